Background: an optimization exercise with open tools, aiming at small area, a short achievable clock period and few clock cycles per item. Do not read the settings as production practice. Function was checked by simulation only, so behaviour that the tests miss may differ from the original. The runs stand in the order in which they began. Some may have run side by side, so a run need not build on the results above it, and the first need not be the original design. The series may have gaps, and a smaller design here may also do less where the tests do not look.

File: flow/run.sh
#!/bin/bash
# synth_recipe.tcl (not shown) runs the flow's synth.tcl, then flattens the netlist and writes it again
# the make line also repeats each setting of config.mk as NAME=value (left out here)
make -C /OpenROAD-flow-scripts/flow DESIGN_CONFIG=/design/flow/config.mk WORK_HOME=/design/flow/orfs CLKGATE_MAP_FILE= SYNTH_SCRIPT=/design/flow/synth_recipe.tcl finish
File: flow/config.mk
export PLATFORM = sky130hd
export DESIGN_NAME = dcache_top
export DESIGN_NICKNAME = dcache_top
export VERILOG_FILES = /design/flow/design.v
export SDC_FILE = /design/flow/constraint.sdc
export NUM_CORES = 4
export LEC_CHECK = 0
export CAP_MARGIN = 20
export CORE_MARGIN = 2
export CORE_UTILIZATION = 45
export SETUP_SLACK_MARGIN = 0.3
export SLEW_MARGIN = 20
File: flow/constraint.sdc
create_clock -name core_clock -period 8.0 [get_ports {CLK}]
set_input_delay 1.6000 -clock core_clock [delete_from_list [all_inputs] [get_ports {CLK}]]
set_output_delay 1.6000 -clock core_clock [all_outputs]
set_load 0.01 [all_outputs]
File: flow/design.v
package dcache_pkg;
   localparam int IDX_W           = 3;
   localparam int TAG_W           = 26;
   localparam int SETS            = 8;
   localparam int WAYS            = 2;
   localparam int WORDS_PER_BLOCK = 2;
   typedef logic [31:0] word_t;
   typedef logic [TAG_W-1:0] tag_t;
   typedef logic [IDX_W-1:0] idx_t;
   typedef logic [$clog2(WAYS)-1:0] way_t;
   typedef logic [$clog2(WORDS_PER_BLOCK)-1:0] blkoff_t;
   typedef struct packed {
      tag_t       tag;
      idx_t       idx;
      blkoff_t    blkoff;
      logic [1:0] bytoff;    
   } dcache_addr_t;
   typedef struct packed {
      logic                             valid;
      logic                             dirty;
      tag_t                             tag;
      word_t [WORDS_PER_BLOCK-1:0]      data;
   } frame_t;
   typedef struct packed {
      logic  ren;
      logic  wen;
      word_t addr;
      word_t wdata;
   } cpu_req_t;
   typedef struct packed {
      logic  ren;
      logic  wen;
      word_t addr;
      word_t wdata;
   } mem_req_t;
   typedef enum logic [2:0] {NONE, CPU_WRITE, FILL_WORD, FILL_DONE, CLEAN} frame_op_t;
   typedef struct packed {
      frame_op_t op;
      way_t      way;
      idx_t      idx;
      blkoff_t   blkoff;
      word_t     data;
   } frame_cmd_t;
   typedef enum logic [3:0] {
      IDLE, WB0, WB1, FILL0, FILL1, FLUSH_SCAN, FLUSH0, FLUSH1, HALTED
   } dcache_state_t;
endpackage
`timescale 1ns/1ns
module dcache_frames (
   input  logic                     CLK,
   input  logic                     nRST,
   input  dcache_pkg::dcache_addr_t addr,
   input  dcache_pkg::idx_t         sel_idx,
   input  dcache_pkg::way_t         sel_way,
   input  dcache_pkg::frame_cmd_t   cmd,
   output logic                     hit,
   output dcache_pkg::way_t         hit_way,
   output dcache_pkg::word_t        rdata,
   output dcache_pkg::frame_t       sel_frame
);
   localparam int LINES = dcache_pkg::WAYS * dcache_pkg::SETS;
   logic [LINES-1:0]                                                     valid_q, dirty_q;
   logic [LINES-1:0][dcache_pkg::TAG_W-1:0]                              tag_q;
   logic [LINES-1:0][dcache_pkg::WORDS_PER_BLOCK-1:0][31:0]              data_q;
   logic [dcache_pkg::WAYS-1:0]                                          match;
   logic [$clog2(LINES)-1:0]                                             cmd_line, hit_line,
                                                                         sel_line;
   always_comb begin
      for (int w = 0; w < dcache_pkg::WAYS; w++) begin
         match[w] = valid_q[{w[0], addr.idx}] && (tag_q[{w[0], addr.idx}] == addr.tag);
      end
   end
   assign hit             = |match;
   assign hit_way         = dcache_pkg::way_t'(match[1]);    
   assign hit_line        = {hit_way, addr.idx};
   assign rdata           = data_q[hit_line][addr.blkoff];
   assign sel_line        = {sel_way, sel_idx};              
   assign sel_frame.valid = valid_q[sel_line];
   assign sel_frame.dirty = dirty_q[sel_line];
   assign sel_frame.tag   = tag_q[sel_line];
   assign sel_frame.data  = data_q[sel_line];
   assign cmd_line        = {cmd.way, cmd.idx};
   always_ff @(posedge CLK, negedge nRST) begin
      if (!nRST) begin
         valid_q <= '0;
         dirty_q <= '0;
         tag_q   <= '0;
         data_q  <= '0;
      end else begin
         case (cmd.op)
            dcache_pkg::CPU_WRITE: begin
               data_q[cmd_line][cmd.blkoff] <= cmd.data;
               dirty_q[cmd_line]            <= 1'b1;
            end
            dcache_pkg::FILL_WORD: begin
               data_q[cmd_line][cmd.blkoff] <= cmd.data;
            end
            dcache_pkg::FILL_DONE: begin
               data_q[cmd_line][cmd.blkoff] <= cmd.data;
               tag_q[cmd_line]              <= addr.tag;
               valid_q[cmd_line]            <= 1'b1;
               dirty_q[cmd_line]            <= 1'b0;
            end
            dcache_pkg::CLEAN: begin
               dirty_q[cmd_line] <= 1'b0;    
            end
            default: begin
            end
         endcase
      end
   end
endmodule
`timescale 1ns/1ns
module dcache_lru (
   input  logic              CLK,
   input  logic              nRST,
   input  dcache_pkg::idx_t  idx,
   input  logic              touch,
   input  dcache_pkg::way_t  touch_way,
   output dcache_pkg::way_t  victim
);
   logic [dcache_pkg::SETS-1:0] use_q;    
   always_ff @(posedge CLK, negedge nRST) begin
      if (!nRST) begin
         use_q <= '0;
      end else if (touch) begin
         use_q[idx] <= ~touch_way;
      end
   end
   assign victim = dcache_pkg::way_t'(use_q[idx]);
endmodule
`timescale 1ns/1ns
module dcache_ctrl (
   input  logic                   CLK,
   input  logic                   nRST,
   input  dcache_pkg::cpu_req_t   cpu,
   input  logic                   halt,
   input  logic                   hit,
   input  dcache_pkg::way_t       hit_way,
   input  dcache_pkg::word_t      rdata,
   input  dcache_pkg::frame_t     sel_frame,
   input  dcache_pkg::way_t       victim,
   input  logic                   dwait,
   input  dcache_pkg::word_t      dload,
   output logic                   dhit,
   output dcache_pkg::word_t      dmemload,
   output logic                   flushed,
   output dcache_pkg::mem_req_t   mem,
   output dcache_pkg::frame_cmd_t cmd,
   output dcache_pkg::idx_t       sel_idx,
   output dcache_pkg::way_t       sel_way,
   output logic                   touch,
   output dcache_pkg::way_t       touch_way
);
   dcache_pkg::dcache_state_t state_q, state_d;
   dcache_pkg::idx_t          flush_idx_q, flush_idx_d;
   dcache_pkg::way_t          flush_way_q, flush_way_d;
   dcache_pkg::way_t          vict_q, vict_d;        
   dcache_pkg::dcache_addr_t  req_addr;
   logic                      flushing, flush_last, advance;
   function automatic dcache_pkg::word_t blk_addr(input dcache_pkg::tag_t tag,
                                                  input dcache_pkg::idx_t idx,
                                                  input dcache_pkg::blkoff_t word);
      blk_addr = {tag, idx, word, 2'b00};
   endfunction
   assign req_addr   = cpu.addr;
   assign dmemload   = rdata;
   assign flushing   = (state_q == dcache_pkg::FLUSH_SCAN) ||
                       (state_q == dcache_pkg::FLUSH0) || (state_q == dcache_pkg::FLUSH1);
   assign flush_last = (flush_idx_q == dcache_pkg::idx_t'(dcache_pkg::SETS - 1)) &&
                       (flush_way_q == dcache_pkg::way_t'(dcache_pkg::WAYS - 1));
   assign sel_idx    = flushing ? flush_idx_q : req_addr.idx;
   assign sel_way    = flushing ? flush_way_q :
                       (state_q == dcache_pkg::IDLE) ? victim : vict_q;
   always_ff @(posedge CLK, negedge nRST) begin
      if (!nRST) begin
         state_q     <= dcache_pkg::IDLE;
         flush_idx_q <= '0;
         flush_way_q <= '0;
         vict_q      <= '0;
      end else begin
         state_q     <= state_d;
         flush_idx_q <= flush_idx_d;
         flush_way_q <= flush_way_d;
         vict_q      <= vict_d;
      end
   end
   always_comb begin
      state_d     = state_q;
      flush_idx_d = flush_idx_q;
      flush_way_d = flush_way_q;
      vict_d      = vict_q;
      advance     = 1'b0;
      dhit        = 1'b0;
      flushed     = 1'b0;
      mem         = '0;
      cmd         = '0;
      cmd.idx     = req_addr.idx;
      cmd.way     = vict_q;
      touch       = 1'b0;
      touch_way   = hit_way;
      case (state_q)
         dcache_pkg::IDLE: begin
            if (halt) begin
               flush_idx_d = '0;
               flush_way_d = '0;
               state_d     = dcache_pkg::FLUSH_SCAN;
            end else if ((cpu.ren || cpu.wen) && hit) begin
               dhit  = 1'b1;
               touch = 1'b1;
               if (cpu.wen) begin
                  cmd.op     = dcache_pkg::CPU_WRITE;
                  cmd.way    = hit_way;
                  cmd.blkoff = req_addr.blkoff;
                  cmd.data   = cpu.wdata;
               end
            end else if (cpu.ren || cpu.wen) begin
               vict_d  = victim;
               state_d = (sel_frame.valid && sel_frame.dirty) ? dcache_pkg::WB0 :
                                                                dcache_pkg::FILL0;
            end
         end
         dcache_pkg::WB0, dcache_pkg::WB1: begin
            mem.wen   = 1'b1;
            mem.addr  = blk_addr(sel_frame.tag, req_addr.idx, state_q == dcache_pkg::WB1);
            mem.wdata = sel_frame.data[state_q == dcache_pkg::WB1];
            if (!dwait) begin
               state_d = (state_q == dcache_pkg::WB0) ? dcache_pkg::WB1 : dcache_pkg::FILL0;
               if (state_q == dcache_pkg::WB1) begin
                  cmd.op = dcache_pkg::CLEAN;
               end
            end
         end
         dcache_pkg::FILL0, dcache_pkg::FILL1: begin
            mem.ren    = 1'b1;
            mem.addr   = blk_addr(req_addr.tag, req_addr.idx, state_q == dcache_pkg::FILL1);
            cmd.blkoff = state_q == dcache_pkg::FILL1;
            cmd.data   = dload;
            if (!dwait && (state_q == dcache_pkg::FILL0)) begin
               cmd.op  = dcache_pkg::FILL_WORD;
               state_d = dcache_pkg::FILL1;
            end else if (!dwait) begin
               cmd.op    = dcache_pkg::FILL_DONE;
               touch     = 1'b1;
               touch_way = vict_q;
               state_d   = dcache_pkg::IDLE;    
            end
         end
         dcache_pkg::FLUSH_SCAN: begin
            if (sel_frame.valid && sel_frame.dirty) begin
               state_d = dcache_pkg::FLUSH0;
            end else begin
               advance = 1'b1;
            end
         end
         dcache_pkg::FLUSH0, dcache_pkg::FLUSH1: begin
            mem.wen   = 1'b1;
            mem.addr  = blk_addr(sel_frame.tag, flush_idx_q, state_q == dcache_pkg::FLUSH1);
            mem.wdata = sel_frame.data[state_q == dcache_pkg::FLUSH1];
            if (!dwait && (state_q == dcache_pkg::FLUSH0)) begin
               state_d = dcache_pkg::FLUSH1;
            end else if (!dwait) begin
               cmd.op  = dcache_pkg::CLEAN;
               cmd.idx = flush_idx_q;
               cmd.way = flush_way_q;
               advance = 1'b1;
            end
         end
         dcache_pkg::HALTED: begin
            flushed = 1'b1;    
         end
         default: begin
            state_d = dcache_pkg::IDLE;
         end
      endcase
      if (advance) begin
         if (flush_last) begin
            state_d = dcache_pkg::HALTED;
         end else begin
            flush_idx_d = dcache_pkg::idx_t'(flush_idx_q + 1'b1);
            if (flush_idx_q == dcache_pkg::idx_t'(dcache_pkg::SETS - 1)) begin
               flush_way_d = dcache_pkg::way_t'(flush_way_q + 1'b1);
            end
            state_d = dcache_pkg::FLUSH_SCAN;
         end
      end
   end
endmodule
`timescale 1ns/1ns
module dcache (
   input  logic                 CLK,
   input  logic                 nRST,
   input  dcache_pkg::cpu_req_t cpu,
   input  logic                 halt,
   output logic                 dhit,
   output dcache_pkg::word_t    dmemload,
   output logic                 flushed,
   output dcache_pkg::mem_req_t mem,
   input  logic                 dwait,
   input  dcache_pkg::word_t    dload
);
   dcache_pkg::dcache_addr_t cpu_addr;    
   dcache_pkg::frame_cmd_t   cmd;
   dcache_pkg::frame_t       sel_frame;
   dcache_pkg::idx_t         sel_idx;
   dcache_pkg::way_t         sel_way, hit_way, victim, touch_way;
   dcache_pkg::word_t        rdata;
   logic                     hit, touch;
   assign cpu_addr = cpu.addr;
   dcache_ctrl i_ctrl (
      .CLK       (CLK),
      .nRST      (nRST),
      .cpu       (cpu),
      .halt      (halt),
      .hit       (hit),
      .hit_way   (hit_way),
      .rdata     (rdata),
      .sel_frame (sel_frame),
      .victim    (victim),
      .dwait     (dwait),
      .dload     (dload),
      .dhit      (dhit),
      .dmemload  (dmemload),
      .flushed   (flushed),
      .mem       (mem),
      .cmd       (cmd),
      .sel_idx   (sel_idx),
      .sel_way   (sel_way),
      .touch     (touch),
      .touch_way (touch_way)
   );
   dcache_frames i_frames (
      .CLK       (CLK),
      .nRST      (nRST),
      .addr      (cpu_addr),
      .sel_idx   (sel_idx),
      .sel_way   (sel_way),
      .cmd       (cmd),
      .hit       (hit),
      .hit_way   (hit_way),
      .rdata     (rdata),
      .sel_frame (sel_frame)
   );
   dcache_lru i_lru (
      .CLK       (CLK),
      .nRST      (nRST),
      .idx       (cpu_addr.idx),
      .touch     (touch),
      .touch_way (touch_way),
      .victim    (victim)
   );
endmodule
`timescale 1ns/1ns
module dcache_top (
   input  logic        CLK,
   input  logic        nRST,
   input  logic        cpu_ren,
   input  logic        cpu_wen,
   input  logic [31:0] cpu_addr,
   input  logic [31:0] cpu_wdata,
   input  logic        halt,
   output logic        dhit,
   output logic [31:0] dmemload,
   output logic        flushed,
   output logic        mem_ren,
   output logic        mem_wen,
   output logic [31:0] mem_addr,
   output logic [31:0] mem_wdata,
   input  logic        dwait,
   input  logic [31:0] dload
);
   dcache_pkg::cpu_req_t cpu;
   dcache_pkg::mem_req_t mem;
   assign cpu.ren   = cpu_ren;
   assign cpu.wen   = cpu_wen;
   assign cpu.addr  = cpu_addr;
   assign cpu.wdata = cpu_wdata;
   assign mem_ren   = mem.ren;
   assign mem_wen   = mem.wen;
   assign mem_addr  = mem.addr;
   assign mem_wdata = mem.wdata;
   dcache i_dcache (
      .CLK      (CLK),
      .nRST     (nRST),
      .cpu      (cpu),
      .halt     (halt),
      .dhit     (dhit),
      .dmemload (dmemload),
      .flushed  (flushed),
      .mem      (mem),
      .dwait    (dwait),
      .dload    (dload)
   );
endmodule
==> flow_summary_export.csv, run 1 <==
group,metric,value,unit
clock_tree,cts_tree,"built",
yosys,synth-compound-area-share,0.0901,
setup_path,criticalPathCategory,"primary input to output port",
sta,slew_viol_final,0,
routing,wl,357000,um
sta,setup_viol,0,
floorplanning,dieHeight,440,um
worst_hold_path,worstHoldStart,"i_dcache.i_lru.use_q[6]",
setup_path,critPathArrivalTime,6.27,ns
floorplanning,ioPinCount,202,
finish,multi_input_area,45700,um2
floorplanning,placeableCoreArea,190000,um2
worst_hold_path,min_to,"i_dcache.i_lru.use_q[6]",
yosys,synth_edf_count,0,
yosys,synthFlopType,"dfrtp_1",
setup_path,timing.rr.end,"i_dcache.i_frames.data_q[168]",
yosys,yosysSeqAreaShare,0.436,
setup_path,r2r_slack,1.19,ns
global_route,antenna_found_initial,23,
setup_path,reg2regPathDepth,25,
finish,area_growth,20.0,%
setup_path,required,6.40,ns
setup_path,end_kind,"output port",
yosys,yosys-top-cells-area,"dfrtp_1 (44%), mux4_2 (20%), mux2_2 (13%)",
placement,port_buffers,197,
placement,place_hpwl,249000,um
yosys,synthAdderAreaFrac,0.00477,
yosys,synth_common_cells,"dfrtp_1 (1489), mux2_2 (999), mux4_2 (755)",
clock_tree,clkTransAtPathRegs,0.05,ns
setup_path,startpoint,"cpu_addr[4]",
routing,drc,0,
yosys,synth_area,85500,um2
yosys,muxShareOfSynthArea,0.366,
setup_path,crit_chain,"buf_8, buf_12, buf_4, mux4_2, mux2i_1, buf_4, xnor2_1, nor3_1, and4_1, and4_4, buf_6, buf_4, mux2_2, clkdlybuf4s50_1",
floorplanning,die_area,194000,um2
yosys,synth_top_area_share,0.436,
yosys,synth_xor_area_frac,0.00584,
outcome,status,"finished clean",
yosys,postSynth.asyncResetShare,1.00,
finish,register_area,37300,um2
sta,timing.fmax,127,MHz
yosys,syn_avg_cell_area,12.9,um2
setup_path,path_max_fanout,25,
finish,fin_nets,7344,
finish,drive_gt1_frac,0.418,
sta,fin_crit_sh,0.984,
routing,ant_nets,0,
setup_path,cp-start-kind,"primary input",
sta,worstMarginPinSlew,1.12,ns
yosys,ys_warn_count,3,
clock_tree,cts_max_path_buffers,3,
setup_path,slowest_delay,0.58,ns
sta,whs,0.489,ns
routing,avgRoutedWirePerCell,36.2,um
routing,drtIter0Drc,8465,
job,max-cap-violations,0,
yosys,synth_comb_area_leader,"multiplexers",
sta,fin_worst_skew,0.0668,ns
clock_tree,h-tree-depth,4,
routing,routed-via-count,66700,
clock_tree,clk_latency,0.88,ns
worst_hold_path,hold_path.class,"register to register",
global_route,first_global_vias,65900,
sta,slew_headroom,0.252,
routing,drt_pass1_iterations,7,
yosys,synth_seq_cells,1489,
floorplanning,rows,160,
floorplanning,die_x,440,um
global_route,grt_first_pass_wirelength,505000,um
floorplanning,initial_utilization,0.451,
setup_path,crit_slowest_cell,"clkdlybuf4s50_1",
placement,gp_congestion,1.07,
worst_hold_path,hold_depth,1,
sta,min_period,7.87,ns
clock_tree,cts.sinks,1489,
yosys,yosysTopAreaCell,"dfrtp_1",
yosys,yosysMostFrequentCell,"dfrtp_1",
global_route,grt_overflow,0,
yosys,synthDistinctLibCells,98,
sta,rsz0062_at_grt,"false",
sta,hold_violations,0,
setup_path,r2r_start,"i_dcache.i_frames.tag_q[289]",
clock_tree,root_buffer,"clkbuf_16",
yosys,syn_inst,6610,
finish,nFillCells,16000,
global_route,grt_max_degree,176,
setup_path,critPathMostFrequentCell,"buf_4",
global_route,grt_usage,0.369,
yosys,yosys.area_share.simple,0.0620,
clock_tree,cts_buffers,169,
routing,via_per_inst,6.77,
[per-stage QoR]
step | setup slack [ns] | setup TNS, ns | utilization | cells | cell area (um2)
6_report | 0.130 | 0 | 0.541 | 9858 | 103000
5_1_grt | 0.296 | 0 | 0.541 | 9849 | 103000
4_1_cts | 0.338 | 0 | 0.541 | 9846 | 103000
3_5_place_dp | -0.516 | -141.15 | 0.511 | 9549 | 96800
3_3_place_gp | -0.475 | -98.68 | 0.511 | 9549 | 96800
2_1_floorplan | 0.300 | 0 | - | 6611 | 85600
[flip-flops by register name, summed over array words and instances (netlist names), named ones only]
signal	flops
i_dcache.i_ctrl.flush_way_q	1
i_dcache.i_ctrl.flush_idx_q	3
i_dcache.i_ctrl.state_q	4
i_dcache.i_ctrl.vict_q	1
i_dcache.i_frames.data_q	1024
i_dcache.i_frames.tag_q	416
i_dcache.i_lru.use_q	8
i_dcache.i_frames.valid_q	16
[metal layers]
layer | vias to the layer above | GRT usage | routed length (um)
li1 | 26700 | - | -
met4 | 12 | 0.161 | 18100
met3 | 825 | 0.103 | 38400
met5 | - | 0.00546 | 214
met2 | 3964 | 0.535 | 155000
met1 | 35200 | 0.517 | 145000
[final cells by class]
cell class | count | area share
diodes | 11 | 0.000268
clock buffers | 243 | 0.0475
clock inverters | 54 | 0.00775
inverters | 41 | 0.00151
multi-input cells | 4435 | 0.446
flip-flops and latches | 1489 | 0.363
well taps | 2511 | 0.0306
repair buffers | 1074 | 0.103
[placed cells by master (no fill, tap or decap), types with 15 or more instances in the layout]
cell type,count
nand2_1,605
o22ai_1,70
mux2_2,997
mux4_2,755
clkbuf_16,171
nand4_1,21
mux2_1,65
dfrtp_1,1489
mux2_4,30
a22o_2,32
o22a_1,19
xnor2_1,39
and3_1,39
a31oi_1,44
a21oi_1,78
buf_12,162
clkinv_2,24
o21ai_0,490
clkbuf_1,39
clkdlybuf4s50_1,190
nor2b_1,15
nor4_1,17
a22oi_1,51
inv_1,38
a22o_1,91
buf_4,716
nor3_1,43
clkbuf_8,33
nand3_1,122
a32o_1,28
a211oi_1,17
mux2i_1,174
nor2_1,169
a311oi_1,33
ha_1,30
o2bb2ai_1,78
[critical path: cells and delay by family]
kind          cells  cell delay [ns]
mux               3             1.15
xor+xnor          1             0.14
buf+inv           7             2.28
simple gates      3             1.01
[kinds of logic (layout without fill, tap and decap cells)]
group | count (synthesis) | count (layout)
multiplexers | 2033 | 2033
flip-flops | 1489 | 1489
AO/OA/AOI/OAI | 1156 | 1156
AND/OR/NAND/NOR | 1155 | 1155
buffers and inverters | 687 | 1412
XOR/XNOR | 57 | 57
adder cells (fa/ha/maj) | 32 | 32
other | 1 | 13
[repair_timing]
item	CTS	global route
endpoints found under the setup margin	11	330
hold buffers	0	0
resized for setup	1	16
pin swaps	0	1
setup buffers	0	1
[how the worst max path moves through the flow]
stage                                              end  slack [ns]  cells past startpoint
after detailed placement  i_dcache.i_frames.tag_q[302]       -0.52                     28
final                                      dmemload[7]        0.13                     14
after CTS                                  dmemload[7]        0.34                     14
after floorplan           i_dcache.i_frames.tag_q[178]        0.30                     28
after global placement    i_dcache.i_frames.tag_q[152]       -0.47                     26
after global routing      i_dcache.i_frames.tag_q[344]        0.30                     30
Testbench counts, summed over its fixed seeds: cycles 36,190, accesses 4,800.
Power of run 1 is not shown: the default activity estimate is doubtful for this run.
==> inputs of run 2 (changes only) <==
==> flow/design.v (replaced) <==
package dcache_pkg;
   localparam int IDX_W = 3;
   localparam int TAG_W = 26;
   localparam int SETS  = 8;
   localparam int WAYS  = 2;
   localparam int LINES = WAYS * SETS;
endpackage
`timescale 1ns/1ns
module dcache_top (
   input  logic        CLK,
   input  logic        nRST,
   input  logic        cpu_ren,
   input  logic        cpu_wen,
   input  logic [31:0] cpu_addr,
   input  logic [31:0] cpu_wdata,
   input  logic        halt,
   output logic        dhit,
   output logic [31:0] dmemload,
   output logic        flushed,
   output logic        mem_ren,
   output logic        mem_wen,
   output logic [31:0] mem_addr,
   output logic [31:0] mem_wdata,
   input  logic        dwait,
   input  logic [31:0] dload
);
   localparam int TAG_W = dcache_pkg::TAG_W;
   localparam int LINES = dcache_pkg::LINES;
   typedef enum logic [3:0] {
      IDLE, WB0, WB1, FILL0, FILL1, RESP, FSTART, FWB0, FWB1, DONE
   } state_t;
   logic [LINES-1:0]                 valid_q, dirty_q;
   logic [LINES-1:0][TAG_W-1:0]      tag_q;
   logic [LINES-1:0][1:0][31:0]      data_q;
   logic [7:0]                       lru_q;      
   state_t             state_q;
   logic               fl_q;                    
   logic [2:0]         fidx_q;                  
   logic               way_q;                   
   logic               last_q;                  
   logic               dhit_q, ren_q, wen_q, flushed_q;
   logic [31:3]        maddr_q;
   logic               mword_q;
   logic [31:0]        mwdata_q;
   logic [31:0]        rd0_q, rd1_q;            
   logic [TAG_W-1:0]   ctag;
   logic [2:0]         cidx, sidx;
   logic               coff, req, done;
   logic [TAG_W-1:0]   t0, t1, tsel;
   logic [1:0][31:0]   x0, x1;                  
   logic               m0, m1, hit, vict, wsel, vdirty;
   logic [31:0]        xsel;
   logic [LINES-1:0]   pend;                    
   logic [LINES-1:0]   pend_next;
   logic               any_pend, any_next;
   logic [3:0]         first_pend, first_next;
   assign ctag = cpu_addr[31:6];
   assign cidx = cpu_addr[5:3];
   assign coff = cpu_addr[2];
   assign req  = cpu_ren | cpu_wen;
   assign done = !dwait;
   assign sidx = fl_q ? fidx_q : cidx;
   assign t0 = tag_q[{1'b0, sidx}];
   assign t1 = tag_q[{1'b1, sidx}];
   assign x0 = data_q[{1'b0, sidx}];
   assign x1 = data_q[{1'b1, sidx}];
   assign m0 = valid_q[{1'b0, cidx}] && (t0 == ctag);
   assign m1 = valid_q[{1'b1, cidx}] && (t1 == ctag);
   assign hit = m0 | m1;
   assign vict = lru_q[cidx];
   assign vdirty = valid_q[{vict, cidx}] & dirty_q[{vict, cidx}];
   assign wsel = (state_q == IDLE) ? vict : way_q;
   assign tsel = wsel ? t1 : t0;
   always_comb begin
      if ((state_q == WB0) || (state_q == FWB0)) begin
         xsel = wsel ? x1[1] : x0[1];
      end else begin
         xsel = wsel ? x1[0] : x0[0];
      end
   end
   assign pend      = valid_q & dirty_q;
   assign pend_next = pend & ~(LINES'(1) << {way_q, fidx_q});
   always_comb begin
      any_pend   = 1'b0;
      first_pend = '0;
      any_next   = 1'b0;
      first_next = '0;
      for (int l = LINES - 1; l >= 0; l--) begin
         if (pend[l]) begin
            any_pend   = 1'b1;
            first_pend = 4'(l);
         end
         if (pend_next[l]) begin
            any_next   = 1'b1;
            first_next = 4'(l);
         end
      end
   end
   assign dhit      = dhit_q;
   assign dmemload  = way_q ? rd1_q : rd0_q;
   assign flushed   = flushed_q;
   assign mem_ren   = ren_q;
   assign mem_wen   = wen_q;
   assign mem_addr  = {maddr_q, mword_q, 2'b00};
   assign mem_wdata = mwdata_q;
   always_ff @(posedge CLK, negedge nRST) begin
      if (!nRST) begin
         state_q   <= IDLE;
         fl_q      <= 1'b0;
         dhit_q    <= 1'b0;
         ren_q     <= 1'b0;
         wen_q     <= 1'b0;
         flushed_q <= 1'b0;
         valid_q   <= '0;
         lru_q     <= '0;
      end else begin
         case (state_q)
            IDLE: begin
               if (halt) begin
                  fl_q <= 1'b1;
                  if (any_pend) begin
                     state_q <= FSTART;
                  end else begin
                     state_q   <= DONE;
                     flushed_q <= 1'b1;
                  end
               end else if (req && hit) begin
                  state_q <= RESP;
                  dhit_q  <= 1'b1;
               end else if (req && vdirty) begin
                  state_q <= WB0;
                  wen_q   <= 1'b1;
               end else if (req) begin
                  state_q <= FILL0;
                  ren_q   <= 1'b1;
               end
            end
            WB0: begin
               if (done) state_q <= WB1;
            end
            WB1: begin
               if (done) begin
                  state_q <= FILL0;
                  wen_q   <= 1'b0;
                  ren_q   <= 1'b1;
               end
            end
            FILL0: begin
               if (done) state_q <= FILL1;
            end
            FILL1: begin
               if (done) begin
                  state_q                <= RESP;
                  ren_q                  <= 1'b0;
                  dhit_q                 <= 1'b1;
                  valid_q[{way_q, cidx}] <= 1'b1;
               end
            end
            RESP: begin
               state_q     <= IDLE;
               dhit_q      <= 1'b0;
               lru_q[cidx] <= ~way_q;
            end
            FSTART: begin
               state_q <= FWB0;
               wen_q   <= 1'b1;
            end
            FWB0: begin
               if (done) state_q <= FWB1;
            end
            FWB1: begin
               if (done && last_q) begin
                  state_q   <= DONE;
                  wen_q     <= 1'b0;
                  flushed_q <= 1'b1;
               end else if (done) begin
                  state_q <= FWB0;
               end
            end
            DONE: begin
            end
            default: begin
               state_q <= IDLE;
            end
         endcase
      end
   end
   logic             fill_done, cpu_write, clean;
   logic [31:0]      wbus;
   logic [3:0]       wline;
   logic             wword;
   assign fill_done = ((state_q == FILL0) || (state_q == FILL1)) && done;
   assign cpu_write = (state_q == RESP) && cpu_wen;
   assign clean     = (state_q == FWB0) && done;
   assign wbus      = (state_q == RESP) ? cpu_wdata : dload;
   assign wline     = {way_q, clean ? fidx_q : cidx};
   assign wword     = (state_q == RESP) ? coff : (state_q == FILL1);
   always_ff @(posedge CLK) begin
      for (int l = 0; l < LINES; l++) begin
         for (int w = 0; w < 2; w++) begin
            if ((fill_done || cpu_write) && (wline == 4'(l)) && (wword == w[0])) begin
               data_q[l][w] <= wbus;
            end
         end
         if ((state_q == FILL1) && done && (wline == 4'(l))) begin
            tag_q[l] <= ctag;
         end
         if (((state_q == FILL1) && done || cpu_write || clean) && (wline == 4'(l))) begin
            dirty_q[l] <= cpu_write;
         end
      end
   end
   always_ff @(posedge CLK) begin
      case (state_q)
         IDLE: begin
            rd0_q <= coff ? x0[1] : x0[0];
            rd1_q <= coff ? x1[1] : x1[0];
            if (halt) begin
               way_q  <= first_pend[3];
               fidx_q <= first_pend[2:0];
            end else begin
               way_q <= hit ? m1 : vict;
            end
            mword_q  <= 1'b0;
            maddr_q  <= vdirty ? {tsel, cidx} : {ctag, cidx};
            mwdata_q <= xsel;
         end
         WB0, FWB0: begin
            if (done) begin
               mword_q  <= 1'b1;
               mwdata_q <= xsel;
            end
            if (done && (state_q == FWB0)) begin
               way_q  <= first_next[3];
               fidx_q <= first_next[2:0];
               last_q <= !any_next;
            end
         end
         WB1: begin
            if (done) begin
               mword_q <= 1'b0;
               maddr_q <= {ctag, cidx};
            end
         end
         FILL0: begin
            if (done) begin
               mword_q <= 1'b1;
               if (!coff) begin
                  rd0_q <= dload;
                  rd1_q <= dload;
               end
            end
         end
         FILL1: begin
            if (done) begin
               if (coff) begin
                  rd0_q <= dload;
                  rd1_q <= dload;
               end
            end
         end
         FSTART: begin
            mword_q  <= 1'b0;
            maddr_q  <= {tsel, fidx_q};
            mwdata_q <= xsel;
         end
         FWB1: begin
            if (done) begin
               mword_q  <= 1'b0;
               maddr_q  <= {tsel, fidx_q};
               mwdata_q <= xsel;
            end
         end
         default: begin
         end
      endcase
   end
endmodule
--- a/flow/config.mk
+++ b/flow/config.mk
@@ -8,5 +8,5 @@
 export CAP_MARGIN = 20
 export CORE_MARGIN = 2
 export CORE_UTILIZATION = 45
-export SETUP_SLACK_MARGIN = 0.3
+export SETUP_SLACK_MARGIN = 5
 export SLEW_MARGIN = 20
==> flow_summary_export.csv, run 2 <==
group,metric,value,unit
clock_tree,cts_max_path_buffers,3,
global_route,first_global_vias,50300,
finish,register_area,48500,um2
yosys,yosysTopAreaCell,"edfxtp_1",
global_route,antenna_found_initial,7,
sta,rsz0062_at_grt,"true",
yosys,synth_seq_cells,1620,
floorplanning,placeableCoreArea,154000,um2
yosys,synth_area,69900,um2
yosys,yosys-top-cells-area,"edfxtp_1 (68%), nand2_1 (8.4%), nand3_1 (4.0%)",
clock_tree,root_buffer,"clkbuf_16",
clock_tree,clkTransAtPathRegs,0.06,ns
floorplanning,ioPinCount,202,
global_route,grt_max_degree,99,
yosys,yosysMostFrequentCell,"edfxtp_1",
routing,drtIter0Drc,9306,
setup_path,r2r_slack,4.10,ns
clock_tree,cts.sinks,1620,
finish,largest_reg_flops,1024,
routing,via_per_inst,6.47,
clock_tree,cts_tree,"built",
routing,avgRoutedWirePerCell,34.2,um
sta,fin_worst_skew,0.0907,ns
yosys,syn_avg_cell_area,12.2,um2
clock_tree,h-tree-depth,4,
routing,drc,0,
floorplanning,rows,144,
floorplanning,initial_utilization,0.453,
setup_path,critPathArrivalTime,4.77,ns
routing,drt_pass1_iterations,6,
sta,fin_crit_sh,0.504,
finish,nFillCells,11100,
finish,largestRegisters,"data_q (1024), tag_q (416)",
finish,drive_gt1_frac,0.301,
global_route,grt_usage,0.333,
yosys,yosysSeqAreaShare,0.694,
global_route,grt_overflow,0,
setup_path,end_kind,"register",
setup_path,criticalPathCategory,"primary input to register",
job,max-cap-violations,0,
yosys,synth_edf_count,1587,
yosys,synthDistinctLibCells,93,
outcome,status,"finished clean",
placement,port_buffers,197,
finish,layout_common_cells,"edfxtp_1 (1587), nand2_1 (1428), nand3_1 (394)",
finish,largest-register,"data_q",
sta,slew_headroom,0.266,
worst_hold_path,hold_path.class,"register to register",
yosys,synth_common_cells,"edfxtp_1 (1587), nand2_1 (1558), nand3_1 (560)",
finish,fin_nets,6477,
yosys,syn_inst,5724,
sta,fin_setup_tns,0,ns
finish,multi_input_area,25800,um2
setup_path,required,8.74,ns
placement,gp_congestion,0.884,
yosys,ys_warn_count,1,
yosys,synth_top_area_share,0.682,
sta,timing.fmax,248,MHz
placement,place_hpwl,120000,um
finish,layout_commonest_cell,"edfxtp_1",
sta,min_period,4.03,ns
setup_path,cp-start-kind,"primary input",
sta,setup_viol,0,
finish,area_growth,36.6,%
clock_tree,clk_latency,0.86,ns
setup_path,path_max_fanout,5,
sta,slew_viol_final,0,
routing,wl,293000,um
sta,worstMarginPinSlew,1.10,ns
global_route,grt_first_pass_wirelength,374000,um
floorplanning,die_area,158000,um2
yosys,synthFlopType,"edfxtp_1",
sta,hold_violations,0,
yosys,postSynth.asyncResetShare,0.0204,
routing,ant_nets,0,
clock_tree,cts_buffers,170,
floorplanning,dieHeight,398,um
floorplanning,die_x,398,um
routing,routed-via-count,55400,
==> run 2: logic make-up after synthesis <==
group,count (synthesis),share of synthesized area
other cells,1,0.0000537
buf+inv,440,0.0255
simple gates,2578,0.160
mux,162,0.0330
xor+xnor,51,0.00639
fa+ha+maj,6,0.00107
flops,1620,0.694
compound gates,866,0.0802
==> run 2: worst paths after layout <==
| check | cells past startpoint | from | to |
|---|---|---|---|
| min in group asynchronous | 1 | nRST | flushed_q |
| worst min-delay path | 1 | lru_q[0] | lru_q[0] |
| worst max-delay path | 14 | cpu_addr[4] | wen_q |
| worst max register to register | 12 | fidx_q[2] | way_q |
| worst min register to register | 1 | lru_q[0] | lru_q[0] |
| max in group asynchronous | 1 | nRST | fl_q |
==> run 2: stage by stage <==
| step | std cells | hold slack [ns] | worst slack (ns) | cell area [um2] | utilization |
|---|---|---|---|---|---|
| global placement | 7699 | 0.474 | 1.39 | 75300 | 0.488 |
| global route | 8556 | 0.523 | 4.01 | 95400 | 0.619 |
| finish | 8562 | 0.496 | 3.97 | 95400 | 0.619 |
| detailed placement | 7701 | 0.481 | 1.40 | 75300 | 0.488 |
| floorplan | 5725 | 0.444 | 3.77 | 72200 | - |
| CTS | 8389 | 0.494 | 4.04 | 90500 | 0.587 |
==> run 2: timing repair <==
item / 4_1_cts / 5_1_grt
pin swaps: 133 / 166
endpoints found under the hold margin: 0 / 0
hold buffers: 0 / 0
gates resized for setup: 1416 / 545
setup buffers: 263 / 99
setup endpoints to repair: 2833 / 1749
gates cloned: 113 / 65
==> run 2: area by class of cell <==
type,instances,area share
flip-flops and latches,1620,0.508
multi-input cells,3680,0.271
repair buffers,845,0.136
clock buffers,231,0.0478
well taps,2044,0.0268
clock inverters,81,0.00768
inverters,51,0.00267
repair inverters,1,0.000315
diodes,9,0.000236
==> run 2: worst max-delay path: stages <==
cell	delay (ns)
bufbuf_16	0.26
buf_4	0.13
bufbuf_16	0.27
buf_4	0.15
o21ai_0	0.26
a222oi_1	0.18
nor3_2	0.32
xnor2_2	0.14
nor4_4	0.39
and3_4	0.27
and4_4	0.30
buf_4	0.15
o221ai_4	0.13
o21a_1	0.21
==> run 2: routing by layer <==
| layer | wire, um | GRT usage | up-vias |
|---|---|---|---|
| met5 | 13 | 0 | - |
| met4 | 20200 | 0.167 | 2 |
| met3 | 40800 | 0.0809 | 962 |
| met2 | 129000 | 0.513 | 4525 |
| met1 | 103000 | 0.442 | 27400 |
| li1 | - | - | 22500 |
Testbench counts for the RTL of run 2, summed over its fixed seeds: cycles 38,225, accesses 4,800.
Power of run 2 is not shown: the default activity estimate is doubtful for this run.
==> inputs of run 3 (changes only) <==
--- a/flow/design.v
+++ b/flow/design.v
@@ -42,13 +42,15 @@
    logic [31:3]        maddr_q;
    logic               mword_q;
    logic [31:0]        mwdata_q;
-   logic [31:0]        rd0_q, rd1_q;            
+   logic [31:0]        rd_q;                    
    logic [TAG_W-1:0]   ctag;
    logic [2:0]         cidx, sidx;
    logic               coff, req, done;
    logic [TAG_W-1:0]   t0, t1, tsel;
    logic [1:0][31:0]   x0, x1;                  
+   logic [LINES-1:0]   mline;                   
    logic               m0, m1, hit, vict, wsel, vdirty;
+   logic [31:0]        xo0, xo1;
    logic [31:0]        xsel;
    logic [LINES-1:0]   pend;                    
    logic [LINES-1:0]   pend_next;
@@ -64,9 +66,16 @@
    assign t1 = tag_q[{1'b1, sidx}];
    assign x0 = data_q[{1'b0, sidx}];
    assign x1 = data_q[{1'b1, sidx}];
-   assign m0 = valid_q[{1'b0, cidx}] && (t0 == ctag);
-   assign m1 = valid_q[{1'b1, cidx}] && (t1 == ctag);
+   always_comb begin
+      for (int l = 0; l < LINES; l++) begin
+         mline[l] = valid_q[l] && (tag_q[l] == ctag);
+      end
+   end
+   assign m0  = mline[{1'b0, cidx}];
+   assign m1  = mline[{1'b1, cidx}];
    assign hit = m0 | m1;
+   assign xo0 = coff ? x0[1] : x0[0];
+   assign xo1 = coff ? x1[1] : x1[0];
    assign vict = lru_q[cidx];
    assign vdirty = valid_q[{vict, cidx}] & dirty_q[{vict, cidx}];
    assign wsel = (state_q == IDLE) ? vict : way_q;
@@ -97,7 +106,7 @@
       end
    end
    assign dhit      = dhit_q;
-   assign dmemload  = way_q ? rd1_q : rd0_q;
+   assign dmemload  = rd_q;
    assign flushed   = flushed_q;
    assign mem_ren   = ren_q;
    assign mem_wen   = wen_q;
@@ -213,8 +222,7 @@
    always_ff @(posedge CLK) begin
       case (state_q)
          IDLE: begin
-            rd0_q <= coff ? x0[1] : x0[0];
-            rd1_q <= coff ? x1[1] : x1[0];
+            rd_q <= m1 ? xo1 : xo0;
             if (halt) begin
                way_q  <= first_pend[3];
                fidx_q <= first_pend[2:0];
@@ -246,16 +254,14 @@
             if (done) begin
                mword_q <= 1'b1;
                if (!coff) begin
-                  rd0_q <= dload;
-                  rd1_q <= dload;
+                  rd_q <= dload;
                end
             end
          end
          FILL1: begin
             if (done) begin
                if (coff) begin
-                  rd0_q <= dload;
-                  rd1_q <= dload;
+                  rd_q <= dload;
                end
             end
          end
==> flow_summary_export.csv, run 3 <==
group,metric,value,unit
finish,fin_nets,5899,
sta,min_period,3.62,ns
floorplanning,rows,144,
global_route,grt_first_pass_wirelength,356000,um
finish,largest_reg_flops,1024,
setup_path,criticalPathCategory,"primary input to register",
clock_tree,cts.sinks,1588,
finish,layout_common_cells,"edfxtp_1 (1555), nand2_1 (1130), xor2_1 (323)",
placement,port_buffers,197,
clock_tree,h-tree-depth,4,
placement,place_hpwl,120000,um
yosys,yosysTopAreaCell,"edfxtp_1",
worst_hold_path,hold_path.class,"register to register",
setup_path,critPathArrivalTime,4.21,ns
sta,fin_crit_sh,0.452,
routing,wl,265000,um
setup_path,reg2regPathDepth,11,
setup_path,r2r_start,"fl_q",
clock_tree,cts_tree,"built",
outcome,status,"finished clean",
sta,slew_headroom,0.218,
global_route,first_global_vias,46700,
setup_path,startpoint,"cpu_addr[3]",
global_route,grt_max_degree,97,
yosys,synth_top_area_share,0.669,
setup_path,path_max_fanout,4,
finish,area_growth,33.1,%
floorplanning,die_x,398,um
yosys,synth_edf_count,1555,
clock_tree,cts_max_path_buffers,3,
clock_tree,cts_buffers,168,
floorplanning,placeableCoreArea,154000,um2
finish,nFillCells,11300,
yosys,synth_common_cells,"edfxtp_1 (1555), nand2_1 (1153), xor2_1 (335)",
sta,slew_viol_final,0,
finish,layout_commonest_cell,"edfxtp_1",
routing,drtIter0Drc,7965,
yosys,syn_avg_cell_area,13.7,um2
placement,gp_congestion,0.889,
setup_path,path_buf_inv,7,
clock_tree,clkTransAtPathRegs,0.06,ns
sta,fin_worst_skew,0.0756,ns
floorplanning,initial_utilization,0.453,
yosys,yosysMostFrequentCell,"edfxtp_1",
setup_path,critPathCapture,"maddr_q[28]",
floorplanning,dieHeight,398,um
sta,worstMarginPinSlew,1.17,ns
global_route,antenna_found_initial,10,
yosys,postSynth.asyncResetShare,0.0208,
routing,drc,0,
yosys,yosys-top-cells-area,"edfxtp_1 (67%), nand2_1 (6.2%), mux4_2 (5.5%)",
yosys,synth_area,69800,um2
setup_path,required,8.60,ns
yosys,synthFlopType,"edfxtp_1",
yosys,syn_inst,5107,
setup_path,end_kind,"register",
setup_path,crit_family,"buffers and inverters",
sta,timing.fmax,276,MHz
setup_path,slowest_delay,0.46,ns
sta,whs,0.477,ns
setup_path,crit_slowest_cell,"a211oi_4",
sta,rsz0062_at_grt,"true",
sta,fin_setup_tns,0,ns
sta,setup_viol,0,
routing,routed-via-count,50300,
floorplanning,ioPinCount,202,
setup_path,path_depth,13,
floorplanning,die_area,158000,um2
global_route,grt_overflow,0,
finish,largestRegisters,"data_q (1024), tag_q (416)",
clock_tree,root_buffer,"clkbuf_16",
finish,drive_gt1_frac,0.291,
finish,utilization,0.603,
clock_tree,clk_latency,0.85,ns
setup_path,timing.rr.end,"maddr_q[28]",
routing,drt_pass1_iterations,9,
sta,hold_violations,0,
setup_path,critPathMostFrequentCell,"buf_12",
yosys,yosysSeqAreaShare,0.681,
setup_path,crit_chain,"buf_12, clkinvlp_4, buf_12, o21a_4, buf_12, buf_4, buf_6, buf_12, mux4_2, and2_1, a211oi_4, a31oi_1, mux2_4",
setup_path,cp-start-kind,"primary input",
setup_path,r2r_slack,4.54,ns
routing,avgRoutedWirePerCell,33.3,um
finish,largest-register,"data_q",
job,max-cap-violations,0,
routing,ant_nets,0,
global_route,grt_usage,0.319,
yosys,synth_seq_cells,1588,
yosys,ys_warn_count,1,
yosys,synthDistinctLibCells,66,
routing,via_per_inst,6.32,
==> run 3: worst min-delay path by stage <==
stage / from / endpoint / cells past startpoint
4_1_cts: lru_q[3] / lru_q[3] / 2
5_1_grt: lru_q[3] / lru_q[3] / 2
6_report: lru_q[3] / lru_q[3] / 2
3_5_place_dp: lru_q[3] / lru_q[3] / 2
3_3_place_gp: lru_q[3] / lru_q[3] / 2
2_1_floorplan: lru_q[3] / lru_q[3] / 2
==> run 3: through the flow <==
stage | std cells | cell area (um2) | setup slack (ns)
final | 7966 | 92900 | 4.38
after global routing | 7964 | 92900 | 4.38
after CTS | 7871 | 90000 | 4.54
after detailed placement | 7100 | 74300 | 1.99
after global placement | 7098 | 74200 | 2.03
after floorplan | 5108 | 71100 | 4.16
==> run 3: worst reg2reg max path: cells and delay by family, from the launching register on <==
family / cells / cell delay (ns)
simple gates: 2 / 0.61
compound gates: 3 / 0.79
buf+inv: 4 / 0.45
flops: 1 / 0.64
mux: 2 / 0.76
==> run 3: what timing repair did <==
item	in CTS	in global routing
pin swaps	165	129
gates resized for setup	1321	292
cloned	136	29
setup buffers	335	64
hold buffers	0	0
endpoints found under the setup margin	2699	1384
==> run 3: layer usage <==
layer,track usage,part of all wire
met1,0.437,0.37
met2,0.482,0.44
met3,0.0748,0.13
met4,0.149,0.059
met5,0,0.000091
==> run 3: logic make-up after synthesis <==
| group | count (synthesis) | synth area share |
|---|---|---|
| fa+ha+maj | 7 | 0.00126 |
| simple gates | 1939 | 0.122 |
| other cells | 1 | 0.0000537 |
| xor+xnor | 419 | 0.0528 |
| buf+inv | 403 | 0.0260 |
| compound gates | 511 | 0.0507 |
| flops | 1588 | 0.681 |
| mux | 239 | 0.0662 |
==> run 3: cell type report <==
type | instances | area [um2] | area share
antenna | 2 | 5.00 | 0.0000539
clock buffer | 206 | 4360 | 0.0469
clock inverter | 94 | 1010 | 0.0109
inverter | 47 | 239 | 0.00257
multi-input combinational | 3144 | 23900 | 0.257
sequential | 1588 | 47500 | 0.512
tap | 2044 | 2560 | 0.0275
timing repair buffer | 841 | 13300 | 0.143
Testbench counts for the RTL of run 3, summed over its fixed seeds: cycles 38,225, accesses 4,800.
Power of run 3 is not shown: the default activity estimate is doubtful for this run.
==> inputs of run 4 (changes only) <==
==> flow/design.v (replaced) <==
package dcache_pkg;
   localparam int IDX_W = 3;
   localparam int TAG_W = 26;
   localparam int SETS  = 8;
   localparam int WAYS  = 2;
   localparam int LINES = WAYS * SETS;
endpackage
`timescale 1ns/1ns
module dcache_top (
   input  logic        CLK,
   input  logic        nRST,
   input  logic        cpu_ren,
   input  logic        cpu_wen,
   input  logic [31:0] cpu_addr,
   input  logic [31:0] cpu_wdata,
   input  logic        halt,
   output logic        dhit,
   output logic [31:0] dmemload,
   output logic        flushed,
   output logic        mem_ren,
   output logic        mem_wen,
   output logic [31:0] mem_addr,
   output logic [31:0] mem_wdata,
   input  logic        dwait,
   input  logic [31:0] dload
);
   localparam int TAG_W = dcache_pkg::TAG_W;
   localparam int LINES = dcache_pkg::LINES;
   typedef enum logic [3:0] {
      IDLE, LOOK, WB0, WB1, FILL0, FILL1, RESP, FSTART, FWB0, FWB1, DONE
   } state_t;
   logic [LINES-1:0]                 valid_q, dirty_q;
   logic [LINES-1:0][TAG_W-1:0]      tag_q;
   logic [LINES-1:0][1:0][31:0]      data_q;
   logic [7:0]                       lru_q;      
   state_t             state_q;
   logic [TAG_W-1:0]   atag_q;                  
   logic [2:0]         aidx_q;                  
   logic               aoff_q, awen_q;
   logic [LINES-1:0]   match_q;                 
   logic               way_q;                   
   logic               last_q;                  
   logic               dhit_q, ren_q, wen_q, flushed_q;
   logic [31:3]        maddr_q;
   logic               mword_q;
   logic [31:0]        mwdata_q;
   logic [31:0]        rd_q;                    
   logic               req, done;
   logic [TAG_W-1:0]   t0, t1, tsel;
   logic [1:0][31:0]   x0, x1;                  
   logic [LINES-1:0]   mline;
   logic               m0, m1, hit, vict, wsel, vdirty;
   logic [31:0]        xo0, xo1, xsel;
   logic [LINES-1:0]   pend, pend_next;         
   logic               any_pend, any_next;
   logic [3:0]         first_pend, first_next;
   assign req  = cpu_ren | cpu_wen;
   assign done = !dwait;
   always_comb begin
      for (int l = 0; l < LINES; l++) begin
         mline[l] = valid_q[l] && (tag_q[l] == cpu_addr[31:6]);
      end
   end
   assign t0  = tag_q[{1'b0, aidx_q}];
   assign t1  = tag_q[{1'b1, aidx_q}];
   assign x0  = data_q[{1'b0, aidx_q}];
   assign x1  = data_q[{1'b1, aidx_q}];
   assign m0  = match_q[{1'b0, aidx_q}];
   assign m1  = match_q[{1'b1, aidx_q}];
   assign hit = m0 | m1;
   assign xo0 = aoff_q ? x0[1] : x0[0];
   assign xo1 = aoff_q ? x1[1] : x1[0];
   assign vict   = lru_q[aidx_q];
   assign vdirty = valid_q[{vict, aidx_q}] & dirty_q[{vict, aidx_q}];
   assign wsel = (state_q == LOOK) ? vict : way_q;
   assign tsel = wsel ? t1 : t0;
   always_comb begin
      if ((state_q == WB0) || (state_q == FWB0)) begin
         xsel = wsel ? x1[1] : x0[1];
      end else begin
         xsel = wsel ? x1[0] : x0[0];
      end
   end
   assign pend      = valid_q & dirty_q;
   assign pend_next = pend & ~(LINES'(1) << {way_q, aidx_q});
   always_comb begin
      any_pend   = 1'b0;
      first_pend = '0;
      any_next   = 1'b0;
      first_next = '0;
      for (int l = LINES - 1; l >= 0; l--) begin
         if (pend[l]) begin
            any_pend   = 1'b1;
            first_pend = 4'(l);
         end
         if (pend_next[l]) begin
            any_next   = 1'b1;
            first_next = 4'(l);
         end
      end
   end
   assign dhit      = dhit_q;
   assign dmemload  = rd_q;
   assign flushed   = flushed_q;
   assign mem_ren   = ren_q;
   assign mem_wen   = wen_q;
   assign mem_addr  = {maddr_q, mword_q, 2'b00};
   assign mem_wdata = mwdata_q;
   always_ff @(posedge CLK, negedge nRST) begin
      if (!nRST) begin
         state_q   <= IDLE;
         dhit_q    <= 1'b0;
         ren_q     <= 1'b0;
         wen_q     <= 1'b0;
         flushed_q <= 1'b0;
         valid_q   <= '0;
         lru_q     <= '0;
      end else begin
         case (state_q)
            IDLE: begin
               if (halt) begin
                  if (any_pend) begin
                     state_q <= FSTART;
                  end else begin
                     state_q   <= DONE;
                     flushed_q <= 1'b1;
                  end
               end else if (req) begin
                  state_q <= LOOK;
               end
            end
            LOOK: begin
               if (hit) begin
                  state_q <= RESP;
                  dhit_q  <= 1'b1;
               end else if (vdirty) begin
                  state_q <= WB0;
                  wen_q   <= 1'b1;
               end else begin
                  state_q <= FILL0;
                  ren_q   <= 1'b1;
               end
            end
            WB0: begin
               if (done) state_q <= WB1;
            end
            WB1: begin
               if (done) begin
                  state_q <= FILL0;
                  wen_q   <= 1'b0;
                  ren_q   <= 1'b1;
               end
            end
            FILL0: begin
               if (done) state_q <= FILL1;
            end
            FILL1: begin
               if (done) begin
                  state_q                  <= RESP;
                  ren_q                    <= 1'b0;
                  dhit_q                   <= 1'b1;
                  valid_q[{way_q, aidx_q}] <= 1'b1;
               end
            end
            RESP: begin
               state_q       <= IDLE;
               dhit_q        <= 1'b0;
               lru_q[aidx_q] <= ~way_q;
            end
            FSTART: begin
               state_q <= FWB0;
               wen_q   <= 1'b1;
            end
            FWB0: begin
               if (done) state_q <= FWB1;
            end
            FWB1: begin
               if (done && last_q) begin
                  state_q   <= DONE;
                  wen_q     <= 1'b0;
                  flushed_q <= 1'b1;
               end else if (done) begin
                  state_q <= FWB0;
               end
            end
            DONE: begin
            end
            default: begin
               state_q <= IDLE;
            end
         endcase
      end
   end
   logic             fill_done, cpu_write, clean;
   logic [31:0]      wbus;
   logic             wword;
   assign fill_done = ((state_q == FILL0) || (state_q == FILL1)) && done;
   assign cpu_write = (state_q == RESP) && awen_q;
   assign clean     = (state_q == FWB0) && done;
   assign wbus      = (state_q == RESP) ? cpu_wdata : dload;
   assign wword     = (state_q == RESP) ? aoff_q : (state_q == FILL1);
   always_ff @(posedge CLK) begin
      for (int l = 0; l < LINES; l++) begin
         for (int w = 0; w < 2; w++) begin
            if ((fill_done || cpu_write) && ({way_q, aidx_q} == 4'(l)) && (wword == w[0])) begin
               data_q[l][w] <= wbus;
            end
         end
         if ((state_q == FILL1) && done && ({way_q, aidx_q} == 4'(l))) begin
            tag_q[l] <= atag_q;
         end
         if (((state_q == FILL1) && done || cpu_write || clean) && ({way_q, aidx_q} == 4'(l))) begin
            dirty_q[l] <= cpu_write;
         end
      end
   end
   always_ff @(posedge CLK) begin
      case (state_q)
         IDLE: begin
            match_q <= mline;
            atag_q  <= cpu_addr[31:6];
            aoff_q  <= cpu_addr[2];
            awen_q  <= cpu_wen;
            if (halt) begin
               way_q  <= first_pend[3];
               aidx_q <= first_pend[2:0];
            end else begin
               aidx_q <= cpu_addr[5:3];
            end
         end
         LOOK: begin
            rd_q     <= m1 ? xo1 : xo0;
            way_q    <= hit ? m1 : vict;
            mword_q  <= 1'b0;
            maddr_q  <= vdirty ? {tsel, aidx_q} : {atag_q, aidx_q};
            mwdata_q <= xsel;
         end
         WB0, FWB0: begin
            if (done) begin
               mword_q  <= 1'b1;
               mwdata_q <= xsel;
            end
            if (done && (state_q == FWB0)) begin
               way_q  <= first_next[3];
               aidx_q <= first_next[2:0];
               last_q <= !any_next;
            end
         end
         WB1: begin
            if (done) begin
               mword_q <= 1'b0;
               maddr_q <= {atag_q, aidx_q};
            end
         end
         FILL0: begin
            if (done) begin
               mword_q <= 1'b1;
               if (!aoff_q) rd_q <= dload;
            end
         end
         FILL1: begin
            if (done && aoff_q) rd_q <= dload;
         end
         FSTART: begin
            mword_q  <= 1'b0;
            maddr_q  <= {tsel, aidx_q};
            mwdata_q <= xsel;
         end
         FWB1: begin
            if (done) begin
               mword_q  <= 1'b0;
               maddr_q  <= {tsel, aidx_q};
               mwdata_q <= xsel;
            end
         end
         default: begin
         end
      endcase
   end
endmodule
--- a/flow/config.mk
+++ b/flow/config.mk
@@ -10,3 +10,4 @@
 export CORE_UTILIZATION = 45
 export SETUP_SLACK_MARGIN = 5
 export SLEW_MARGIN = 20
+export TNS_END_PERCENT = 5
==> flow_summary_export.csv, run 4 <==
group,metric,value,unit
outcome,status,"finished clean",
yosys,synth_seq_cells,1631,
sta,min_period,3.28,ns
setup_path,critPathArrivalTime,3.91,ns
global_route,first_global_vias,39900,
setup_path,criticalPathCategory,"primary input to register",
sta,timing.fmax,305,MHz
floorplanning,dieHeight,398,um
yosys,postSynth.asyncResetShare,0.0196,
floorplanning,die_area,159000,um2
setup_path,crit_chain,"clkdlybuf4s50_1, buf_4, xnor2_1, nand4_1, or4_1, nor4_1",
setup_path,crit_family,"simple AND/OR/NAND/NOR gates",
routing,ant_nets,0,
sta,setup_viol,0,
sta,fin_setup_tns,0,ns
yosys,yosysSeqAreaShare,0.697,
setup_path,path_max_fanout,17,
placement,gp_congestion,0.914,
yosys,synth_common_cells,"edfxtp_1 (1599), xnor2_1 (416), mux4_2 (371)",
yosys,syn_avg_cell_area,17.6,um2
floorplanning,rows,144,
finish,drive_gt1_frac,0.224,
setup_path,cp-start-kind,"primary input",
yosys,synthDistinctLibCells,64,
clock_tree,cts_max_path_buffers,3,
floorplanning,placeableCoreArea,154000,um2
yosys,ys_warn_count,1,
routing,drt_pass1_iterations,6,
yosys,yosysMostFrequentCell,"edfxtp_1",
setup_path,required,8.63,ns
global_route,grt_first_pass_wirelength,307000,um
finish,layout_commonest_cell,"edfxtp_1",
finish,area_growth,17.0,%
sta,fin_worst_skew,0.0623,ns
clock_tree,h-tree-depth,4,
global_route,antenna_found_initial,11,
global_route,grt_max_degree,134,
clock_tree,cts_tree,"built",
setup_path,end_kind,"register",
global_route,grt_usage,0.279,
clock_tree,hold_buffers,0,
setup_path,slowest_delay,0.58,ns
routing,avgRoutedWirePerCell,34.4,um
routing,drc,0,
finish,largest_reg_flops,1024,
clock_tree,root_buffer,"clkbuf_16",
clock_tree,clkTransAtPathRegs,0.07,ns
yosys,synth_top_area_share,0.686,
floorplanning,initial_utilization,0.454,
clock_tree,cts.sinks,1631,
sta,fin_crit_sh,0.410,
floorplanning,ioPinCount,202,
yosys,syn_inst,3985,
worst_hold_path,hold_path.class,"register to register",
sta,rsz0062_at_grt,"true",
sta,worstMarginPinSlew,1.04,ns
finish,largestRegisters,"data_q (1024), tag_q (416)",
setup_path,path_buf_inv,2,
yosys,yosysTopAreaCell,"edfxtp_1",
routing,wl,222000,um
sta,hold_violations,0,
job,max-cap-violations,0,
yosys,synth_edf_count,1599,
floorplanning,die_x,398,um
sta,slew_viol_final,0,
finish,layout_common_cells,"edfxtp_1 (1599), xnor2_1 (407), mux4_2 (371)",
yosys,synth_area,70000,um2
sta,slew_headroom,0.304,
global_route,grt_overflow,0,
setup_path,crit_slowest_cell,"or4_1",
placement,port_buffers,197,
routing,drtIter0Drc,4837,
clock_tree,clk_latency,0.82,ns
yosys,yosys-top-cells-area,"edfxtp_1 (69%), mux4_2 (12%), xnor2_1 (5.2%)",
routing,routed-via-count,40200,
clock_tree,cts_buffers,170,
yosys,synthFlopType,"edfxtp_1",
routing,via_per_inst,6.23,
finish,largest-register,"data_q",
finish,fin_nets,4380,
placement,place_hpwl,131000,um
-- run 4: area by class of cell --
class / instances / area, um2
Fill cell: 12500 / 72400
Sequential cell: 1631 / 48800
Multi-Input combinational cell: 2109 / 21000
Clock buffer: 201 / 4440
Timing Repair Buffer: 346 / 3670
Tap cell: 2044 / 2560
Clock inverter: 113 / 1310
Inverter: 11 / 51.3
Antenna cell: 2 / 5.00
-- run 4: layer usage --
layer  global-route usage  vias to the layer above  part of all wire
met1                0.378                    21300              0.39
met3               0.0597                      412             0.091
met4                0.115                        8             0.047
li1                     -                    16500                 -
met5                    0                        -           0.00019
met2                0.442                     2103              0.47
-- run 4: worst paths after layout --
kind,to,cells past startpoint,startpoint,slack [ns]
hold reg to reg,lru_q[6],2,lru_q[6],0.48
setup / recovery,match_q[4],6,cpu_addr[6],4.72
setup reg to reg,rd_q[29],7,aidx_q[0],4.84
hold / removal,lru_q[6],2,lru_q[6],0.48
max in group asynchronous,state_q[2],1,nRST,6.48
min in group asynchronous,flushed_q,1,nRST,0.90
-- run 4: timing repair --
action                                  4_1_cts  5_1_grt
setup buffers                                37        1
resized for setup                           304       61
endpoints found under the setup margin     2812     1194
gates cloned                                 22        1
pin swaps                                    32        0
-- run 4: metrics by stage --
stage	std cells	instance area [um2]	setup WS [ns]	hold slack (ns)	utilization
after floorplan	3986	70300	4.46	0.443	-
after global placement	6078	74800	2.90	0.467	0.485
after detailed placement	6080	74800	3.07	0.471	0.485
after CTS	6453	81600	4.76	0.486	0.529
after global routing	6456	81900	4.71	0.506	0.531
final	6457	81900	4.72	0.483	0.531
-- run 4: worst min-delay path, cell delays in order (launching register included) --
cell,delay (ns)
dfrtp_1,0.34
nand2_1,0.05
o21ai_0,0.06
-- run 4: cells by family (layout without fill, tap and decap cells) --
family | Yosys count | in the layout | synth area share
flip-flops | 1631 | 1631 | 0.697
other | 1 | 4 | 0.0000536
adder cells (fa/ha/maj) | 9 | 9 | 0.00161
XOR/XNOR | 418 | 418 | 0.0523
multiplexers | 567 | 567 | 0.150
AO/OA/AOI/OAI | 292 | 292 | 0.0284
AND/OR/NAND/NOR | 805 | 821 | 0.0545
buffers and inverters | 262 | 671 | 0.0160
Testbench counts for the RTL of run 4, summed over its fixed seeds: cycles 43,025, accesses 4,800.
Power of run 4 is not shown: the default activity estimate is doubtful for this run.
==> inputs of run 5 (changes only) <==
--- a/flow/design.v
+++ b/flow/design.v
@@ -38,8 +38,10 @@
    logic [2:0]         aidx_q;                  
    logic               aoff_q, awen_q;
    logic [LINES-1:0]   match_q;                 
+   logic               vict_q, vd_q;            
+   logic               fl_q;                    
+   logic [2:0]         fidx_q, fidx_d;          
    logic               way_q;                   
-   logic               last_q;                  
    logic               dhit_q, ren_q, wen_q, flushed_q;
    logic [31:3]        maddr_q;
    logic               mword_q;
@@ -50,10 +52,11 @@
    logic [1:0][31:0]   x0, x1;                  
    logic [LINES-1:0]   mline;
    logic               m0, m1, hit, vict, wsel, vdirty;
-   logic [31:0]        xo0, xo1, xsel;
-   logic [LINES-1:0]   pend, pend_next;         
-   logic               any_pend, any_next;
-   logic [3:0]         first_pend, first_next;
+   logic               wb_d, mword_d;
+   logic [31:0]        xo0, xo1, xsel, xw0;
+   logic [LINES-1:0]   pend;                    
+   logic               any_pend;
+   logic [3:0]         first_pend;
    assign req  = cpu_ren | cpu_wen;
    assign done = !dwait;
    always_comb begin
@@ -70,32 +73,33 @@
    assign hit = m0 | m1;
    assign xo0 = aoff_q ? x0[1] : x0[0];
    assign xo1 = aoff_q ? x1[1] : x1[0];
-   assign vict   = lru_q[aidx_q];
-   assign vdirty = valid_q[{vict, aidx_q}] & dirty_q[{vict, aidx_q}];
+   assign vict   = vict_q;
+   assign vdirty = vd_q;
    assign wsel = (state_q == LOOK) ? vict : way_q;
    assign tsel = wsel ? t1 : t0;
+   assign xsel = mword_d ? (wsel ? x1[1] : x0[1]) : (wsel ? x1[0] : x0[0]);
+   assign xw0  = way_q ? x1[0] : x0[0];
    always_comb begin
-      if ((state_q == WB0) || (state_q == FWB0)) begin
-         xsel = wsel ? x1[1] : x0[1];
-      end else begin
-         xsel = wsel ? x1[0] : x0[0];
-      end
-   end
-   assign pend      = valid_q & dirty_q;
-   assign pend_next = pend & ~(LINES'(1) << {way_q, aidx_q});
+      case (state_q)
+         LOOK:   wb_d = vdirty;
+         WB0:    wb_d = 1'b1;
+         WB1:    wb_d = !done;
+         default: wb_d = (state_q == FSTART) || (state_q == FWB0) || (state_q == FWB1);
+      endcase
+      case (state_q)
+         WB0, FILL0, FWB0: mword_d = done;
+         WB1, FILL1, FWB1: mword_d = !done;
+         default:          mword_d = 1'b0;
+      endcase
+   end
+   assign pend = valid_q & dirty_q;
    always_comb begin
       any_pend   = 1'b0;
       first_pend = '0;
-      any_next   = 1'b0;
-      first_next = '0;
       for (int l = LINES - 1; l >= 0; l--) begin
          if (pend[l]) begin
             any_pend   = 1'b1;
             first_pend = 4'(l);
-         end
-         if (pend_next[l]) begin
-            any_next   = 1'b1;
-            first_next = 4'(l);
          end
       end
    end
@@ -109,6 +113,7 @@
    always_ff @(posedge CLK, negedge nRST) begin
       if (!nRST) begin
          state_q   <= IDLE;
+         fl_q      <= 1'b0;
          dhit_q    <= 1'b0;
          ren_q     <= 1'b0;
          wen_q     <= 1'b0;
@@ -119,6 +124,7 @@
          case (state_q)
             IDLE: begin
                if (halt) begin
+                  fl_q <= 1'b1;
                   if (any_pend) begin
                      state_q <= FSTART;
                   end else begin
@@ -175,12 +181,13 @@
                if (done) state_q <= FWB1;
             end
             FWB1: begin
-               if (done && last_q) begin
+               if (done && !any_pend) begin
                   state_q   <= DONE;
                   wen_q     <= 1'b0;
                   flushed_q <= 1'b1;
                end else if (done) begin
-                  state_q <= FWB0;
+                  state_q <= FSTART;
+                  wen_q   <= 1'b0;
                end
             end
             DONE: begin
@@ -191,22 +198,38 @@
          endcase
       end
    end
-   logic             fill_done, cpu_write, clean;
-   logic [31:0]      wbus;
-   logic             wword;
+   logic                  fill_done, cpu_write, clean, resp_d, way_d, word_d, cw_q;
+   logic [LINES-1:0][1:0] sel_q;
+   logic [31:0]           wbus;
    assign fill_done = ((state_q == FILL0) || (state_q == FILL1)) && done;
-   assign cpu_write = (state_q == RESP) && awen_q;
+   assign cpu_write = cw_q;
    assign clean     = (state_q == FWB0) && done;
-   assign wbus      = (state_q == RESP) ? cpu_wdata : dload;
-   assign wword     = (state_q == RESP) ? aoff_q : (state_q == FILL1);
+   assign wbus      = cw_q ? cpu_wdata : dload;
+   assign resp_d    = ((state_q == LOOK) && hit) || ((state_q == FILL1) && done);
+   assign way_d     = (state_q == LOOK) ? (hit ? m1 : vict) : way_q;
+   assign word_d    = resp_d ? aoff_q : mword_d;
+   always_ff @(posedge CLK, negedge nRST) begin
+      if (!nRST) begin
+         cw_q <= 1'b0;
+      end else begin
+         cw_q <= resp_d && awen_q;
+      end
+   end
    always_ff @(posedge CLK) begin
       for (int l = 0; l < LINES; l++) begin
          for (int w = 0; w < 2; w++) begin
-            if ((fill_done || cpu_write) && ({way_q, aidx_q} == 4'(l)) && (wword == w[0])) begin
+            sel_q[l][w] <= ({way_d, aidx_q, word_d} == {4'(l), w[0]});
+         end
+      end
+   end
+   always_ff @(posedge CLK) begin
+      for (int l = 0; l < LINES; l++) begin
+         for (int w = 0; w < 2; w++) begin
+            if (sel_q[l][w] && (fill_done || cw_q)) begin
                data_q[l][w] <= wbus;
             end
          end
-         if ((state_q == FILL1) && done && ({way_q, aidx_q} == 4'(l))) begin
+         if ((state_q == FILL1) && sel_q[l][1]) begin
             tag_q[l] <= atag_q;
          end
          if (((state_q == FILL1) && done || cpu_write || clean) && ({way_q, aidx_q} == 4'(l))) begin
@@ -214,67 +237,38 @@
          end
       end
    end
-   always_ff @(posedge CLK) begin
+   assign fidx_d = (((state_q == IDLE) && halt) || ((state_q == FWB1) && done)) ?
+                   first_pend[2:0] : fidx_q;
+   always_ff @(posedge CLK) begin
+      fidx_q <= fidx_d;
       case (state_q)
          IDLE: begin
-            match_q <= mline;
-            atag_q  <= cpu_addr[31:6];
-            aoff_q  <= cpu_addr[2];
-            awen_q  <= cpu_wen;
-            if (halt) begin
-               way_q  <= first_pend[3];
-               aidx_q <= first_pend[2:0];
-            end else begin
-               aidx_q <= cpu_addr[5:3];
-            end
+            if (halt) way_q <= first_pend[3];
          end
          LOOK: begin
-            rd_q     <= m1 ? xo1 : xo0;
-            way_q    <= hit ? m1 : vict;
-            mword_q  <= 1'b0;
-            maddr_q  <= vdirty ? {tsel, aidx_q} : {atag_q, aidx_q};
-            mwdata_q <= xsel;
-         end
-         WB0, FWB0: begin
-            if (done) begin
-               mword_q  <= 1'b1;
-               mwdata_q <= xsel;
-            end
-            if (done && (state_q == FWB0)) begin
-               way_q  <= first_next[3];
-               aidx_q <= first_next[2:0];
-               last_q <= !any_next;
-            end
-         end
-         WB1: begin
-            if (done) begin
-               mword_q <= 1'b0;
-               maddr_q <= {atag_q, aidx_q};
-            end
-         end
-         FILL0: begin
-            if (done) begin
-               mword_q <= 1'b1;
-               if (!aoff_q) rd_q <= dload;
-            end
-         end
-         FILL1: begin
-            if (done && aoff_q) rd_q <= dload;
-         end
-         FSTART: begin
-            mword_q  <= 1'b0;
-            maddr_q  <= {tsel, aidx_q};
-            mwdata_q <= xsel;
+            way_q <= hit ? m1 : vict;
          end
          FWB1: begin
-            if (done) begin
-               mword_q  <= 1'b0;
-               maddr_q  <= {tsel, aidx_q};
-               mwdata_q <= xsel;
-            end
+            if (done) way_q <= first_pend[3];
          end
          default: begin
          end
       endcase
    end
+   always_ff @(posedge CLK) begin
+      match_q <= mline;
+      atag_q  <= cpu_addr[31:6];
+      aoff_q  <= cpu_addr[2];
+      awen_q  <= cpu_wen;
+      aidx_q  <= (fl_q || halt) ? fidx_d : cpu_addr[5:3];
+      vict_q  <= lru_q[cpu_addr[5:3]];
+      vd_q    <= valid_q[{lru_q[cpu_addr[5:3]], cpu_addr[5:3]}] &
+                 dirty_q[{lru_q[cpu_addr[5:3]], cpu_addr[5:3]}];
+   end
+   always_ff @(posedge CLK) begin
+      rd_q     <= (state_q == LOOK) ? (m1 ? xo1 : xo0) : (aoff_q ? dload : xw0);
+      mword_q  <= mword_d;
+      maddr_q  <= {(wb_d ? tsel : atag_q), aidx_q};
+      mwdata_q <= xsel;
+   end
 endmodule
==> flow/flow/run.sh (new file) <==
#!/bin/bash
# The standard layout, with two changes to how ports are buffered and cells sized:
# port buffers are buf_4 (not the slow delay cells the default picks), and timing
# repair may change a cell's footprint, not just its drive strength. Synthesis,
# floorplan, power grid, placement, CTS and routing are otherwise the standard ones.
set -euo pipefail
bash standard.sh MATCH_CELL_FOOTPRINT=0 'BUFFER_PORTS_ARGS=-buffer_cell sky130_fd_sc_hd__buf_4' finish > standard_flow.log 2>&1
==> flow/standard.sh (new file) <==
#!/bin/bash
# synth_recipe.tcl (not shown) runs the flow's synth.tcl, then flattens the netlist and writes it again
# the make line also repeats each setting of config.mk as NAME=value (left out here)
make -C /OpenROAD-flow-scripts/flow DESIGN_CONFIG=/design/flow/config.mk WORK_HOME=/design/flow/orfs CLKGATE_MAP_FILE= SYNTH_SCRIPT=/design/flow/synth_recipe.tcl "${@:-finish}"
--- a/flow/config.mk
+++ b/flow/config.mk
@@ -10,4 +10,4 @@
 export CORE_UTILIZATION = 45
 export SETUP_SLACK_MARGIN = 5
 export SLEW_MARGIN = 20
-export TNS_END_PERCENT = 5
+export TNS_END_PERCENT = 100
removed: flow/run.sh
==> flow_summary_export.csv, run 5 <==
group,metric,value,unit
clock_tree,clkTransAtPathRegs,0.06,ns
finish,layout_common_cells,"edfxtp_1 (1457), xnor2_1 (417), buf_4 (285)",
global_route,antenna_found_initial,14,
yosys,syn_inst,4157,
sta,slew_viol_final,0,
worst_hold_path,hold_path.class,"register to register",
setup_path,criticalPathCategory,"primary input to register",
setup_path,critPathArrivalTime,3.71,ns
clock_tree,cts_tree,"built",
clock_tree,root_buffer,"clkbuf_16",
outcome,status,"finished clean",
global_route,first_global_vias,38300,
global_route,grt_overflow,0,
floorplanning,die_x,397,um
floorplanning,rows,144,
finish,layout_commonest_cell,"edfxtp_1",
global_route,grt_first_pass_wirelength,286000,um
clock_tree,h-tree-depth,4,
sta,hold_violations,0,
routing,wl,204000,um
global_route,grt_max_degree,101,
finish,fin_nets,4497,
routing,drtIter0Drc,4972,
sta,min_period,3.05,ns
yosys,ys_warn_count,1,
clock_tree,clk_latency,0.80,ns
worst_hold_path,worstHoldStart,"awen_q",
job,max-cap-violations,0,
sta,fin_setup_tns,0,ns
finish,largest_reg_flops,1024,
setup_path,startpoint,"cpu_addr[6]",
finish,nFillCells,12500,
clock_tree,cts_buffers,172,
sta,rsz0062_at_grt,"true",
yosys,yosysMostFrequentCell,"edfxtp_1",
yosys,synthDistinctLibCells,63,
finish,largestRegisters,"data_q (1024), tag_q (416)",
sta,setup_viol,0,
sta,fin_worst_skew,0.0261,ns
yosys,synth_top_area_share,0.630,
sta,fin_crit_sh,0.381,
routing,via_per_inst,6.00,
yosys,yosysTopAreaCell,"edfxtp_1",
floorplanning,placeableCoreArea,154000,um2
yosys,synth_area,69400,um2
yosys,synth_seq_cells,1669,
sta,timing.fmax,328,MHz
global_route,grt_usage,0.257,
floorplanning,ioPinCount,202,
clock_tree,cts.sinks,1669,
routing,avgRoutedWirePerCell,31.0,um
clock_tree,cts_max_path_buffers,3,
floorplanning,die_area,157000,um2
yosys,synthFlopType,"edfxtp_1",
sta,slew_headroom,0.262,
yosys,postSynth.asyncResetShare,0.0204,
setup_path,cp-start-kind,"primary input",
floorplanning,initial_utilization,0.452,
placement,port_buffers,197,
finish,largest-register,"data_q",
routing,drt_pass1_iterations,7,
finish,area_growth,14.7,%
yosys,syn_avg_cell_area,16.7,um2
yosys,yosys-top-cells-area,"edfxtp_1 (63%), mux4_2 (8.5%), xnor2_1 (5.3%)",
setup_path,required,8.66,ns
finish,drive_gt1_frac,0.220,
placement,gp_congestion,0.908,
yosys,synth_common_cells,"edfxtp_1 (1457), xnor2_1 (419), mux2i_1 (282)",
setup_path,r2r_start,"aidx_q[1]",
yosys,yosysSeqAreaShare,0.694,
clock_tree,hold_buffers,0,
placement,place_hpwl,126000,um
setup_path,end_kind,"register",
sta,worstMarginPinSlew,1.11,ns
floorplanning,dieHeight,397,um
yosys,synth_edf_count,1457,
routing,routed-via-count,39500,
setup_path,path_max_fanout,17,
routing,drc,0,
routing,ant_nets,0,
-- run 5: cell count changes in the layout (fill, tap and decap cells not counted), moves of 57 or more --
| cell | change |
|---|---|
| a21oi_1 | +62 |
| a22oi_1 | +86 |
| buf_4 | +215 |
| clkdlybuf4s50_1 | -93 |
| dfxtp_1 | +165 |
| dlygate4sd2_1 | -68 |
| edfxtp_1 | -142 |
| mux2i_1 | +147 |
| mux4_2 | -108 |
| nand2_1 | -65 |
| nor2_1 | +57 |
| nor2_4 | -62 |
| o211ai_1 | -63 |
-- run 5: worst paths after layout --
kind | to | slack [ns] | cells past startpoint
setup / recovery | match_q[0] | 4.95 | 5
max in group asynchronous | cw_q | 6.88 | 1
hold / removal | cw_q | 0.43 | 1
setup reg to reg | rd_q[0] | 5.05 | 7
min in group asynchronous | ren_q | 0.76 | 1
hold reg to reg | cw_q | 0.43 | 1
-- run 5: cell type report --
class | instances | area [um2] | area share
well taps | 2044 | 2560 | 0.0321
multi-input cells | 2221 | 20500 | 0.257
clock inverters | 85 | 723 | 0.00909
clock buffers | 235 | 4880 | 0.0614
repair buffers | 315 | 2710 | 0.0340
flip-flops and latches | 1669 | 48200 | 0.606
diodes | 7 | 17.5 | 0.000220
inverters | 9 | 36.3 | 0.000456
-- run 5: routing by layer --
layer,up-vias,global-route usage,part of all wire
li1,16700,-,-
met1,20600,0.368,0.42
met2,1875,0.385,0.45
met3,303,0.0719,0.10
met4,2,0.0769,0.029
met5,-,0,0.000064
-- run 5: through the flow --
stage / hold slack, ns / util / setup WS [ns] / instance area, um2 / instances
after global placement: 0.422 / 0.477 / 3.76 / 73300 / 6225
after floorplan: 0.326 / - / 4.94 / 69900 / 4158
after global routing: 0.451 / 0.518 / 4.93 / 79600 / 6584
after detailed placement: 0.424 / 0.477 / 3.76 / 73300 / 6225
final: 0.435 / 0.518 / 4.95 / 79600 / 6585
after CTS: 0.437 / 0.516 / 4.94 / 79300 / 6561
-- run 5: cells by family after synthesis --
logic type | share of synthesized area
other cells | 0.0000540
flops | 0.694
simple gates | 0.0483
buf+inv | 0.0174
xor+xnor | 0.0530
compound gates | 0.0453
mux | 0.141
fa+ha+maj | 0.00126
-- run 5: worst max-delay path, stage by stage --
cell and delay (ns):
buf_4 0.23, xnor2_2 0.38, nand4_1 0.43, or4_1 0.62, nor4_1 0.43
-- run 5: repair_timing --
item                       in CTS  in global routing
gates cloned                    3                  1
resized for setup              65                 16
setup buffers                  13                 16
setup endpoints to repair     764                254
pin swaps                       1                  1
Testbench counts for the RTL of run 5, summed over its fixed seeds: cycles 43,092, accesses 4,800.
Power of run 5 is not shown: the default activity estimate is doubtful for this run.
==> inputs of run 6 (changes only) <==
--- a/flow/config.mk
+++ b/flow/config.mk
@@ -8,6 +8,8 @@
 export CAP_MARGIN = 20
 export CORE_MARGIN = 2
 export CORE_UTILIZATION = 45
+export CTS_CLUSTER_DIAMETER = 100
+export CTS_CLUSTER_SIZE = 30
 export SETUP_SLACK_MARGIN = 5
 export SLEW_MARGIN = 20
 export TNS_END_PERCENT = 100
==> flow_summary_export.csv, run 6 <==
group,metric,value,unit
sta,worstMarginPinSlew,1.15,ns
finish,layout_commonest_cell,"edfxtp_1",
setup_path,path_max_fanout,17,
sta,slew_headroom,0.237,
sta,fin_setup_tns,0,ns
global_route,grt_first_pass_wirelength,284000,um
setup_path,r2r_start,"aidx_q[1]",
yosys,synth_seq_cells,1669,
setup_path,end_kind,"register",
yosys,synthFlopType,"edfxtp_1",
routing,avgRoutedWirePerCell,31.5,um
sta,setup_viol,0,
sta,fin_crit_sh,0.379,
setup_path,required,8.59,ns
setup_path,timing.rr.end,"rd_q[14]",
clock_tree,clk_latency,0.73,ns
sta,timing.fmax,330,MHz
routing,drtIter0Drc,5251,
yosys,yosysMostFrequentCell,"edfxtp_1",
setup_path,cp-start-kind,"primary input",
placement,port_buffers,197,
routing,drt_pass1_iterations,5,
clock_tree,h-tree-depth,3,
yosys,synthDistinctLibCells,63,
yosys,ys_warn_count,1,
outcome,status,"finished clean",
job,max-cap-violations,0,
setup_path,criticalPathCategory,"primary input to register",
global_route,antenna_found_initial,12,
floorplanning,ioPinCount,202,
global_route,grt_max_degree,101,
sta,fin_worst_skew,0.0581,ns
floorplanning,initial_utilization,0.452,
floorplanning,rows,144,
setup_path,r2r_slack,5.07,ns
sta,hold_violations,0,
placement,placedCellCount,6225,
routing,wl,201000,um
global_route,grt_usage,0.254,
placement,place_hpwl,126000,um
clock_tree,clkTransAtPathRegs,0.11,ns
placement,gp_congestion,0.908,
routing,drc,0,
worst_hold_path,hold_path.class,"register to register",
setup_path,critPathArrivalTime,3.63,ns
sta,rsz0062_at_grt,"true",
finish,finalNonFillerCells,6380,
setup_path,slowest_delay,0.65,ns
setup_path,startpoint,"cpu_addr[12]",
yosys,yosys-top-cells-area,"edfxtp_1 (63%), mux4_2 (8.5%), xnor2_1 (5.3%)",
global_route,grt_overflow,0,
setup_path,critPathCapture,"match_q[10]",
floorplanning,dieHeight,397,um
routing,via_per_inst,6.04,
clock_tree,cts_tree,"built",
finish,layout_common_cells,"edfxtp_1 (1457), xnor2_1 (414), buf_4 (282)",
finish,largest_reg_flops,1024,
floorplanning,die_area,157000,um2
sta,min_period,3.03,ns
finish,largestRegisters,"data_q (1024), tag_q (416)",
setup_path,crit_chain,"buf_4, xnor2_1, nand4_1, or4_1, nor4_2",
floorplanning,die_x,397,um
clock_tree,root_buffer,"clkbuf_16",
yosys,syn_avg_cell_area,16.7,um2
yosys,postSynth.asyncResetShare,0.0204,
clock_tree,cts.sinks,1669,
finish,largest-register,"data_q",
finish,fin_nets,4387,
floorplanning,placeableCoreArea,154000,um2
yosys,synth_common_cells,"edfxtp_1 (1457), xnor2_1 (419), mux2i_1 (282)",
sta,slew_viol_final,0,
clock_tree,cts_max_path_buffers,3,
setup_path,crit_slowest_cell,"or4_1",
yosys,yosysTopAreaCell,"edfxtp_1",
yosys,yosysSeqAreaShare,0.694,
routing,routed-via-count,38500,
global_route,first_global_vias,37300,
yosys,synth_edf_count,1457,
finish,area_growth,9.51,%
yosys,synth_top_area_share,0.630,
clock_tree,cts_buffers,68,
yosys,syn_inst,4157,
finish,drive_gt1_frac,0.191,
setup_path,reg2regPathDepth,6,
routing,ant_nets,0,
yosys,synth_area,69400,um2
clock_tree,hold_buffers,0,
run 6: critical path, delay by kind of cell:
kind          cells  cell delay (ns)
xor+xnor          1             0.43
buf+inv           1             0.21
simple gates      3             1.38
run 6: final cells by class:
| cell class | instances | area (um2) |
|---|---|---|
| multi-input combinational | 2221 | 20500 |
| tap | 2044 | 2560 |
| clock buffer | 111 | 1940 |
| clock inverter | 15 | 181 |
| antenna | 2 | 5.00 |
| sequential | 1669 | 48200 |
| fill | 12800 | 77700 |
| inverter | 9 | 36.3 |
| timing repair buffer | 309 | 2620 |
run 6: metrics by stage:
stage / hold WS [ns] / instance area (um2) / util / setup WS [ns]
final: 0.448 / 76000 / 0.495 / 4.97
after CTS: 0.450 / 75800 / 0.493 / 4.86
after detailed placement: 0.424 / 73300 / 0.477 / 3.76
after global routing: 0.464 / 76000 / 0.495 / 4.98
after global placement: 0.422 / 73300 / 0.477 / 3.76
after floorplan: 0.326 / 69900 / - / 4.94
run 6: what timing repair did:
item / CTS / global route
setup buffers: 15 / 9
gates resized for setup: 54 / 24
endpoints found under the setup margin: 755 / 274
pin swaps: 0 / 2
cloned: 2 / 1
run 6: how the worst min path moves through the flow:
| stage | endpoint | slack [ns] | cells past startpoint | startpoint |
|---|---|---|---|---|
| 2_1_floorplan | maddr_q[5] | 0.33 | 0 | aidx_q[2] |
| 3_3_place_gp | cw_q | 0.42 | 1 | awen_q |
| 3_5_place_dp | cw_q | 0.42 | 1 | awen_q |
| 4_1_cts | cw_q | 0.45 | 1 | awen_q |
| 5_1_grt | cw_q | 0.46 | 1 | awen_q |
| 6_report | cw_q | 0.45 | 1 | awen_q |
run 6: logic make-up after synthesis:
family / Yosys count / share of synthesized area
xor gates and xnor gates: 420 / 0.0530
buffers and inverters: 269 / 0.0174
other: 1 / 0.0000540
AOI/OAI and AO/OA: 459 / 0.0453
DFF: 1669 / 0.694
and+or+nand+nor: 697 / 0.0483
adders and majority gates: 7 / 0.00126
muxes: 635 / 0.141
run 6: metal layers:
metal	vias up	GRT usage	part of all wire
li1	16300	-	-
met1	20300	0.375	0.43
met2	1665	0.384	0.46
met3	210	0.0508	0.089
met4	10	0.0669	0.024
met5	-	0	0.00034
Power of run 6 is not shown: the default activity estimate is doubtful for this run.
==> inputs of run 7 (changes only) <==
==> flow/design.v (replaced) <==
package dcache_pkg;
   localparam int IDX_W = 3;
   localparam int TAG_W = 26;
   localparam int SETS  = 8;
   localparam int WAYS  = 2;
   localparam int LINES = WAYS * SETS;
endpackage
`timescale 1ns/1ns
module dcache_top (
   input  logic        CLK,
   input  logic        nRST,
   input  logic        cpu_ren,
   input  logic        cpu_wen,
   input  logic [31:0] cpu_addr,
   input  logic [31:0] cpu_wdata,
   input  logic        halt,
   output logic        dhit,
   output logic [31:0] dmemload,
   output logic        flushed,
   output logic        mem_ren,
   output logic        mem_wen,
   output logic [31:0] mem_addr,
   output logic [31:0] mem_wdata,
   input  logic        dwait,
   input  logic [31:0] dload
);
   localparam int TAG_W = dcache_pkg::TAG_W;
   localparam int LINES = dcache_pkg::LINES;
   typedef enum logic [3:0] {
      IDLE, LOOK, WB0, WB1, FILL0, FILL1, RESP, FSTART, FWB0, FWB1, DONE
   } state_t;
   logic [LINES-1:0]                 valid_q, dirty_q;
   logic [LINES-1:0][TAG_W-1:0]      tag_q;
   logic [LINES-1:0][1:0][31:0]      data_q;
   logic [7:0]                       lru_q;      
   state_t             state_q;
   logic [TAG_W-1:0]   atag_q;                  
   logic [2:0]         aidx_q;                  
   logic               aoff_q, awen_q;
   state_t             state_d;
   logic               idle_q;                  
   logic               look_q;                  
   logic               first_q, second_q;       
   logic               wbst_q;                  
   logic               fillst_q;                
   logic               wsel_q;                  
   logic [TAG_W-1:0]   t0_q, t1_q;              
   logic               v0_q, v1_q;              
   logic               vict_q, vd_q;            
   logic               fl_q;                    
   logic [2:0]         fidx_q, fidx_d;          
   logic               way_q;                   
   logic               dhit_q, ren_q, wen_q, flushed_q;
   logic [31:3]        maddr_q;
   logic               mword_q;
   logic [31:0]        od_q;                    
   logic               req, done;
   logic [TAG_W-1:0]   t0, t1, tsel;
   logic [1:0][31:0]   x0, x1;                  
   logic [2:0]         sidx;
   logic               m0, m1, hit, vict, wsel, vdirty;
   logic               wb_d, mword_d;
   logic [31:0]        xo0, xo1, xsel, xw0;
   logic [LINES-1:0]   pend;                    
   logic               any_pend;
   logic [3:0]         first_pend;
   assign req  = cpu_ren | cpu_wen;
   assign done = !dwait;
   assign sidx = idle_q ? cpu_addr[5:3] : aidx_q;
   assign t0  = tag_q[{1'b0, sidx}];
   assign t1  = tag_q[{1'b1, sidx}];
   assign x0  = data_q[{1'b0, aidx_q}];    
   assign x1  = data_q[{1'b1, aidx_q}];
   assign m0  = v0_q && (t0_q == atag_q);
   assign m1  = v1_q && (t1_q == atag_q);
   assign hit = m0 | m1;
   assign xo0 = aoff_q ? x0[1] : x0[0];
   assign xo1 = aoff_q ? x1[1] : x1[0];
   assign vict   = vict_q;
   assign vdirty = vd_q;
   assign wsel = wsel_q;
   assign tsel = wsel ? t1 : t0;
   assign xsel = mword_d ? (wsel ? x1[1] : x0[1]) : (wsel ? x1[0] : x0[0]);
   assign xw0  = way_q ? x1[0] : x0[0];
   assign wb_d    = look_q ? vdirty : (wbst_q && !(second_q && done));
   assign mword_d = (first_q && done) || (second_q && !done);
   assign pend = valid_q & dirty_q;
   always_comb begin
      any_pend   = 1'b0;
      first_pend = '0;
      for (int l = LINES - 1; l >= 0; l--) begin
         if (pend[l]) begin
            any_pend   = 1'b1;
            first_pend = 4'(l);
         end
      end
   end
   assign dhit      = dhit_q;
   assign dmemload  = od_q;
   assign flushed   = flushed_q;
   assign mem_ren   = ren_q;
   assign mem_wen   = wen_q;
   assign mem_addr  = {maddr_q, mword_q, 2'b00};
   assign mem_wdata = od_q;
   always_comb begin
      state_d = state_q;
      case (state_q)
         IDLE: begin
            if (halt) begin
               state_d = any_pend ? FSTART : DONE;
            end else if (req) begin
               state_d = LOOK;
            end
         end
         LOOK:   state_d = hit ? RESP : (vdirty ? WB0 : FILL0);
         WB0:    if (done) state_d = WB1;
         WB1:    if (done) state_d = FILL0;
         FILL0:  if (done) state_d = FILL1;
         FILL1:  if (done) state_d = RESP;
         RESP:   state_d = IDLE;
         FSTART: state_d = FWB0;
         FWB0:   if (done) state_d = FWB1;
         FWB1:   if (done) state_d = any_pend ? FSTART : DONE;
         DONE:   state_d = DONE;
         default: state_d = IDLE;
      endcase
   end
   always_ff @(posedge CLK, negedge nRST) begin
      if (!nRST) begin
         state_q   <= IDLE;
         idle_q    <= 1'b1;
         look_q    <= 1'b0;
         first_q   <= 1'b0;
         second_q  <= 1'b0;
         wbst_q    <= 1'b0;
         fillst_q  <= 1'b0;
         fl_q      <= 1'b0;
         dhit_q    <= 1'b0;
         ren_q     <= 1'b0;
         wen_q     <= 1'b0;
         flushed_q <= 1'b0;
         valid_q   <= '0;
         lru_q     <= '0;
      end else begin
         state_q  <= state_d;
         idle_q   <= (state_d == IDLE);
         look_q   <= (state_d == LOOK);
         first_q  <= (state_d == WB0) || (state_d == FILL0) || (state_d == FWB0);
         second_q <= (state_d == WB1) || (state_d == FILL1) || (state_d == FWB1);
         wbst_q   <= (state_d == WB0) || (state_d == WB1) || (state_d == FSTART) ||
                     (state_d == FWB0) || (state_d == FWB1);
         fillst_q <= (state_d == FILL0) || (state_d == FILL1);
         case (state_q)
            IDLE: begin
               if (halt) begin
                  fl_q      <= 1'b1;
                  flushed_q <= !any_pend;
               end
            end
            LOOK: begin
               if (hit) begin
                  dhit_q  <= 1'b1;
               end else if (vdirty) begin
                  wen_q   <= 1'b1;
               end else begin
                  ren_q   <= 1'b1;
               end
            end
            WB1: begin
               if (done) begin
                  wen_q   <= 1'b0;
                  ren_q   <= 1'b1;
               end
            end
            FILL1: begin
               if (done) begin
                  ren_q                    <= 1'b0;
                  dhit_q                   <= 1'b1;
                  valid_q <= valid_q | tline_q;
               end
            end
            RESP: begin
               dhit_q        <= 1'b0;
               for (int i = 0; i < 8; i++) begin
                  if ((|sel_q[i]) || (|sel_q[i + 8])) lru_q[i] <= ~way_q;
               end
            end
            FSTART: begin
               wen_q   <= 1'b1;
            end
            FWB1: begin
               if (done && !any_pend) begin
                  wen_q     <= 1'b0;
                  flushed_q <= 1'b1;
               end else if (done) begin
                  wen_q   <= 1'b0;
               end
            end
            default: begin
            end
         endcase
      end
   end
   logic                  fill_done, cpu_write, clean, resp_d, way_d, word_d, cw_q;
   logic [LINES-1:0][1:0] sel_q;
   logic [LINES-1:0]      tline_q;               
   logic [LINES-1:0]      fline_q;               
   logic [31:0]           wbus;
   assign fill_done = fillst_q && done;
   assign cpu_write = cw_q;
   assign clean     = (state_q == FWB0) && done;
   assign wbus      = cw_q ? cpu_wdata : dload;
   assign resp_d    = (look_q && hit) || ((state_q == FILL1) && done);
   assign way_d     = look_q ? (hit ? m1 : vict) : way_q;
   assign word_d    = resp_d ? aoff_q : mword_d;
   always_ff @(posedge CLK, negedge nRST) begin
      if (!nRST) begin
         cw_q <= 1'b0;
      end else begin
         cw_q <= resp_d && awen_q;
      end
   end
   always_ff @(posedge CLK) begin
      for (int l = 0; l < LINES; l++) begin
         for (int w = 0; w < 2; w++) begin
            sel_q[l][w] <= ({way_d, aidx_q, word_d} == {4'(l), w[0]});
         end
         tline_q[l] <= ((state_d == FILL0) || (state_d == FILL1)) && ({way_d, aidx_q} == 4'(l));
      end
   end
   always_ff @(posedge CLK) begin
      for (int l = 0; l < LINES; l++) begin
         for (int w = 0; w < 2; w++) begin
            if (sel_q[l][w] && (fill_done || cw_q)) begin
               data_q[l][w] <= wbus;
            end
         end
         if (tline_q[l]) begin
            tag_q[l] <= atag_q;
         end
         if (((state_q == FILL1) && done && tline_q[l]) || (clean && fline_q[l])) begin
            dirty_q[l] <= 1'b0;
         end else if (cpu_write && ((|sel_q[l]))) begin
            dirty_q[l] <= 1'b1;
         end
      end
   end
   assign fidx_d = (((state_q == IDLE) && halt) || ((state_q == FWB1) && done)) ?
                   first_pend[2:0] : fidx_q;
   always_ff @(posedge CLK) begin
      fidx_q <= fidx_d;
      for (int l = 0; l < LINES; l++) begin
         fline_q[l] <= ({((((state_q == IDLE) && halt) || ((state_q == FWB1) && done)) ?
                          first_pend[3] : way_q), fidx_d} == 4'(l));
      end
      case (state_q)
         IDLE:    wsel_q <= halt ? first_pend[3] : lru_q[cpu_addr[5:3]];
         LOOK:    wsel_q <= vict;
         FWB1:    if (done) wsel_q <= first_pend[3];
         default: begin
         end
      endcase
      case (state_q)
         IDLE: begin
            if (halt) way_q <= first_pend[3];
         end
         LOOK: begin
            way_q <= hit ? m1 : vict;
         end
         FWB1: begin
            if (done) way_q <= first_pend[3];
         end
         default: begin
         end
      endcase
   end
   always_ff @(posedge CLK) begin
      t0_q    <= t0;
      t1_q    <= t1;
      v0_q    <= valid_q[{1'b0, sidx}];
      v1_q    <= valid_q[{1'b1, sidx}];
      atag_q  <= cpu_addr[31:6];
      aoff_q  <= cpu_addr[2];
      awen_q  <= cpu_wen;
      aidx_q  <= (fl_q || halt) ? fidx_d : cpu_addr[5:3];
      vict_q  <= lru_q[cpu_addr[5:3]];
      vd_q    <= valid_q[{lru_q[cpu_addr[5:3]], cpu_addr[5:3]}] &
                 dirty_q[{lru_q[cpu_addr[5:3]], cpu_addr[5:3]}];
   end
   always_ff @(posedge CLK) begin
      if (look_q) begin
         od_q <= hit ? (m1 ? xo1 : xo0) : xsel;
      end else if (fillst_q && second_q) begin
         od_q <= aoff_q ? dload : xw0;
      end else begin
         od_q <= xsel;
      end
      mword_q  <= mword_d;
      maddr_q  <= {(wb_d ? tsel : atag_q), aidx_q};
   end
endmodule
--- a/flow/config.mk
+++ b/flow/config.mk
@@ -9,7 +9,7 @@
 export CORE_MARGIN = 2
 export CORE_UTILIZATION = 45
 export CTS_CLUSTER_DIAMETER = 100
-export CTS_CLUSTER_SIZE = 30
+export CTS_CLUSTER_SIZE = 24
 export SETUP_SLACK_MARGIN = 5
 export SLEW_MARGIN = 20
 export TNS_END_PERCENT = 100
==> flow_summary_export.csv, run 7 <==
group,metric,value,unit
finish,drive_gt1_frac,0.296,
finish,largest-register,"data_q",
clock_tree,clkTransAtPathRegs,0.10,ns
sta,timing.fmax,334,MHz
sta,fin_crit_sh,0.374,
setup_path,reg2regPathDepth,8,
sta,worstMarginPinSlew,1.15,ns
finish,layout_commonest_cell,"edfxtp_1",
worst_hold_path,hold_depth,1,
yosys,synthDistinctLibCells,60,
routing,drc,0,
setup_path,crit_chain,"buf_4, clkinv_8, a21oi_4, buf_4, nor2b_4, buf_4",
routing,drtIter0Drc,3868,
worst_hold_path,hold_path.class,"register to register",
sta,fin_setup_tns,0,ns
yosys,yosys-top-cells-area,"edfxtp_1 (65%), mux4_2 (14%), dfxtp_1 (7.0%)",
routing,via_per_inst,6.00,
setup_path,critPathArrivalTime,3.37,ns
floorplanning,initial_utilization,0.452,
sta,slew_viol_final,0,
sta,hold_violations,0,
setup_path,r2r_slack,5.02,ns
routing,avgRoutedWirePerCell,30.6,um
setup_path,criticalPathCategory,"primary input to register",
setup_path,critPathMostFrequentCell,"buf_4",
routing,routed-via-count,33800,
worst_hold_path,min_to,"dirty_q[7]",
outcome,status,"finished clean",
global_route,grt_overflow,0,
setup_path,slowest_delay,0.56,ns
yosys,syn_inst,3452,
finish,largestRegisters,"data_q (1024), tag_q (416)",
placement,gp_congestion,0.830,
routing,ant_nets,0,
clock_tree,cts_max_path_buffers,3,
floorplanning,die_x,389,um
finish,layout_common_cells,"edfxtp_1 (1442), mux4_2 (402), buf_4 (282)",
floorplanning,rows,141,
clock_tree,root_buffer,"clkbuf_16",
finish,area_growth,11.1,%
setup_path,timing.rr.end,"od_q[14]",
finish,largest_reg_flops,1024,
global_route,grt_max_degree,77,
yosys,synth_seq_cells,1714,
clock_tree,hold_buffers,0,
routing,wl_met1,71700,um
sta,setup_viol,0,
setup_path,required,8.38,ns
floorplanning,dieHeight,389,um
setup_path,path_max_fanout,19,
sta,min_period,2.99,ns
yosys,yosysMostFrequentCell,"edfxtp_1",
yosys,synth_top_area_share,0.650,
sta,slew_headroom,0.233,
placement,port_buffers,197,
clock_tree,cts.sinks,1714,
setup_path,crit_slowest_cell,"buf_4",
sta,fin_worst_skew,0.0358,ns
routing,wl,172000,um
clock_tree,h-tree-depth,3,
setup_path,end_kind,"register",
floorplanning,placeableCoreArea,147000,um2
routing,highest_layer,"met5",
global_route,first_global_vias,33200,
yosys,synth_area,66600,um2
yosys,yosysSeqAreaShare,0.735,
floorplanning,ioPinCount,202,
global_route,grt_usage,0.225,
yosys,ys_warn_count,1,
floorplanning,die_area,151000,um2
yosys,yosysTopAreaCell,"edfxtp_1",
setup_path,cp-start-kind,"primary input",
yosys,synth_edf_count,1442,
clock_tree,clk_latency,0.74,ns
placement,place_hpwl,89900,um
finish,fin_nets,3738,
sta,rsz0062_at_grt,"true",
routing,met3_wirelength,11400,um
setup_path,startpoint,"dwait",
finish,nFillCells,11800,
yosys,syn_avg_cell_area,19.3,um2
yosys,synth_common_cells,"edfxtp_1 (1442), mux4_2 (402), dfxtp_1 (232)",
setup_path,r2r_start,"atag_q[0]",
worst_hold_path,worstHoldStart,"fline_q[7]",
yosys,synthFlopType,"edfxtp_1",
yosys,postSynth.asyncResetShare,0.0233,
job,max-cap-violations,0,
routing,drt_pass1_iterations,8,
routing,wl_met2,84300,um
clock_tree,cts_tree,"built",
global_route,grt_first_pass_wirelength,243000,um
clock_tree,cts_buffers,82,
global_route,antenna_found_initial,7,
==> run 7: cell types whose count changed in the layout (fill, tap and decap cells not counted), sizes merged, moves of 35 or more <==
cell    previous run  this run
and2              38         3
nand4            100        22
dfxtp            178       232
mux4             263       402
a22oi             91         0
nand2            277        43
inv               16        91
xnor2            419        40
clkbuf           113       150
mux2i            283       102
nor2             126       167
==> run 7: stage by stage <==
| stage | utilization | hold slack [ns] | cell area (um2) | instances | worst slack (ns) |
|---|---|---|---|---|---|
| after CTS | 0.499 | 0.434 | 73500 | 5616 | 4.99 |
| after detailed placement | 0.479 | 0.424 | 70500 | 5439 | 3.67 |
| final | 0.502 | 0.436 | 73900 | 5635 | 5.01 |
| after floorplan | - | 0.326 | 67000 | 3453 | 4.72 |
| after global routing | 0.502 | 0.445 | 73900 | 5633 | 4.93 |
| after global placement | 0.479 | 0.416 | 70500 | 5439 | 3.67 |
==> run 7: worst max-delay path by stage <==
stage / endpoint / slack (ns) / cells after the start
6_report: data_q[160] / 5.01 / 6
5_1_grt: sel_q[8] / 4.93 / 9
4_1_cts: dhit / 4.99 / 1
3_5_place_dp: data_q[488] / 3.67 / 6
3_3_place_gp: data_q[925] / 3.67 / 6
2_1_floorplan: maddr_q[31] / 4.72 / 9
==> run 7: per-layer routing <==
metal	global-route usage	vias up
met5	0	-
met2	0.370	1254
met1	0.315	18100
met3	0.0329	247
met4	0.0589	8
li1	-	14200
==> run 7: area by class of cell <==
class,instances,area [um2],share of cell area
clock inverter,9,135,0.00183
sequential,1714,49000,0.663
clock buffer,142,2330,0.0315
tap,1930,2410,0.0327
inverter,90,350,0.00474
timing repair buffer,321,2810,0.0380
multi-input combinational,1427,16900,0.228
antenna,2,5.00,0.0000677
==> run 7: what timing repair did <==
item / in CTS / in global routing
gates resized for setup: 82 / 40
hold endpoints to repair: 0 / 0
setup buffers: 20 / 11
pin swaps: 4 / 3
cloned: 6 / 6
endpoints found under the setup margin: 890 / 193
==> run 7: critical path: cells and delay by family <==
family	cells	cell delay, ns
AO/OA/AOI/OAI	1	0.06
AND/OR/NAND/NOR	1	0.54
buffers and inverters	4	1.12
==> run 7: logic make-up (layout without fill, tap and decap cells) <==
logic type | after synthesis | in the layout | synth area share
flops | 1714 | 1714 | 0.735
mux | 626 | 626 | 0.172
simple gates | 374 | 375 | 0.0282
compound gates | 370 | 370 | 0.0364
buf+inv | 313 | 562 | 0.0210
xor+xnor | 54 | 54 | 0.00710
other cells | 1 | 4 | 0.0000563
Testbench counts for the RTL of run 7, summed over its fixed seeds: cycles 43,092, accesses 4,800.
Power of run 7 is not shown: the default activity estimate is doubtful for this run.
==> inputs of run 8 (changes only) <==
==> flow/flow/run.sh (replaced) <==
#!/bin/bash
# The standard layout, with two changes to how ports are buffered and cells sized:
# port buffers are buf_2 (not the slow delay cells the default picks), and timing
# repair may change a cell's footprint, not just its drive strength. Synthesis,
# floorplan, power grid, placement, CTS and routing are otherwise the standard ones.
set -euo pipefail
bash standard.sh MATCH_CELL_FOOTPRINT=0 'BUFFER_PORTS_ARGS=-buffer_cell sky130_fd_sc_hd__buf_2' finish > standard_flow.log 2>&1
==> flow_summary_export.csv, run 8 <==
group,metric,value,unit
outcome,status,"finished clean",
floorplanning,die_area,151000,um2
clock_tree,h-tree-depth,3,
global_route,grt_first_pass_wirelength,243000,um
floorplanning,placeableCoreArea,147000,um2
sta,slew_headroom,0.246,
floorplanning,ioPinCount,202,
sta,hold_violations,0,
finish,layout_commonest_cell,"edfxtp_1",
clock_tree,cts_max_path_buffers,3,
routing,drc,0,
clock_tree,clkTransAtPathRegs,0.10,ns
finish,finalNonFillerCells,5651,
global_route,first_global_vias,33300,
yosys,yosysMostFrequentCell,"edfxtp_1",
job,max-cap-violations,0,
finish,largest_reg_flops,1024,
sta,timing.fmax,335,MHz
global_route,grt_usage,0.226,
placement,port_buffers,197,
global_route,antenna_found_initial,14,
floorplanning,initial_utilization,0.452,
placement,placedCellCount,5435,
yosys,synth_edf_count,1442,
floorplanning,rows,141,
floorplanning,die_x,389,um
yosys,synth_area,66600,um2
setup_path,criticalPathCategory,"primary input to register",
sta,rsz0062_at_grt,"true",
global_route,grt_max_degree,97,
finish,final_cell_area,73700,um2
placement,gp_congestion,0.814,
routing,via_per_inst,5.98,
setup_path,end_kind,"register",
yosys,synth_top_area_share,0.650,
clock_tree,cts_buffers,84,
clock_tree,cts.sinks,1714,
sta,min_period,2.99,ns
clock_tree,clk_latency,0.73,ns
floorplanning,dieHeight,389,um
sta,slew_viol_final,0,
sta,fin_worst_skew,0.0389,ns
clock_tree,root_buffer,"clkbuf_16",
yosys,synthDistinctLibCells,60,
finish,fin_nets,3749,
sta,setup_viol,0,
placement,post_dp_cell_area,70000,um2
routing,avgRoutedWirePerCell,30.6,um
finish,layout_common_cells,"edfxtp_1 (1442), mux4_2 (402), buf_2 (196)",
placement,place_hpwl,88800,um
placement,place_ws,3.53,ns
routing,drtIter0Drc,3722,
yosys,yosys-top-cells-area,"edfxtp_1 (65%), mux4_2 (14%), dfxtp_1 (7.0%)",
yosys,syn_inst,3452,
routing,drt_pass1_iterations,6,
yosys,yosysTopAreaCell,"edfxtp_1",
yosys,ys_warn_count,1,
setup_path,critPathArrivalTime,3.60,ns
global_route,grt_overflow,0,
routing,ant_nets,0,
yosys,syn_avg_cell_area,19.3,um2
setup_path,required,8.62,ns
finish,drive_gt1_frac,0.299,
yosys,synth_common_cells,"edfxtp_1 (1442), mux4_2 (402), dfxtp_1 (232)",
sta,fin_crit_sh,0.373,
sta,fin_setup_tns,0,ns
setup_path,cp-start-kind,"primary input",
routing,wl,173000,um
finish,largestRegisters,"data_q (1024), tag_q (416)",
yosys,synthFlopType,"edfxtp_1",
finish,area_growth,10.7,%
setup_path,path_max_fanout,12,
sta,finalWorstSetupSlack,5.01,ns
yosys,synth_seq_cells,1714,
yosys,yosysSeqAreaShare,0.735,
routing,routed-via-count,33800,
yosys,postSynth.asyncResetShare,0.0233,
sta,worstMarginPinSlew,1.13,ns
worst_hold_path,hold_path.class,"register to register",
finish,largest-register,"data_q",
clock_tree,cts_tree,"built",
==> run 8: cell counts after synthesis <==
Identical to the previous run, type by type.
==> run 8: logic make-up (layout without fill, tap and decap cells) <==
| logic type | count (synthesis) | after routing | synth area share |
|---|---|---|---|
| AOI/OAI and AO/OA | 370 | 370 | 0.0364 |
| buffers and inverters | 313 | 576 | 0.0210 |
| DFF | 1714 | 1714 | 0.735 |
| and+or+nand+nor | 374 | 376 | 0.0282 |
| muxes | 626 | 626 | 0.172 |
| xor gates and xnor gates | 54 | 54 | 0.00710 |
| other | 1 | 5 | 0.0000563 |
==> run 8: stage by stage <==
step | hold slack (ns) | utilization
floorplan | 0.326 | -
global placement | 0.416 | 0.476
detailed placement | 0.422 | 0.476
CTS | 0.428 | 0.498
global route | 0.436 | 0.500
finish | 0.432 | 0.500
==> run 8: per-layer routing <==
layer	vias to the layer above	wire length [um]	track usage	part of all wire
met4	8	4640	0.0598	0.027
met5	-	44	0	0.00025
met2	1211	84200	0.370	0.49
met1	18100	72400	0.319	0.42
met3	225	11500	0.0336	0.067
li1	14200	-	-	-
==> run 8: layout make-up <==
cell class	instances	area [um2]
Antenna cell	3	7.51
Clock buffer	147	2390
Clock inverter	10	155
Fill cell	11800	73600
Inverter	90	350
Multi-Input combinational cell	1428	16900
Sequential cell	1714	49000
Tap cell	1930	2410
Timing Repair Buffer	329	2440
==> run 8: repair_timing <==
item / in CTS / in global routing
setup endpoints to repair: 573 / 106
hold buffers: 0 / 0
setup buffers: 32 / 13
gates cloned: 7 / 3
pin swaps: 2 / 4
resized for setup: 80 / 64
==> run 8: path summary, 6_finish.rpt <==
path                                   from          end  slack, ns  depth (start not counted)
worst max-delay path            cpu_addr[3]  maddr_q[20]       5.01                          9
max in group asynchronous              nRST         cw_q       6.60                          2
worst min register to register   fline_q[6]   dirty_q[6]       0.43                          1
worst min-delay path             fline_q[6]   dirty_q[6]       0.43                          1
min in group asynchronous              nRST  valid_q[13]       0.95                          2
worst max register to register    atag_q[8]      od_q[6]       5.08                          8
==> run 8: critical path, cell delays in order <==
cell,delay [ns]
buf_2,0.19
mux2i_4,0.19
buf_12,0.18
buf_4,0.28
mux4_2,0.54
mux2_2,0.30
nor2_1,0.09
o21ai_1,0.08
o21a_1,0.14
Power of run 8 is not shown: the default activity estimate is doubtful for this run.

what the ideal ports hide:
In the flow no input, the clock included, has a driving cell. The finished layouts below were timed again as built, in two steps. Step 1: set_driving_cell puts a clkbuf_16 on CLK and a buf_2 on each other input, an assumption about the parent block. Step 2, shift: input delay + t, output delay - t, t = (earliest + latest rising clock arrival at the registers) / 2. This alone moves slack from input paths to output paths. Three values: ideal, step 1, step 2; two values: the first two.
run | t (ns) | setup WS [ns] | hold slack, ns | worst slew at a driven data input, ns | cell pins on the clock port's net
run 1 | 0.941 | 0.130 / 0.074 / -0.584 | 0.489 / 0.489 / 0.489 | 0.09 | 1
run 2 | 0.896 | 3.970 / 3.841 / 2.945 | 0.496 / 0.496 / 0.496 | 0.33 | 1
run 3 | 0.895 | 4.381 / 4.388 / 3.493 | 0.477 / 0.477 / 0.477 | 0.16 | 1
run 4 | 0.869 | 4.717 / 4.696 / 3.906 | 0.483 / 0.483 / 0.483 | 0.13 | 1
run 5 | 0.871 | 4.951 / 4.891 / 4.021 | 0.435 / 0.435 / 0.435 | 0.18 | 1
run 6 | 0.785 | 4.967 / 4.948 / 4.163 | 0.448 / 0.448 / 0.448 | 0.16 | 1
run 7 | 0.806 | 5.007 / 4.943 / 4.162 | 0.436 / 0.436 / 0.436 | 0.18 | 1
run 8 | 0.793 | 5.012 / 4.935 / 4.141 | 0.432 / 0.432 / 0.432 | 0.18 | 1
Met with ideal ports but missed after step 2: setup timing in run 1. The setup slack of run 2, which loses most, moves by -0.129 ns with the drivers and by -1.025 ns with both steps.
